This is an optimization exercise on Yosys and OpenROAD, whose aim is a short achievable clock period and few clock cycles, not a production implementation. Where RTL was checked, it was by simulation tests only, not by an equivalence proof against the original. The runs stand in the order in which they began. Some may have run side by side, so a run need not build on the results above it, and the first need not be the original design. Not every run is shown, and edits may drop behaviour that the tests do not exercise. The RTL of runs 2 and 3 was laid out without a check of its function. Power is estimated from default activity; no workload was simulated.

===== design.v =====
`timescale 1ns/100ps
package cache_pkg;
	typedef logic [16-1:0] addr_t;
	typedef logic [32-1:0] data_t;
	typedef logic [4-1:0] index_t;
	typedef logic [(16 - 4)-1:0] tag_t;
	typedef logic [1-1:0] way_t;
	typedef logic [3-1:0] id_t;
	typedef struct packed {
		addr_t addr;
		data_t data;
		logic we;
		id_t id;
	} core_req_t;
	typedef struct packed {
		data_t data;
		id_t id;
	} core_rsp_t;
	typedef struct packed {
		addr_t addr;
		data_t data;
		logic we;
		id_t id;
		way_t way;	 
	} miss_entry_t;
	typedef struct packed {
		index_t index;
		way_t way;
		tag_t tag;
		data_t data;
		logic dirty;
	} fill_t;
	typedef struct packed {
		tag_t tag;
		logic valid;
		logic dirty;
	} victim_t;
	typedef struct packed {
		logic cyc;
		logic stb;
		logic we;
		addr_t adr;
		data_t dat;
	} wb_m2s_t;
	typedef struct packed {
		logic ack;
		data_t dat;
	} wb_s2m_t;
	typedef enum logic [1:0] {
		st_idle,
		st_evict,
		st_fetch,
		st_fill
	} refill_state_e;
endpackage
`timescale 1ns/100ps
module tag_data_array (
	input logic clk,
	input logic reset,
	input cache_pkg::index_t lookup_index_i,
	input cache_pkg::tag_t lookup_tag_i,
	output logic hit_o,
	output cache_pkg::way_t hit_way_o,
	output cache_pkg::data_t hit_data_o,
	output logic hit_dirty_o,
	input logic write_valid_i,	 
	input cache_pkg::way_t write_way_i,
	input cache_pkg::data_t write_data_i,
	input cache_pkg::index_t victim_index_i,
	input cache_pkg::way_t victim_way_i,
	output cache_pkg::victim_t victim_o,
	output cache_pkg::data_t victim_data_o,
	input logic fill_valid_i,
	input cache_pkg::fill_t fill_i
);
	cache_pkg::tag_t tag_mem [(1 << 1)][(1 << 4)];
	cache_pkg::data_t data_mem [(1 << 1)][(1 << 4)];
	logic [(1 << 4)-1:0] valid_q [(1 << 1)];
	logic [(1 << 4)-1:0] dirty_q [(1 << 1)];
	always_comb begin
		hit_o = 1'b0;
		hit_way_o = '0;
		for (int w = 0; w < (1 << 1); w++) begin
			if (valid_q[w][lookup_index_i] && (tag_mem[w][lookup_index_i] == lookup_tag_i)) begin
				hit_o = 1'b1;
				hit_way_o = w[1-1:0];
			end
		end
	end
	assign hit_data_o = data_mem[hit_way_o][lookup_index_i];
	assign hit_dirty_o = dirty_q[hit_way_o][lookup_index_i];	 
	assign victim_o.tag = tag_mem[victim_way_i][victim_index_i];
	assign victim_o.valid = valid_q[victim_way_i][victim_index_i];
	assign victim_o.dirty = dirty_q[victim_way_i][victim_index_i];
	assign victim_data_o = data_mem[victim_way_i][victim_index_i];
	always_ff @(posedge clk or negedge reset) begin
		if (!reset) begin
			for (int w = 0; w < (1 << 1); w++) begin
				valid_q[w] <= '0;
				dirty_q[w] <= '0;
			end
		end else if (fill_valid_i) begin
			valid_q[fill_i.way][fill_i.index] <= 1'b1;
			dirty_q[fill_i.way][fill_i.index] <= fill_i.dirty;
		end else if (write_valid_i) begin
			dirty_q[write_way_i][lookup_index_i] <= 1'b1;	 
		end
	end
	always_ff @(posedge clk) begin
		if (fill_valid_i) begin
			tag_mem[fill_i.way][fill_i.index] <= fill_i.tag;
			data_mem[fill_i.way][fill_i.index] <= fill_i.data;
		end else if (write_valid_i) begin
			data_mem[write_way_i][lookup_index_i] <= write_data_i;
		end
	end
endmodule
`timescale 1ns/100ps
module request_stage (
	input logic clk,
	input logic reset,
	input logic req_valid_i,
	input cache_pkg::core_req_t req_i,
	output logic stall_o,
	output logic rsp_valid_o,
	output cache_pkg::core_rsp_t rsp_o,
	input logic hit_i,
	input cache_pkg::data_t hit_data_i,
	output logic write_valid_o,
	output logic miss_push_o,
	output cache_pkg::miss_entry_t miss_o,
	input logic mq_full_i,
	input logic mq_conflict_i,
	input logic fill_valid_i,
	input cache_pkg::data_t fill_data_i,
	input cache_pkg::id_t fill_id_i,
	input logic fill_we_i
);
	logic accept;
	logic read_hit;
	logic fill_read;
	cache_pkg::way_t rr_way;
	assign stall_o = mq_full_i | fill_valid_i | (req_valid_i & mq_conflict_i);
	assign accept = req_valid_i & ~stall_o;
	assign read_hit = accept & hit_i & ~req_i.we;
	assign fill_read = fill_valid_i & ~fill_we_i;
	assign write_valid_o = accept & hit_i & req_i.we;
	assign miss_push_o = accept & ~hit_i;
	assign miss_o.addr = req_i.addr;
	assign miss_o.data = req_i.data;
	assign miss_o.we = req_i.we;
	assign miss_o.id = req_i.id;
	assign miss_o.way = rr_way;
	always_ff @(posedge clk or negedge reset) begin
		if (!reset) begin
			rr_way <= '0;
		end else if (miss_push_o) begin
			rr_way <= rr_way + 1'b1;
		end
	end
	always_ff @(posedge clk or negedge reset) begin
		if (!reset) begin
			rsp_valid_o <= 1'b0;
		end else begin
			rsp_valid_o <= read_hit | fill_read;
		end
	end
	always_ff @(posedge clk) begin
		if (fill_read) begin
			rsp_o.data <= fill_data_i;
			rsp_o.id <= fill_id_i;
		end else if (read_hit) begin
			rsp_o.data <= hit_data_i;
			rsp_o.id <= req_i.id;
		end
	end
endmodule
`timescale 1ns/100ps
module miss_queue (
	input logic clk,
	input logic reset,
	input logic push_i,
	input cache_pkg::miss_entry_t entry_i,
	input cache_pkg::index_t check_index_i,
	output logic full_o,
	output logic conflict_o,
	output logic head_valid_o,
	output cache_pkg::miss_entry_t head_o,
	input logic retire_i	 
);
	logic [16+32+3+1:0] entry_q [(1 << 2)];
	logic [(1 << 2)-1:0] valid_q;
	logic [2-1:0] head_q;
	logic [2-1:0] tail_q;
	assign full_o = valid_q[tail_q];
	assign head_valid_o = valid_q[head_q];
	assign head_o = entry_q[head_q];
	cache_pkg::miss_entry_t entry_view;
	always_comb begin
		conflict_o = 1'b0;
		entry_view = '0;
		for (int i = 0; i < (1 << 2); i++) begin
			entry_view = entry_q[i];
			if (valid_q[i] && (entry_view.addr[4-1:0] == check_index_i)) begin
				conflict_o = 1'b1;
			end
		end
	end
	always_ff @(posedge clk or negedge reset) begin
		if (!reset) begin
			valid_q <= '0;
			head_q <= '0;
			tail_q <= '0;
		end else begin
			if (push_i) begin
				valid_q[tail_q] <= 1'b1;
				tail_q <= tail_q + 1'b1;
			end
			if (retire_i) begin
				valid_q[head_q] <= 1'b0;	 
				head_q <= head_q + 1'b1;
			end
		end
	end
	always_ff @(posedge clk) begin
		if (push_i) begin
			entry_q[tail_q] <= entry_i;
		end
	end
endmodule
`timescale 1ns/100ps
module refill_fsm (
	input logic clk,
	input logic reset,
	input logic head_valid_i,
	input cache_pkg::miss_entry_t head_i,
	output logic retire_o,
	output cache_pkg::index_t victim_index_o,
	output cache_pkg::way_t victim_way_o,
	input cache_pkg::victim_t victim_i,
	input cache_pkg::data_t victim_data_i,
	output logic fill_valid_o,
	output cache_pkg::fill_t fill_o,
	output logic fill_we_o,
	output cache_pkg::id_t fill_id_o,
	output cache_pkg::data_t fill_data_o,
	output cache_pkg::wb_m2s_t wb_o,
	input cache_pkg::wb_s2m_t wb_i
);
	cache_pkg::refill_state_e state_q;
	logic cyc_q;
	logic we_q;
	cache_pkg::addr_t adr_q;
	cache_pkg::data_t dat_q;
	cache_pkg::data_t fetch_q;	 
	cache_pkg::index_t head_index;
	cache_pkg::tag_t head_tag;
	logic victim_dirty;
	logic done;
	assign head_index = head_i.addr[4-1:0];
	assign head_tag = head_i.addr[16-1:4];
	assign victim_index_o = head_index;
	assign victim_way_o = head_i.way;
	assign victim_dirty = victim_i.valid & victim_i.dirty;
	assign done = cyc_q & wb_i.ack;
	assign wb_o.cyc = cyc_q;
	assign wb_o.stb = cyc_q;
	assign wb_o.we = we_q;
	assign wb_o.adr = adr_q;
	assign wb_o.dat = dat_q;
	always_ff @(posedge clk or negedge reset) begin
		if (!reset) begin
			state_q <= cache_pkg::st_idle;
			cyc_q <= 1'b0;
		end else begin
			case (state_q)
				cache_pkg::st_idle: begin
					if (head_valid_i) begin
						state_q <= victim_dirty ? cache_pkg::st_evict : cache_pkg::st_fetch;
					end
				end
				cache_pkg::st_evict: begin
					if (!cyc_q) begin
						cyc_q <= 1'b1;
					end else if (wb_i.ack) begin
						cyc_q <= 1'b0;	 
						state_q <= cache_pkg::st_fetch;
					end
				end
				cache_pkg::st_fetch: begin
					if (!cyc_q) begin
						cyc_q <= 1'b1;
					end else if (wb_i.ack) begin
						cyc_q <= 1'b0;
						state_q <= cache_pkg::st_fill;
					end
				end
				default: begin
					state_q <= cache_pkg::st_idle;	 
				end
			endcase
		end
	end
	always_ff @(posedge clk) begin
		if (state_q == cache_pkg::st_evict && !cyc_q) begin
			we_q <= 1'b1;
			adr_q <= {victim_i.tag, head_index};	 
			dat_q <= victim_data_i;
		end else if (state_q == cache_pkg::st_fetch && !cyc_q) begin
			we_q <= 1'b0;
			adr_q <= head_i.addr;
		end
		if (state_q == cache_pkg::st_fetch && done) begin
			fetch_q <= wb_i.dat;
		end
	end
	assign fill_valid_o = (state_q == cache_pkg::st_fill);
	assign retire_o = fill_valid_o;
	assign fill_we_o = head_i.we;
	assign fill_id_o = head_i.id;
	assign fill_data_o = head_i.we ? head_i.data : fetch_q;	 
	assign fill_o.index = head_index;
	assign fill_o.way = head_i.way;
	assign fill_o.tag = head_tag;
	assign fill_o.data = fill_data_o;
	assign fill_o.dirty = head_i.we;
endmodule
`timescale 1ns/100ps
module l2_cache (
	input logic clk,
	input logic reset,
	input logic req_valid_i,
	input cache_pkg::core_req_t req_i,
	output logic stall_o,
	output logic rsp_valid_o,
	output cache_pkg::core_rsp_t rsp_o,
	output cache_pkg::wb_m2s_t wb_o,
	input cache_pkg::wb_s2m_t wb_i
);
	logic hit;
	cache_pkg::way_t hit_way;
	cache_pkg::data_t hit_data;
	logic write_valid;
	logic miss_push;
	cache_pkg::miss_entry_t miss_entry;
	logic mq_full;
	logic mq_conflict;
	logic head_valid;
	cache_pkg::miss_entry_t head_entry;
	logic retire;
	cache_pkg::index_t victim_index;
	cache_pkg::way_t victim_way;
	cache_pkg::victim_t victim;
	cache_pkg::data_t victim_data;
	logic fill_valid;
	cache_pkg::fill_t fill;
	logic fill_we;
	cache_pkg::id_t fill_id;
	cache_pkg::data_t fill_data;
	tag_data_array array_i (
		.clk(clk),
		.reset(reset),
		.lookup_index_i(req_i.addr[4-1:0]),
		.lookup_tag_i(req_i.addr[16-1:4]),
		.hit_o(hit),
		.hit_way_o(hit_way),
		.hit_data_o(hit_data),
		.hit_dirty_o(),
		.write_valid_i(write_valid),
		.write_way_i(hit_way),	 
		.write_data_i(req_i.data),
		.victim_index_i(victim_index),
		.victim_way_i(victim_way),
		.victim_o(victim),
		.victim_data_o(victim_data),
		.fill_valid_i(fill_valid),
		.fill_i(fill)
	);
	request_stage req_stage_i (
		.clk(clk),
		.reset(reset),
		.req_valid_i(req_valid_i),
		.req_i(req_i),
		.stall_o(stall_o),
		.rsp_valid_o(rsp_valid_o),
		.rsp_o(rsp_o),
		.hit_i(hit),
		.hit_data_i(hit_data),
		.write_valid_o(write_valid),
		.miss_push_o(miss_push),
		.miss_o(miss_entry),
		.mq_full_i(mq_full),
		.mq_conflict_i(mq_conflict),
		.fill_valid_i(fill_valid),
		.fill_data_i(fill_data),
		.fill_id_i(fill_id),
		.fill_we_i(fill_we)
	);
	miss_queue mq_i (
		.clk(clk),
		.reset(reset),
		.push_i(miss_push),
		.entry_i(miss_entry),
		.check_index_i(req_i.addr[4-1:0]),
		.full_o(mq_full),
		.conflict_o(mq_conflict),
		.head_valid_o(head_valid),
		.head_o(head_entry),
		.retire_i(retire)
	);
	refill_fsm refill_i (
		.clk(clk),
		.reset(reset),
		.head_valid_i(head_valid),
		.head_i(head_entry),
		.retire_o(retire),
		.victim_index_o(victim_index),
		.victim_way_o(victim_way),
		.victim_i(victim),
		.victim_data_i(victim_data),
		.fill_valid_o(fill_valid),
		.fill_o(fill),
		.fill_we_o(fill_we),
		.fill_id_o(fill_id),
		.fill_data_o(fill_data),
		.wb_o(wb_o),
		.wb_i(wb_i)
	);
endmodule
`timescale 1ns/100ps
module l2_cache_top (
	input logic clk,
	input logic rst_n,
	input logic req_valid,
	input logic [15:0] req_addr,
	input logic [31:0] req_wdata,
	input logic req_we,
	input logic [2:0] req_id,
	output logic stall,
	output logic rsp_valid,
	output logic [31:0] rsp_data,
	output logic [2:0] rsp_id,
	output logic wb_cyc,
	output logic wb_stb,
	output logic wb_we,
	output logic [15:0] wb_adr,
	output logic [31:0] wb_dat_w,
	input logic wb_ack,
	input logic [31:0] wb_dat_r
);
	cache_pkg::core_req_t req;
	cache_pkg::core_rsp_t rsp;
	cache_pkg::wb_m2s_t wb_m2s;
	cache_pkg::wb_s2m_t wb_s2m;
	assign req.addr = req_addr;
	assign req.data = req_wdata;
	assign req.we = req_we;
	assign req.id = req_id;
	assign rsp_data = rsp.data;
	assign rsp_id = rsp.id;
	assign wb_cyc = wb_m2s.cyc;
	assign wb_stb = wb_m2s.stb;
	assign wb_we = wb_m2s.we;
	assign wb_adr = wb_m2s.adr;
	assign wb_dat_w = wb_m2s.dat;
	assign wb_s2m.ack = wb_ack;
	assign wb_s2m.dat = wb_dat_r;
	l2_cache cache_i (
		.clk(clk),
		.reset(rst_n),
		.req_valid_i(req_valid),
		.req_i(req),
		.stall_o(stall),
		.rsp_valid_o(rsp_valid),
		.rsp_o(rsp),
		.wb_o(wb_m2s),
		.wb_i(wb_s2m)
	);
endmodule

===== run.sh =====
#!/bin/bash
# synth_recipe.tcl (not shown) runs the flow's synth.tcl, then flattens the netlist and writes it again
# the make line also repeats each setting of config.mk as NAME=value (left out here)
make -C /OpenROAD-flow-scripts/flow DESIGN_CONFIG=/design/flow/config.mk WORK_HOME=/design/flow/orfs CLKGATE_MAP_FILE= SYNTH_SCRIPT=/design/flow/synth_recipe.tcl finish

===== config.mk =====
export PLATFORM = sky130hd
export DESIGN_NAME = l2_cache_top
export DESIGN_NICKNAME = l2_cache_top
export VERILOG_FILES = /design/flow/design.v
export SDC_FILE = /design/flow/constraint.sdc
export NUM_CORES = 4
export LEC_CHECK = 0
export CAP_MARGIN = 20
export CORE_MARGIN = 2
export CORE_UTILIZATION = 40
export SLEW_MARGIN = 20

===== constraint.sdc =====
create_clock -name core_clock -period 5.5 [get_ports {clk}]
set_input_delay 1.1000 -clock core_clock [delete_from_list [all_inputs] [get_ports {clk}]]
set_output_delay 1.1000 -clock core_clock [all_outputs]
set_load 0.01 [all_outputs]

==> flow_summary_export.csv, run 1 <==
group,metric,value,unit
status,status,"timing/DRC/antenna clean",
route,vias_per_cell,6.43,
route,top_layer,"met5",
route,drt_iter0_markers,6781,
placement,place_ws,-0.175,ns
timing,skew,0.0691,ns
clock_network,ctsHtreeMaxLevel,4,
pwr,power.internal,31.5,mW
pwr,cellLeakagePower,30.2,nW
route,wl_met3,28900,um
worst_setup_path,crit_path_end_kind,"flip-flop",
clock_network,cts_hold_buffers,0,
die,die-width,458,um
synth,synth_seq_area_share,65.7,%
synth,syn_area,0.0823,sq mm
synth,ys.flop_type,"edfxtp_1",
finish,regArea,0.0541,sq mm
clock_network,cts_resized,0,
finish,fin_cells,7321,
placement,portBuffers,175,
timing,rsz0062_at_grt,"no",
timing,fin_setup_tns,0,ns
timing,fin_crit,4.95,ns
worst_setup_path,worstSetupStartpointType,"input pin",
timing,relSlewSlack,19.4,%
grt,grt_pass1_vias,46387,
grt,track_usage,25.1,%
flow_run,maxCapViolCount,0,
timing,worst_slew_pin_slew,1.18,ns
timing,setup_viol,0,
timing,report.final.slew_viol_count,0,
clock_network,clkTransAtPathRegs,0.06,ns
finish,fin_util,46.5,%
route,wl_per_cell,36.1,um
finish,multi_input_area,0.0269,sq mm
finish,drive_gt1_share,32.4,%
clock_network,cts_sinks,1813,
route,route.met2.wl,118000,um
worst_setup_path,worstSetupPathType,"input pin to flip-flop",
worst_setup_path,crit_arrival,5.49,ns
pwr,ir_worst_vdd,452,uV
worst_setup_path,cp_data_required_time,6.04,ns
clock_network,cts_buffer_depth,3,
route,vias,47056,
timing,fin_ws,0.547,ns
clock_network,cts-buffers-inserted,193,
clock_network,cts_tree,"built",
placement,placedCellCount,6965,
pwr,p_sw,16.8,mW
synth,yosysUniqueCellTypes,95,
finish,nFillCells,16951,
synth,syn_avg_cell_area,20.0,sq um
pwr,power.density,508,mW/mm^2
pwr,comb_power_share,34.5,%
placement,place_congestion,0.893,
route,dr.pass1.iters,6,
grt,grt_pass1_wl,371000,um
clock_network,cts_setup_buffers,0,
die,fp.dieH,458,um
route,drc_errors,0,
worst_setup_path,crit_fanout,32,
hold_path,min_path_type,"input pin to async pin",
die,num_rows,166,
route,drt-total-wl,264000,um
grt,grt_start_max_net_pins,93,
grt,antenna_found_initial,14,
synth,synth_cells,4123,
clock_network,cts-root-buf,"clkbuf_16",
route,ant_nets,0,
finish,syn_to_final_growth,15.6,%
synth,ys_ff_latch,1813,
synth,synth_nets,4237,
finish,nNetsFinal,4586,
pwr,switching_share,34.8,%
grt,overflow,0,
timing,fmax,202,MHz
clock_network,worst_skew_pair.late_latency,0.86,ns
pwr,clock_power_share,26.2,%
timing,fin_crit_sh,90.1,%
placement,dp_hpwl,172000,um
die,start_util,40.2,%
die,io-pin-count,176,
timing,hold_violations,0,
synth,yosys_warnings,6,
die,coreArea,0.205,sq mm
pwr,p_seq_share,39.3,%
die,die_area,0.209,sq mm
synth,synth_enable_flop_cells,1735,
synth,synthArstFlopShare,4.25,%
route,wl_met1,109000,um
[routing by layer]
metal,GRT usage (%),vias to the layer above
li1,-,18487
met4,7.79,2
met2,36.9,2740
met3,6.35,396
met1,36.8,25431
met5,0,-
[placed cells by master (no fill, tap or decap), types with 15 or more instances in the layout]
cell type        count
a21oi_1             35
a221oi_1            20
a22o_1              16
a22oi_1            162
a22oi_2             32
buf_12              70
buf_4              204
clkbuf_1            38
clkbuf_16          197
clkdlybuf4s50_1    170
clkinv_1            55
clkinv_2            33
dfrtp_1             75
edfxtp_1          1735
ha_1                25
mux2_2              55
mux2_4              33
mux2i_1            153
mux4_2             777
nand2_1            141
nand3_1             33
nand4_1             33
nor2_1              65
nor3_1              15
o21ai_0             93
o21bai_1            23
xnor2_1             26
xor2_1              26
[power by group through the flow]
stage / Combinational [mW] / Clock, mW / Sequential (mW)
2_1_floorplan: 9.80 / 0 / 19.0
3_3_place_gp: 16.5 / 0 / 19.2
6_report: 16.7 / 12.7 / 19.0
4_1_cts: 16.6 / 12.8 / 19.0
5_1_grt: 17.5 / 13.4 / 19.1
3_5_place_dp: 16.6 / 0 / 19.2
[critical path: stages]
cell and delay [ns]:
buf_8 0.33, buf_4 0.29, mux4_1 0.57, mux2i_1 0.19
xnor2_1 0.08, a2111oi_0 0.61, a41o_1 0.19, and4b_4 0.42
buf_12 0.38, mux2i_1 1.01, o21ai_0 0.18
[kinds of logic after synthesis]
family / Yosys count / synth area share [%]
compound gates: 520 / 4.51
xor+xnor: 52 / 0.553
simple gates: 372 / 2.23
fa+ha+maj: 26 / 0.395
buf+inv: 310 / 1.97
flops: 1813 / 65.7
mux: 1030 / 24.7
[synth_stat cells, drive strengths merged (4+ instances only)]
master,instances,area (sq um)
a311oi,13,114
xnor2,26,228
edfxtp,1735,52100
a22oi,194,1460
a31oi,12,75.1
a21o,9,75.1
a21oi,37,200
xor2,26,228
nor2b,10,62.6
mux2,92,1160
mux2i,158,1580
o211ai,4,30.0
ha,26,325
nand2b,11,68.8
clkbuf,143,546
nor2,76,302
o21a,6,45.0
o21bai,23,173
a221oi,21,190
nand4,37,283
a2bb2oi,6,52.6
nand2,142,536
inv,15,56.3
and3,18,113
o21ai,109,564
or2,4,25.0
a22o,16,140
a21boi,5,37.5
a31o,8,70.1
nand3,34,175
nor3,15,75.1
o22ai,12,81.3
and2,10,62.6
o41ai,6,52.6
dfrtp,77,1930
nor4,6,58.8
mux4,780,17600
o31ai,10,75.1
buf,151,1020
[through the flow]
step | power [mW] | hold slack (ns) | instance area [sq um]
after floorplan | 28.8 | 0.445 | 82300
after global placement | 35.7 | 0.450 | 89100
after detailed placement | 35.8 | 0.467 | 89100
after CTS | 48.4 | 0.00582 | 95200
after global routing | 49.9 | 0.0399 | 95200
final | 48.3 | 0.0692 | 95200
[area by class of cell]
class                   count  area share (%)
well taps                2688            3.53
clock buffers             235            5.33
multi-input cells        2000            28.3
flip-flops and latches   1813            56.8
inverters                  16          0.0789
repair buffers            448            4.93
diodes                      4          0.0105
clock inverters           117            1.01
[final timing paths]
path                                             start                               end  slack [ns]  depth (start not counted)
worst max register to register  cache_i.mq_i.head_q[0]  cache_i.array_i.data_mem[19][16]        0.99                          7
min in group core_clock          cache_i.refill_i.we_q             cache_i.refill_i.we_q        0.47                          2
max in group asynchronous                        rst_n            cache_i.mq_i.head_q[1]        4.19                          2
worst min-delay path                             rst_n       cache_i.refill_i.state_q[1]        0.07                          1
worst max-delay path                       req_addr[0]     cache_i.req_stage_i.rsp_o[17]        0.55                         11
worst min register to register   cache_i.refill_i.we_q             cache_i.refill_i.we_q        0.47                          2
[sequential cells by signal (all words and copies together) (netlist names)]
| signal | count |
|---|---|
| cache_i.req_stage_i.rr_way | 1 |
| cache_i.refill_i.adr_q | 16 |
| cache_i.mq_i.valid_q | 4 |
| cache_i.refill_i.fetch_q | 32 |
| cache_i.refill_i.we_q | 1 |
| cache_i.array_i.tag_mem | 384 |
| cache_i.req_stage_i.rsp_valid_o | 1 |
| cache_i.refill_i.dat_q | 32 |
| cache_i.array_i.data_mem | 1024 |
| cache_i.mq_i.entry_q | 212 |
| cache_i.array_i.dirty_q | 32 |
| cache_i.req_stage_i.rsp_o | 35 |
| cache_i.refill_i.cyc_q | 1 |
| cache_i.refill_i.state_q | 2 |
| cache_i.mq_i.head_q | 2 |
| cache_i.mq_i.tail_q | 2 |
| cache_i.array_i.valid_q | 32 |
Testbench counts, summed over its fixed seeds: cycles 130,344.
==> run 2, diff against run 1 <==
==> design.v (replaced) <==
`timescale 1ns/100ps
package cache_pkg;
	typedef logic [16-1:0] addr_t;
	typedef logic [32-1:0] data_t;
	typedef logic [3-1:0] index_t;
	typedef logic [(16 - 3)-1:0] tag_t;
	typedef logic [3-1:0] way_t;
	typedef logic [3-1:0] id_t;
	typedef struct packed {
		addr_t addr;
		data_t data;
		logic we;
		id_t id;
	} core_req_t;
	typedef struct packed {
		data_t data;
		id_t id;
	} core_rsp_t;
	typedef struct packed {
		addr_t addr;
		data_t data;
		logic we;
		id_t id;
		way_t way;	 
	} miss_entry_t;
	typedef struct packed {
		index_t index;
		way_t way;
		tag_t tag;
		data_t data;
		logic dirty;
	} fill_t;
	typedef struct packed {
		tag_t tag;
		logic valid;
		logic dirty;
	} victim_t;
	typedef struct packed {
		logic cyc;
		logic stb;
		logic we;
		addr_t adr;
		data_t dat;
	} wb_m2s_t;
	typedef struct packed {
		logic ack;
		data_t dat;
	} wb_s2m_t;
	typedef enum logic [1:0] {
		st_idle,
		st_evict,
		st_fetch,
		st_fill
	} refill_state_e;
endpackage
`timescale 1ns/100ps
module l2_cache (
	input logic clk,
	input logic reset,
	input logic req_valid_i,
	input cache_pkg::core_req_t req_i,
	output logic stall_o,
	output logic rsp_valid_o,
	output cache_pkg::core_rsp_t rsp_o,
	output cache_pkg::wb_m2s_t wb_o,
	input cache_pkg::wb_s2m_t wb_i
);
	localparam int AB = 16;
	localparam int DB = 32;
	localparam int IB = 3;
	localparam int WB = 3;
	localparam int TB = (16 - 3);
	localparam int S = (1 << 3);
	localparam int W = (1 << 3);
	localparam int N = S * W;	 
	localparam int LB = WB + IB;
	localparam int IDB = 3;
	localparam int NID = 1 << IDB;
	localparam int FQB = 3;	 
	localparam int FQD = 1 << FQB;
	localparam int WQB = 3;	 
	localparam int WQD = 1 << WQB;
	localparam int RMD = 4;	 
	localparam int PFD = 4;	 
	logic k_v;
	logic [AB-1:0] k_addr;
	logic k_we;
	logic [DB-1:0] k_wd;
	logic [IDB-1:0] k_id;
	logic push, a_load;
	logic r_v, r_we;
	logic [AB-1:0] r_addr;
	logic [DB-1:0] r_wd;
	logic [IDB-1:0] r_id;
	logic [S-1:0] r_oh;
	logic [TB-1:0] r_tag;
	assign push = req_valid_i & ~k_v;
	assign stall_o = k_v;
	assign r_v = k_v | req_valid_i;
	assign r_addr = k_v ? k_addr : req_i.addr;
	assign r_we = k_v ? k_we : req_i.we;
	assign r_wd = k_v ? k_wd : req_i.data;
	assign r_id = k_v ? k_id : req_i.id;
	assign r_tag = r_addr[AB-1:IB];
	always_comb begin
		r_oh = '0;
		r_oh[r_addr[IB-1:0]] = 1'b1;
	end
	always_ff @(posedge clk or negedge reset) begin
		if (!reset) k_v <= 1'b0;
		else if (a_load) k_v <= 1'b0;
		else if (push) k_v <= 1'b1;
	end
	always_ff @(posedge clk) begin
		if (push & ~a_load) begin
			k_addr <= req_i.addr; k_we <= req_i.we; k_wd <= req_i.data; k_id <= req_i.id;
		end
	end
	logic [TB-1:0] tag_q [N];
	logic [DB-1:0] dat_q [N];
	logic [N-1:0] val_q;	 
	logic [N-1:0] dty_q;	 
	logic [N-1:0] pnd_q;	 
	logic [N-1:0] dvl_q;	 
	logic [N-1:0] reu_q;	 
	logic [N-1:0] pfb_q;	 
	logic [WB-1:0] rr_q [S];	 
	logic a_v, a_we, a_hit, a_bad;
	logic [AB-1:0] a_addr;
	logic [DB-1:0] a_wd;
	logic [IDB-1:0] a_id;
	logic [S-1:0] a_oh;
	logic [N-1:0] a_match, a_vic;
	logic [WB-1:0] a_vidx;
	logic [N-1:0] a_alloc;	 
	logic [AB-1:0] wq_addr [WQD];
	logic [DB-1:0] wq_dat [WQD];
	logic [WQD-1:0] wq_v;
	logic [WQB:0] wq_cnt;
	logic [FQB:0] fq_cnt;
	logic cyc_q, we_q;
	logic [AB-1:0] adr_q;
	assign a_alloc = a_vic & {N{a_v & ~a_hit}};
	logic [N-1:0] t_match, l_match;
	logic l_same, l_hit, l_evm, l_wqm, l_bad;
	always_comb begin
		l_same = a_v & (a_addr == r_addr);
		for (int e = 0; e < N; e++) begin
			t_match[e] = r_oh[e % S] & val_q[e] & (tag_q[e] == r_tag);
			l_match[e] = a_alloc[e] ? (r_oh[e % S] & l_same) : t_match[e];
		end
		l_hit = |l_match;
		l_evm = |(t_match & a_alloc & dty_q);
		l_wqm = l_evm | (cyc_q & we_q & (adr_q == r_addr));
		for (int i = 0; i < WQD; i++) l_wqm = l_wqm | (wq_v[i] & (wq_addr[i] == r_addr));
	end
	logic [W-1:0] sv, sp, sr, sd, sf, sx, inv, avail, cold_c, cold_d, rr_oh, l_vw;
	logic [WB-1:0] l_vidx, s_rr;
	logic [N-1:0] l_vic;
	always_comb begin
		s_rr = '0;
		for (int s = 0; s < S; s++) s_rr = s_rr | (rr_q[s] & {WB{r_oh[s]}});
		for (int w = 0; w < W; w++) begin
			sv[w] = 1'b0; sp[w] = 1'b0; sr[w] = 1'b0; sd[w] = 1'b0; sf[w] = 1'b0; sx[w] = 1'b0;
			for (int s = 0; s < S; s++) begin
				sv[w] = sv[w] | (r_oh[s] & val_q[w*S+s]);
				sp[w] = sp[w] | (r_oh[s] & pnd_q[w*S+s]);
				sr[w] = sr[w] | (r_oh[s] & reu_q[w*S+s]);
				sd[w] = sd[w] | (r_oh[s] & dty_q[w*S+s]);
				sf[w] = sf[w] | (r_oh[s] & pfb_q[w*S+s]);
				sx[w] = sx[w] | (r_oh[s] & a_alloc[w*S+s]);
			end
		end
		inv = ~sv & ~sx;
		avail = ~sp & ~sx;
		cold_c = avail & ~sr & ~sd & ~sf;
		cold_d = avail & ~sr & ~sf;
		rr_oh = '0;
		rr_oh[s_rr] = 1'b1;
		l_vw = '0;
		if (|inv) begin
			for (int w = W - 1; w >= 0; w--) if (inv[w]) begin l_vw = '0; l_vw[w] = 1'b1; end
		end else if (|cold_c) begin
			for (int w = W - 1; w >= 0; w--) if (cold_c[w]) begin l_vw = '0; l_vw[w] = 1'b1; end
		end else if (|cold_d) begin
			for (int w = W - 1; w >= 0; w--) if (cold_d[w]) begin l_vw = '0; l_vw[w] = 1'b1; end
		end else if (|(rr_oh & avail)) begin
			l_vw = rr_oh;
		end else begin
			for (int w = W - 1; w >= 0; w--) if (avail[w]) begin l_vw = '0; l_vw[w] = 1'b1; end
		end
		l_vidx = '0;
		for (int w = 0; w < W; w++) if (l_vw[w]) l_vidx = w[WB-1:0];
		for (int w = 0; w < W; w++)
			for (int s = 0; s < S; s++)
				l_vic[w*S+s] = l_vw[w] & r_oh[s];
		l_bad = ~l_hit & (~(|avail) | (wq_cnt >= WQD - 1) |
			(~r_we & ((fq_cnt >= FQD - 1) | l_wqm)));
	end
	logic [W-1:0] hv, hp, hr, hd, hf, h_inv, h_avail, h_cc, h_cd, h_rr_oh, h_vw;
	logic [WB-1:0] h_vidx, h_rr;
	logic [N-1:0] h_vic;
	logic h_wqm, h_bad;
	always_comb begin
		h_rr = '0;
		for (int s = 0; s < S; s++) h_rr = h_rr | (rr_q[s] & {WB{a_oh[s]}});
		for (int w = 0; w < W; w++) begin
			hv[w] = 1'b0; hp[w] = 1'b0; hr[w] = 1'b0; hd[w] = 1'b0; hf[w] = 1'b0;
			for (int s = 0; s < S; s++) begin
				hv[w] = hv[w] | (a_oh[s] & val_q[w*S+s]);
				hp[w] = hp[w] | (a_oh[s] & pnd_q[w*S+s]);
				hr[w] = hr[w] | (a_oh[s] & reu_q[w*S+s]);
				hd[w] = hd[w] | (a_oh[s] & dty_q[w*S+s]);
				hf[w] = hf[w] | (a_oh[s] & pfb_q[w*S+s]);
			end
		end
		h_inv = ~hv;
		h_avail = ~hp;
		h_cc = h_avail & ~hr & ~hd & ~hf;
		h_cd = h_avail & ~hr & ~hf;
		h_rr_oh = '0;
		h_rr_oh[h_rr] = 1'b1;
		h_vw = '0;
		if (|h_inv) begin
			for (int w = W - 1; w >= 0; w--) if (h_inv[w]) begin h_vw = '0; h_vw[w] = 1'b1; end
		end else if (|h_cc) begin
			for (int w = W - 1; w >= 0; w--) if (h_cc[w]) begin h_vw = '0; h_vw[w] = 1'b1; end
		end else if (|h_cd) begin
			for (int w = W - 1; w >= 0; w--) if (h_cd[w]) begin h_vw = '0; h_vw[w] = 1'b1; end
		end else if (|(h_rr_oh & h_avail)) begin
			h_vw = h_rr_oh;
		end else begin
			for (int w = W - 1; w >= 0; w--) if (h_avail[w]) begin h_vw = '0; h_vw[w] = 1'b1; end
		end
		h_vidx = '0;
		for (int w = 0; w < W; w++) if (h_vw[w]) h_vidx = w[WB-1:0];
		for (int w = 0; w < W; w++)
			for (int s = 0; s < S; s++)
				h_vic[w*S+s] = h_vw[w] & a_oh[s];
		h_wqm = cyc_q & we_q & (adr_q == a_addr);
		for (int i = 0; i < WQD; i++) h_wqm = h_wqm | (wq_v[i] & (wq_addr[i] == a_addr));
		h_bad = ~a_hit & (~(|h_avail) | (wq_cnt >= WQD) |
			(~a_we & ((fq_cnt >= FQD - 1) | h_wqm)));
	end
	assign a_load = ~a_v | ~a_bad;
	always_ff @(posedge clk or negedge reset) begin
		if (!reset) begin
			a_v <= 1'b0;
			a_bad <= 1'b0;
		end else if (a_load) begin
			a_v <= r_v;
			a_bad <= r_v & l_bad;
		end else begin
			a_bad <= h_bad;
		end
	end
	always_ff @(posedge clk) begin
		if (a_load) begin
			a_addr <= r_addr;
			a_we <= r_we;
			a_wd <= r_wd;
			a_id <= r_id;
			a_oh <= r_oh;
			a_match <= l_match;
			a_hit <= l_hit;
			a_vic <= l_vic;
			a_vidx <= l_vidx;
		end else begin
			a_vic <= h_vic;
			a_vidx <= h_vidx;
		end
	end
	logic a_go, a_dvl, a_rhit, a_park, a_miss, v_dty;
	logic [WB-1:0] a_hway;
	logic [DB-1:0] hit_dat, vic_dat;
	logic [TB-1:0] vic_tag;
	always_comb begin
		a_go = a_v & ~a_bad;
		a_dvl = |(a_match & dvl_q);
		a_rhit = a_go & a_hit & ~a_we & a_dvl;
		a_park = a_go & a_hit & ~a_we & ~a_dvl;
		a_miss = a_go & ~a_hit;
		v_dty = |(a_vic & val_q & dty_q);
		a_hway = '0;
		for (int w = 0; w < W; w++) if (|a_match[w*S +: S]) a_hway = a_hway | w[WB-1:0];
		hit_dat = '0;
		vic_dat = '0;
		vic_tag = '0;
		for (int e = 0; e < N; e++) begin
			hit_dat = hit_dat | (dat_q[e] & {DB{a_match[e]}});
			vic_dat = vic_dat | (dat_q[e] & {DB{a_vic[e]}});
			vic_tag = vic_tag | (tag_q[e] & {TB{a_vic[e]}});
		end
	end
	logic fetch_ack, cur_pf;
	logic [WB-1:0] cur_way;
	logic [IDB-1:0] cur_id;
	logic f_v;
	logic [S-1:0] f_oh;
	logic [W-1:0] f_wo;
	logic [LB-1:0] f_idx;
	logic [DB-1:0] f_dat;
	always_ff @(posedge clk or negedge reset) begin
		if (!reset) f_v <= 1'b0;
		else f_v <= fetch_ack;
	end
	always_ff @(posedge clk) begin
		if (fetch_ack) begin
			f_oh <= '0;
			f_oh[adr_q[IB-1:0]] <= 1'b1;
			f_wo <= '0;
			f_wo[cur_way] <= 1'b1;
			f_idx <= {cur_way, adr_q[IB-1:0]};
			f_dat <= wb_i.dat;
		end
	end
	logic [AB-1:0] rm_nx [RMD];	 
	logic [RMD-1:0] rm_v;
	logic [1:0] rm_wr;
	logic [AB-1:0] sn_addr;	 
	logic sn_v;
	logic [2:0] pf_ahead;	 
	logic [AB-1:0] pf_addr;	 
	logic [S-1:0] pf_oh;
	logic trig_s, trig_n, pf_restart;
	logic [AB-1:0] a_addr_nx, pf_addr_d;
	assign a_addr_nx = a_addr + 1'b1;
	always_comb begin
		trig_s = a_go & sn_v & (a_addr == sn_addr);
		trig_n = 1'b0;
		for (int i = 0; i < RMD; i++) trig_n = trig_n | (rm_v[i] & (rm_nx[i] == a_addr));
		trig_n = trig_n & a_miss & ~trig_s;
		pf_restart = trig_n | (trig_s & (pf_ahead == 3'd0));
	end
	logic [N-1:0] p_match;
	logic [W-1:0] pv, pc, p_vw;
	logic p1_look, p1_ok;
	always_comb begin
		for (int w = 0; w < W; w++) begin
			pv[w] = 1'b0;
			pc[w] = 1'b0;
			for (int s = 0; s < S; s++) begin
				p_match[w*S+s] = pf_oh[s] & val_q[w*S+s] & (tag_q[w*S+s] == pf_addr[AB-1:IB]);
				pv[w] = pv[w] | (pf_oh[s] & val_q[w*S+s]);
				pc[w] = pc[w] | (pf_oh[s] & ~pnd_q[w*S+s] & ~reu_q[w*S+s] & ~dty_q[w*S+s] & ~pfb_q[w*S+s]);
			end
		end
		p_vw = '0;
		if (|(~pv)) begin
			for (int w = W - 1; w >= 0; w--) if (~pv[w]) begin p_vw = '0; p_vw[w] = 1'b1; end
		end else begin
			for (int w = W - 1; w >= 0; w--) if (pc[w]) begin p_vw = '0; p_vw[w] = 1'b1; end
		end
	end
	logic p2_v, p2_hit, p2_vany, p2_conf, p2_wqm, p2_done, p2_alloc;
	logic [AB-1:0] p2_addr;
	logic [W-1:0] p2_vw;
	logic [S-1:0] p2_oh;
	logic [WB-1:0] p2_vidx;
	logic pf_wait;
	logic [AB-1:0] pf_faddr;	 
	logic [WB-1:0] pf_way;
	always_comb begin
		p2_conf = (r_v & (r_addr[IB-1:0] == p2_addr[IB-1:0])) | (a_v & (a_addr[IB-1:0] == p2_addr[IB-1:0]));
		p2_wqm = cyc_q & we_q & (adr_q == p2_addr);
		for (int i = 0; i < WQD; i++) p2_wqm = p2_wqm | (wq_v[i] & (wq_addr[i] == p2_addr));
		p2_done = p2_v & ~p2_conf & ~pf_restart;
		p2_alloc = p2_done & ~p2_hit & p2_vany & ~p2_wqm;
		p2_vidx = '0;
		for (int w = 0; w < W; w++) if (p2_vw[w]) p2_vidx = w[WB-1:0];
		p1_look = sn_v & ~pf_wait & ~p2_v & (pf_ahead < PFD) & ~pf_restart;
		p1_ok = p1_look & ~(r_v & (r_addr[IB-1:0] == pf_addr[IB-1:0])) & ~(a_v & (a_addr[IB-1:0] == pf_addr[IB-1:0]));
		pf_addr_d = pf_restart ? a_addr_nx : (pf_addr + 1'b1);
	end
	logic start_p;
	always_ff @(posedge clk or negedge reset) begin
		if (!reset) begin
			rm_v <= '0;
			rm_wr <= '0;
			sn_v <= 1'b0;
			pf_ahead <= '0;
			p2_v <= 1'b0;
			pf_wait <= 1'b0;
		end else begin
			if (a_miss) begin
				rm_v[rm_wr] <= 1'b1;
				rm_wr <= rm_wr + 1'b1;
			end
			if (trig_s | trig_n) sn_v <= 1'b1;
			if (pf_restart) pf_ahead <= '0;
			else pf_ahead <= pf_ahead - {2'b0, trig_s} + {2'b0, p2_done};
			p2_v <= p1_ok;
			if (p2_alloc) pf_wait <= 1'b1;
			else if (start_p) pf_wait <= 1'b0;
		end
	end
	always_ff @(posedge clk) begin
		if (a_miss) rm_nx[rm_wr] <= a_addr_nx;
		if (trig_s | trig_n) sn_addr <= a_addr_nx;
		if (pf_restart | p2_done) begin
			pf_addr <= pf_addr_d;
			pf_oh <= '0;
			pf_oh[pf_addr_d[IB-1:0]] <= 1'b1;
		end
		if (p1_ok) begin
			p2_addr <= pf_addr;
			p2_oh <= pf_oh;
			p2_hit <= |p_match;
			p2_vw <= p_vw;
			p2_vany <= |p_vw;
		end
		if (p2_alloc) begin
			pf_faddr <= p2_addr;
			pf_way <= p2_vidx;
		end
	end
	for (genvar w = 0; w < W; w++) begin : g_w
		for (genvar s = 0; s < S; s++) begin : g_s
			localparam int E = w * S + s;
			logic use_e, wr_e, al_e, fl_e, pa_e;
			assign use_e = a_go & a_match[E];	 
			assign wr_e = use_e & a_we;	 
			assign al_e = a_miss & a_vic[E];	 
			assign fl_e = f_v & f_oh[s] & f_wo[w];	 
			assign pa_e = p2_alloc & p2_oh[s] & p2_vw[w];	 
			always_ff @(posedge clk or negedge reset) begin
				if (!reset) begin
					val_q[E] <= 1'b0;
					dty_q[E] <= 1'b0;
					pnd_q[E] <= 1'b0;
					dvl_q[E] <= 1'b0;
					reu_q[E] <= 1'b0;
					pfb_q[E] <= 1'b0;
				end else if (al_e) begin
					val_q[E] <= 1'b1;
					dty_q[E] <= a_we;
					pnd_q[E] <= ~a_we;
					dvl_q[E] <= a_we;
					reu_q[E] <= 1'b0;
					pfb_q[E] <= 1'b0;
				end else if (pa_e) begin
					val_q[E] <= 1'b1;
					dty_q[E] <= 1'b0;
					pnd_q[E] <= 1'b1;
					dvl_q[E] <= 1'b0;
					reu_q[E] <= 1'b0;
					pfb_q[E] <= 1'b1;
				end else begin
					if (use_e) begin
						reu_q[E] <= reu_q[E] | ~pfb_q[E];
						pfb_q[E] <= 1'b0;
					end
					if (wr_e) begin
						dty_q[E] <= 1'b1;
						dvl_q[E] <= 1'b1;
					end
					if (fl_e) begin
						pnd_q[E] <= 1'b0;
						dvl_q[E] <= 1'b1;
					end
				end
			end
			always_ff @(posedge clk) begin
				if (al_e) tag_q[E] <= a_addr[AB-1:IB];
				else if (pa_e) tag_q[E] <= p2_addr[AB-1:IB];
				if (wr_e | (al_e & a_we)) dat_q[E] <= a_wd;
				else if (fl_e & ~dvl_q[E]) dat_q[E] <= f_dat;
			end
		end
	end
	for (genvar s = 0; s < S; s++) begin : g_rr
		always_ff @(posedge clk or negedge reset) begin
			if (!reset) rr_q[s] <= '0;
			else if (a_miss & a_oh[s]) rr_q[s] <= rr_q[s] + 1'b1;
		end
	end
	logic [AB-1:0] fq_addr [FQD];
	logic [WB-1:0] fq_way [FQD];
	logic [IDB-1:0] fq_id [FQD];
	logic [FQB-1:0] fq_rd, fq_wr;
	logic fq_push, fq_pop, fq_need;
	logic [WQB-1:0] wq_rd, wq_wr;
	logic wq_push, wq_pop;
	logic bus_free, start_f, start_b, start_w;
	assign fq_need = a_miss & ~a_we;
	assign fq_push = fq_need & ~start_b;
	assign wq_push = a_miss & v_dty;
	always_ff @(posedge clk or negedge reset) begin
		if (!reset) begin
			fq_rd <= '0;
			fq_wr <= '0;
			fq_cnt <= '0;
			wq_rd <= '0;
			wq_wr <= '0;
			wq_v <= '0;
			wq_cnt <= '0;
		end else begin
			if (fq_push) fq_wr <= fq_wr + 1'b1;
			if (fq_pop) fq_rd <= fq_rd + 1'b1;
			fq_cnt <= fq_cnt + {{FQB{1'b0}}, fq_push} - {{FQB{1'b0}}, fq_pop};
			if (wq_push) begin
				wq_wr <= wq_wr + 1'b1;
				wq_v[wq_wr] <= 1'b1;
			end
			if (wq_pop) begin
				wq_rd <= wq_rd + 1'b1;
				wq_v[wq_rd] <= 1'b0;
			end
			wq_cnt <= wq_cnt + {{WQB{1'b0}}, wq_push} - {{WQB{1'b0}}, wq_pop};
		end
	end
	always_ff @(posedge clk) begin
		if (fq_push) begin
			fq_addr[fq_wr] <= a_addr;
			fq_way[fq_wr] <= a_vidx;
			fq_id[fq_wr] <= a_id;
		end
		if (wq_push) begin
			wq_addr[wq_wr] <= {vic_tag, a_addr[IB-1:0]};
			wq_dat[wq_wr] <= vic_dat;
		end
	end
	logic [DB-1:0] wdat_q;
	assign fetch_ack = cyc_q & ~we_q & wb_i.ack;
	assign bus_free = ~cyc_q | wb_i.ack;
	assign start_f = bus_free & (fq_cnt != 0);
	assign start_b = bus_free & (fq_cnt == 0) & fq_need;
	assign start_p = bus_free & (fq_cnt == 0) & ~fq_need & pf_wait;
	assign start_w = bus_free & (fq_cnt == 0) & ~fq_need & ~pf_wait & (|wq_v);
	assign fq_pop = start_f;
	assign wq_pop = start_w;
	assign wb_o.cyc = cyc_q;
	assign wb_o.stb = cyc_q;
	assign wb_o.we = we_q;
	assign wb_o.adr = adr_q;
	assign wb_o.dat = wdat_q;
	always_ff @(posedge clk or negedge reset) begin
		if (!reset) cyc_q <= 1'b0;
		else if (bus_free) cyc_q <= start_f | start_b | start_p | start_w;
	end
	always_ff @(posedge clk) begin
		if (start_f) begin
			we_q <= 1'b0;
			adr_q <= fq_addr[fq_rd];
			cur_way <= fq_way[fq_rd];
			cur_id <= fq_id[fq_rd];
			cur_pf <= 1'b0;
		end else if (start_b) begin
			we_q <= 1'b0;
			adr_q <= a_addr;
			cur_way <= a_vidx;
			cur_id <= a_id;
			cur_pf <= 1'b0;
		end else if (start_p) begin
			we_q <= 1'b0;
			adr_q <= pf_faddr;
			cur_way <= pf_way;
			cur_pf <= 1'b1;
		end else if (start_w) begin
			we_q <= 1'b1;
			adr_q <= wq_addr[wq_rd];
			wdat_q <= wq_dat[wq_rd];
		end
	end
	logic [NID-1:0] w_v, w_rdy, w_fill;
	logic [LB-1:0] w_line [NID];
	logic [DB-1:0] w_dat [NID];
	logic [NID-1:0] w_pick;
	logic w_any, fill_direct, fill_park;
	logic [DB-1:0] w_pdat;
	logic [IDB-1:0] w_pid;
	always_comb begin
		for (int i = 0; i < NID; i++) w_fill[i] = f_v & w_v[i] & ~w_rdy[i] & (w_line[i] == f_idx);
		w_any = |w_rdy;
		w_pick = '0;
		for (int i = NID - 1; i >= 0; i--) if (w_rdy[i]) begin w_pick = '0; w_pick[i] = 1'b1; end
		w_pdat = '0;
		w_pid = '0;
		for (int i = 0; i < NID; i++) begin
			w_pdat = w_pdat | (w_dat[i] & {DB{w_pick[i]}});
			w_pid = w_pid | (i[IDB-1:0] & {IDB{w_pick[i]}});
		end
		fill_direct = fetch_ack & ~cur_pf & ~a_rhit & ~w_any;
		fill_park = fetch_ack & ~cur_pf & ~fill_direct;
	end
	logic rsp_v_q;
	logic [DB-1:0] rsp_dat_q;
	logic [IDB-1:0] rsp_id_q;
	always_ff @(posedge clk or negedge reset) begin
		if (!reset) begin
			rsp_v_q <= 1'b0;
			w_v <= '0;
			w_rdy <= '0;
		end else begin
			rsp_v_q <= a_rhit | w_any | fill_direct;
			for (int i = 0; i < NID; i++) begin
				if (~a_rhit & w_pick[i]) begin
					w_v[i] <= 1'b0;
					w_rdy[i] <= 1'b0;
				end
				if (w_fill[i]) w_rdy[i] <= 1'b1;
				if (a_park & (a_id == i[IDB-1:0])) begin
					w_v[i] <= 1'b1;
					w_rdy[i] <= f_v & ({a_hway, a_addr[IB-1:0]} == f_idx);
				end
				if (fill_park & (cur_id == i[IDB-1:0])) begin
					w_v[i] <= 1'b1;
					w_rdy[i] <= 1'b1;
				end
			end
		end
	end
	always_ff @(posedge clk) begin
		for (int i = 0; i < NID; i++) begin
			if (w_fill[i]) w_dat[i] <= f_dat;
			if (a_park & (a_id == i[IDB-1:0])) begin
				w_line[i] <= {a_hway, a_addr[IB-1:0]};
				w_dat[i] <= f_dat;
			end
			if (fill_park & (cur_id == i[IDB-1:0])) w_dat[i] <= wb_i.dat;
		end
		if (a_rhit) begin
			rsp_dat_q <= hit_dat;
			rsp_id_q <= a_id;
		end else if (w_any) begin
			rsp_dat_q <= w_pdat;
			rsp_id_q <= w_pid;
		end else if (fill_direct) begin
			rsp_dat_q <= wb_i.dat;
			rsp_id_q <= cur_id;
		end
	end
	assign rsp_valid_o = rsp_v_q;
	assign rsp_o.data = rsp_dat_q;
	assign rsp_o.id = rsp_id_q;
endmodule
`timescale 1ns/100ps
module l2_cache_top (
	input logic clk,
	input logic rst_n,
	input logic req_valid,
	input logic [15:0] req_addr,
	input logic [31:0] req_wdata,
	input logic req_we,
	input logic [2:0] req_id,
	output logic stall,
	output logic rsp_valid,
	output logic [31:0] rsp_data,
	output logic [2:0] rsp_id,
	output logic wb_cyc,
	output logic wb_stb,
	output logic wb_we,
	output logic [15:0] wb_adr,
	output logic [31:0] wb_dat_w,
	input logic wb_ack,
	input logic [31:0] wb_dat_r
);
	cache_pkg::core_req_t req;
	cache_pkg::core_rsp_t rsp;
	cache_pkg::wb_m2s_t wb_m2s;
	cache_pkg::wb_s2m_t wb_s2m;
	assign req.addr = req_addr;
	assign req.data = req_wdata;
	assign req.we = req_we;
	assign req.id = req_id;
	assign rsp_data = rsp.data;
	assign rsp_id = rsp.id;
	assign wb_cyc = wb_m2s.cyc;
	assign wb_stb = wb_m2s.stb;
	assign wb_we = wb_m2s.we;
	assign wb_adr = wb_m2s.adr;
	assign wb_dat_w = wb_m2s.dat;
	assign wb_s2m.ack = wb_ack;
	assign wb_s2m.dat = wb_dat_r;
	l2_cache cache_i (
		.clk(clk),
		.reset(rst_n),
		.req_valid_i(req_valid),
		.req_i(req),
		.stall_o(stall),
		.rsp_valid_o(rsp_valid),
		.rsp_o(rsp),
		.wb_o(wb_m2s),
		.wb_i(wb_s2m)
	);
endmodule
--- a/config.mk
+++ b/config.mk
@@ -6,6 +6,9 @@
 export NUM_CORES = 4
 export LEC_CHECK = 0
+export ABC_CLOCK_PERIOD_IN_PS = 2500
 export CAP_MARGIN = 20
 export CORE_MARGIN = 2
 export CORE_UTILIZATION = 40
+export SETUP_SLACK_MARGIN = 3.0
 export SLEW_MARGIN = 20
+export TNS_END_PERCENT = 100
==> run 2 against run 1 <==
  * The flow now stops in global routing (5_1_grt)
  * Area after synthesis grew to 3.2 times the previous value
  * Synthesized cell count grew to 5.4 times the previous value
==> flow_summary_export.csv, run 2 <==
group,metric,value,unit
clock_network,cts-buffers-inserted,558,
synth,ys_ff_latch,4760,
synth,syn_area,0.261,sq mm
synth,synth_top_cell_by_area,"edfxtp_1",
grt,track_usage,70.8,%
synth,yosys_warnings,6,
clock_network,ctsHtreeMaxLevel,6,
synth,ys.flop_type,"edfxtp_1",
synth,synthArstFlopShare,9.87,%
placement,portBuffers,175,
placement,place_congestion,1.17,
synth,syn_avg_cell_area,11.8,sq um
synth,synth_cells,22141,
placement,dp_hpwl,1510000,um
synth,yosysUniqueCellTypes,101,
synth,synth_seq_area_share,53.6,%
die,start_util,40.1,%
status,error_line,"[ERROR GRT-0232] Routing congestion too high. Check the congestion heatmap in the GUI.",
status,haltStage,"global routing (5_1_grt)",
clock_network,cts_sinks,4760,
die,die-width,812,um
synth,synth_enable_flop_cells,4221,
die,io-pin-count,176,
synth,synthTopCellsByArea,"edfxtp_1, mux2_2, nand2_1",
synth,synth_nets,22293,
synth,yosysMostFrequentCell,"edfxtp_1",
die,num_rows,296,
synth,synthTopCellsByCount,"edfxtp_1, nand2_1, mux2_2, clkbuf_1, a221oi_1",
grt,overflow,3,
synth,synth_top_area_share,48.6,%
grt,grt_start_max_net_pins,139,
clock_network,cts_buffer_depth,4,
die,fp.dieH,812,um
status,status,"aborted with a tool error",
placement,placedCellCount,30929,
clock_network,cts-root-buf,"clkbuf_16",
run 2: cell count changes after synthesis, sizes merged, moves of 1188 or more:
cell / change
nand2: +2999
edfxtp: +2486
mux2: +2359
clkbuf: +1544
a221oi: +1290
a22o: +1188
run 2: logic make-up after synthesis:
group                    after synthesis  synth area share [%]
flip-flops                          4760                  53.6
AND/OR/NAND/NOR                     5686                  10.1
XOR/XNOR                            2326                  7.82
AO/OA/AOI/OAI                       4145                  12.3
buffers and inverters               2449                  3.58
adder cells (fa/ha/maj)               64                 0.315
multiplexers                        2711                  12.3
run 2: metrics by stage:
stage          worst slack, ns  utilization [%]  cell area (sq um)
2_1_floorplan            0.256                -             262000
3_3_place_gp             -1.44             44.7             291000
3_5_place_dp             -1.35             44.8             291000
4_1_cts                  0.541             48.0             312000
run 2: how the worst min path moves through the flow:
stage                   endpoint  slack [ns]
2_1_floorplan   cache_i.f_idx[5]        0.42
3_3_place_gp   cache_i.val_q[35]        0.46
3_5_place_dp   cache_i.val_q[35]        0.46
4_1_cts         cache_i.k_wd[12]        0.46
run 2: per-layer routing:
metal	overflow	GRT usage, %
met1	0	72.3
met2	0	86.6
met3	0	53.2
met4	3	71.9
met5	0	24.8
run 2: power by group through the flow:
stage	logic (mW)	registers (mW)	clock network [mW]
floorplan	34.7	53.6	0
global placement	84.5	59.6	0
detailed placement	84.9	59.6	0
CTS	86.5	58.8	38.9
run 2: timing repair:
action,in CTS
endpoints found under the hold margin,19
hold buffers,1
endpoints found under the setup margin,8513
gates cloned,10
pin swaps,53
resized for setup,210
setup buffers,121
==> run 3, diff against run 2 <==
--- a/design.v
+++ b/design.v
@@ -83,36 +83,43 @@
 	localparam int RMD = 4;	 
 	localparam int PFD = 4;	 
-	logic k_v;
-	logic [AB-1:0] k_addr;
-	logic k_we;
-	logic [DB-1:0] k_wd;
-	logic [IDB-1:0] k_id;
-	logic push, a_load;
-	logic r_v, r_we;
-	logic [AB-1:0] r_addr;
-	logic [DB-1:0] r_wd;
-	logic [IDB-1:0] r_id;
-	logic [S-1:0] r_oh;
-	logic [TB-1:0] r_tag;
-	assign push = req_valid_i & ~k_v;
-	assign stall_o = k_v;
-	assign r_v = k_v | req_valid_i;
-	assign r_addr = k_v ? k_addr : req_i.addr;
-	assign r_we = k_v ? k_we : req_i.we;
-	assign r_wd = k_v ? k_wd : req_i.data;
-	assign r_id = k_v ? k_id : req_i.id;
-	assign r_tag = r_addr[AB-1:IB];
+	logic m_v, k_v, stall_q;
+	logic [AB-1:0] m_addr, k_addr;
+	logic m_we, k_we;
+	logic [DB-1:0] m_wd, k_wd;
+	logic [IDB-1:0] m_id, k_id;
+	logic [S-1:0] m_oh, k_oh;
+	logic push, m_free, a_load;
+	logic [S-1:0] in_oh;
+	assign push = req_valid_i & ~stall_q;
+	assign m_free = ~m_v | a_load;
+	assign stall_o = stall_q;
 	always_comb begin
-		r_oh = '0;
-		r_oh[r_addr[IB-1:0]] = 1'b1;
+		in_oh = '0;
+		in_oh[req_i.addr[IB-1:0]] = 1'b1;
 	end
 	always_ff @(posedge clk or negedge reset) begin
-		if (!reset) k_v <= 1'b0;
-		else if (a_load) k_v <= 1'b0;
-		else if (push) k_v <= 1'b1;
+		if (!reset) begin
+			m_v <= 1'b0;
+			k_v <= 1'b0;
+			stall_q <= 1'b0;
+		end else if (m_free) begin
+			m_v <= k_v | push;
+			k_v <= k_v & push;
+			stall_q <= k_v & push;
+		end else begin
+			k_v <= k_v | push;
+			stall_q <= k_v | push;
+		end
 	end
 	always_ff @(posedge clk) begin
-		if (push & ~a_load) begin
-			k_addr <= req_i.addr; k_we <= req_i.we; k_wd <= req_i.data; k_id <= req_i.id;
+		if (m_free) begin
+			if (k_v) begin
+				m_addr <= k_addr; m_we <= k_we; m_wd <= k_wd; m_id <= k_id; m_oh <= k_oh;
+			end else begin
+				m_addr <= req_i.addr; m_we <= req_i.we; m_wd <= req_i.data; m_id <= req_i.id; m_oh <= in_oh;
+			end
+		end
+		if (push & ~(m_free & ~k_v)) begin
+			k_addr <= req_i.addr; k_we <= req_i.we; k_wd <= req_i.data; k_id <= req_i.id; k_oh <= in_oh;
 		end
 	end
@@ -142,103 +149,141 @@
 	logic [AB-1:0] adr_q;
 	assign a_alloc = a_vic & {N{a_v & ~a_hit}};
+	logic [N-1:0] m_tm;
+	always_comb begin
+		for (int e = 0; e < N; e++)
+			m_tm[e] = m_oh[e % S] & val_q[e] & (tag_q[e] == m_addr[AB-1:IB]);
+	end
+	logic q_v, q_we;
+	logic [AB-1:0] q_addr;
+	logic [DB-1:0] q_wd;
+	logic [IDB-1:0] q_id;
+	logic [S-1:0] q_oh;
+	logic [N-1:0] q_tm;
+	logic [N-1:0] ra_a;	 
+	logic [AB-1:0] ra_addr;	 
 	logic [N-1:0] t_match, l_match;
 	logic l_same, l_hit, l_evm, l_wqm, l_bad;
 	always_comb begin
-		l_same = a_v & (a_addr == r_addr);
-		for (int e = 0; e < N; e++) begin
-			t_match[e] = r_oh[e % S] & val_q[e] & (tag_q[e] == r_tag);
-			l_match[e] = a_alloc[e] ? (r_oh[e % S] & l_same) : t_match[e];
-		end
+		t_match = (q_tm & ~ra_a) | (ra_a & {N{ra_addr == q_addr}});
+		l_same = a_v & (a_addr == q_addr);
+		for (int e = 0; e < N; e++) l_match[e] = a_alloc[e] ? l_same : t_match[e];
 		l_hit = |l_match;
 		l_evm = |(t_match & a_alloc & dty_q);
-		l_wqm = l_evm | (cyc_q & we_q & (adr_q == r_addr));
-		for (int i = 0; i < WQD; i++) l_wqm = l_wqm | (wq_v[i] & (wq_addr[i] == r_addr));
+		l_wqm = l_evm | (cyc_q & we_q & (adr_q == q_addr));
+		for (int i = 0; i < WQD; i++) l_wqm = l_wqm | (wq_v[i] & (wq_addr[i] == q_addr));
 	end
-	logic [W-1:0] sv, sp, sr, sd, sf, sx, inv, avail, cold_c, cold_d, rr_oh, l_vw;
-	logic [WB-1:0] l_vidx, s_rr;
-	logic [N-1:0] l_vic;
-	always_comb begin
-		s_rr = '0;
-		for (int s = 0; s < S; s++) s_rr = s_rr | (rr_q[s] & {WB{r_oh[s]}});
-		for (int w = 0; w < W; w++) begin
-			sv[w] = 1'b0; sp[w] = 1'b0; sr[w] = 1'b0; sd[w] = 1'b0; sf[w] = 1'b0; sx[w] = 1'b0;
-			for (int s = 0; s < S; s++) begin
-				sv[w] = sv[w] | (r_oh[s] & val_q[w*S+s]);
-				sp[w] = sp[w] | (r_oh[s] & pnd_q[w*S+s]);
-				sr[w] = sr[w] | (r_oh[s] & reu_q[w*S+s]);
-				sd[w] = sd[w] | (r_oh[s] & dty_q[w*S+s]);
-				sf[w] = sf[w] | (r_oh[s] & pfb_q[w*S+s]);
-				sx[w] = sx[w] | (r_oh[s] & a_alloc[w*S+s]);
+	always_ff @(posedge clk or negedge reset) begin
+		if (!reset) q_v <= 1'b0;
+		else if (a_load) q_v <= m_v;
+	end
+	always_ff @(posedge clk) begin
+		if (a_load) begin
+			q_addr <= m_addr;
+			q_we <= m_we;
+			q_wd <= m_wd;
+			q_id <= m_id;
+			q_oh <= m_oh;
+			q_tm <= m_tm;
+		end else begin
+			q_tm <= t_match;	 
+		end
+	end
+	logic [1:0] age_q [N];	 
+	logic [N-1:0] ra_q;	 
+	logic [W-1:0] vr_w [S];
+	logic [W-1:0] vr_pw [S];	 
+	logic [S-1:0] vr_ok, vr_pf;
+	for (genvar s = 0; s < S; s++) begin : g_vr
+		logic [W-1:0] v, cc_o, cd_o, cc_y, cd_y, av, rro, pick, ppick;
+		always_comb begin
+			for (int w = 0; w < W; w++) begin
+				v[w] = val_q[w*S+s];
+				av[w] = ~pnd_q[w*S+s];
+				cc_y[w] = av[w] & ~reu_q[w*S+s] & ~dty_q[w*S+s] & ~pfb_q[w*S+s];
+				cd_y[w] = av[w] & ~reu_q[w*S+s] & ~pfb_q[w*S+s];
+				cc_o[w] = cc_y[w] & age_q[w*S+s][1];
+				cd_o[w] = cd_y[w] & age_q[w*S+s][1];
+			end
+			rro = '0;
+			rro[rr_q[s]] = 1'b1;
+			pick = '0;
+			if (|(~v)) begin
+				for (int w = W - 1; w >= 0; w--) if (~v[w]) begin pick = '0; pick[w] = 1'b1; end
+			end else if (|cc_o) begin
+				for (int w = W - 1; w >= 0; w--) if (cc_o[w]) begin pick = '0; pick[w] = 1'b1; end
+			end else if (|cd_o) begin
+				for (int w = W - 1; w >= 0; w--) if (cd_o[w]) begin pick = '0; pick[w] = 1'b1; end
+			end else if (|cc_y) begin
+				for (int w = W - 1; w >= 0; w--) if (cc_y[w]) begin pick = '0; pick[w] = 1'b1; end
+			end else if (|cd_y) begin
+				for (int w = W - 1; w >= 0; w--) if (cd_y[w]) begin pick = '0; pick[w] = 1'b1; end
+			end else if (|(rro & av)) begin
+				pick = rro;
+			end else begin
+				for (int w = W - 1; w >= 0; w--) if (av[w]) begin pick = '0; pick[w] = 1'b1; end
+			end
+			ppick = '0;
+			if (|(~v)) begin
+				for (int w = W - 1; w >= 0; w--) if (~v[w]) begin ppick = '0; ppick[w] = 1'b1; end
+			end else if (|cc_o) begin
+				for (int w = W - 1; w >= 0; w--) if (cc_o[w]) begin ppick = '0; ppick[w] = 1'b1; end
+			end else begin
+				for (int w = W - 1; w >= 0; w--) if (cc_y[w]) begin ppick = '0; ppick[w] = 1'b1; end
+			end
+		end
+		always_ff @(posedge clk or negedge reset) begin
+			if (!reset) begin
+				vr_w[s] <= '0;
+				vr_ok[s] <= 1'b0;
+				vr_pf[s] <= 1'b0;
+				vr_pw[s] <= '0;
+			end else begin
+				vr_pw[s] <= ppick;
+				vr_w[s] <= pick;
+				vr_ok[s] <= |av;
+				vr_pf[s] <= |(~v) | (|cc_y);
 			end
 		end
-		inv = ~sv & ~sx;
-		avail = ~sp & ~sx;
-		cold_c = avail & ~sr & ~sd & ~sf;
-		cold_d = avail & ~sr & ~sf;
-		rr_oh = '0;
-		rr_oh[s_rr] = 1'b1;
+	end
+	logic [W-1:0] l_vw;
+	logic [WB-1:0] l_vidx;
+	logic [N-1:0] l_vic;
+	logic l_vok;
+	always_comb begin
 		l_vw = '0;
-		if (|inv) begin
-			for (int w = W - 1; w >= 0; w--) if (inv[w]) begin l_vw = '0; l_vw[w] = 1'b1; end
-		end else if (|cold_c) begin
-			for (int w = W - 1; w >= 0; w--) if (cold_c[w]) begin l_vw = '0; l_vw[w] = 1'b1; end
-		end else if (|cold_d) begin
-			for (int w = W - 1; w >= 0; w--) if (cold_d[w]) begin l_vw = '0; l_vw[w] = 1'b1; end
-		end else if (|(rr_oh & avail)) begin
-			l_vw = rr_oh;
-		end else begin
-			for (int w = W - 1; w >= 0; w--) if (avail[w]) begin l_vw = '0; l_vw[w] = 1'b1; end
+		l_vok = 1'b0;
+		for (int s = 0; s < S; s++) begin
+			l_vw = l_vw | (vr_w[s] & {W{q_oh[s]}});
+			l_vok = l_vok | (vr_ok[s] & q_oh[s]);
 		end
 		l_vidx = '0;
-		for (int w = 0; w < W; w++) if (l_vw[w]) l_vidx = w[WB-1:0];
+		for (int w = 0; w < W; w++) if (l_vw[w]) l_vidx = l_vidx | w[WB-1:0];
 		for (int w = 0; w < W; w++)
 			for (int s = 0; s < S; s++)
-				l_vic[w*S+s] = l_vw[w] & r_oh[s];
-		l_bad = ~l_hit & (~(|avail) | (wq_cnt >= WQD - 1) |
-			(~r_we & ((fq_cnt >= FQD - 1) | l_wqm)));
+				l_vic[w*S+s] = l_vw[w] & q_oh[s];
+		l_vok = l_vok & ~(|(l_vic & (ra_q | a_alloc)));
+		l_bad = ~l_hit & (~l_vok | (wq_cnt >= WQD - 1) |
+			(~q_we & ((fq_cnt >= FQD - 1) | l_wqm)));
 	end
-	logic [W-1:0] hv, hp, hr, hd, hf, h_inv, h_avail, h_cc, h_cd, h_rr_oh, h_vw;
-	logic [WB-1:0] h_vidx, h_rr;
+	logic [W-1:0] h_vw;
+	logic [WB-1:0] h_vidx;
 	logic [N-1:0] h_vic;
-	logic h_wqm, h_bad;
+	logic h_vok, h_wqm, h_bad;
 	always_comb begin
-		h_rr = '0;
-		for (int s = 0; s < S; s++) h_rr = h_rr | (rr_q[s] & {WB{a_oh[s]}});
-		for (int w = 0; w < W; w++) begin
-			hv[w] = 1'b0; hp[w] = 1'b0; hr[w] = 1'b0; hd[w] = 1'b0; hf[w] = 1'b0;
-			for (int s = 0; s < S; s++) begin
-				hv[w] = hv[w] | (a_oh[s] & val_q[w*S+s]);
-				hp[w] = hp[w] | (a_oh[s] & pnd_q[w*S+s]);
-				hr[w] = hr[w] | (a_oh[s] & reu_q[w*S+s]);
-				hd[w] = hd[w] | (a_oh[s] & dty_q[w*S+s]);
-				hf[w] = hf[w] | (a_oh[s] & pfb_q[w*S+s]);
-			end
-		end
-		h_inv = ~hv;
-		h_avail = ~hp;
-		h_cc = h_avail & ~hr & ~hd & ~hf;
-		h_cd = h_avail & ~hr & ~hf;
-		h_rr_oh = '0;
-		h_rr_oh[h_rr] = 1'b1;
 		h_vw = '0;
-		if (|h_inv) begin
-			for (int w = W - 1; w >= 0; w--) if (h_inv[w]) begin h_vw = '0; h_vw[w] = 1'b1; end
-		end else if (|h_cc) begin
-			for (int w = W - 1; w >= 0; w--) if (h_cc[w]) begin h_vw = '0; h_vw[w] = 1'b1; end
-		end else if (|h_cd) begin
-			for (int w = W - 1; w >= 0; w--) if (h_cd[w]) begin h_vw = '0; h_vw[w] = 1'b1; end
-		end else if (|(h_rr_oh & h_avail)) begin
-			h_vw = h_rr_oh;
-		end else begin
-			for (int w = W - 1; w >= 0; w--) if (h_avail[w]) begin h_vw = '0; h_vw[w] = 1'b1; end
+		h_vok = 1'b0;
+		for (int s = 0; s < S; s++) begin
+			h_vw = h_vw | (vr_w[s] & {W{a_oh[s]}});
+			h_vok = h_vok | (vr_ok[s] & a_oh[s]);
 		end
 		h_vidx = '0;
-		for (int w = 0; w < W; w++) if (h_vw[w]) h_vidx = w[WB-1:0];
+		for (int w = 0; w < W; w++) if (h_vw[w]) h_vidx = h_vidx | w[WB-1:0];
 		for (int w = 0; w < W; w++)
 			for (int s = 0; s < S; s++)
 				h_vic[w*S+s] = h_vw[w] & a_oh[s];
+		h_vok = h_vok & ~(|(h_vic & ra_q));
 		h_wqm = cyc_q & we_q & (adr_q == a_addr);
 		for (int i = 0; i < WQD; i++) h_wqm = h_wqm | (wq_v[i] & (wq_addr[i] == a_addr));
-		h_bad = ~a_hit & (~(|h_avail) | (wq_cnt >= WQD) |
+		h_bad = ~a_hit & (~h_vok | (wq_cnt >= WQD) |
 			(~a_we & ((fq_cnt >= FQD - 1) | h_wqm)));
 	end
@@ -249,6 +294,6 @@
 			a_bad <= 1'b0;
 		end else if (a_load) begin
-			a_v <= r_v;
-			a_bad <= r_v & l_bad;
+			a_v <= q_v;
+			a_bad <= q_v & l_bad;
 		end else begin
 			a_bad <= h_bad;
@@ -257,9 +302,9 @@
 	always_ff @(posedge clk) begin
 		if (a_load) begin
-			a_addr <= r_addr;
-			a_we <= r_we;
-			a_wd <= r_wd;
-			a_id <= r_id;
-			a_oh <= r_oh;
+			a_addr <= q_addr;
+			a_we <= q_we;
+			a_wd <= q_wd;
+			a_id <= q_id;
+			a_oh <= q_oh;
 			a_match <= l_match;
 			a_hit <= l_hit;
@@ -333,25 +378,23 @@
 		pf_restart = trig_n | (trig_s & (pf_ahead == 3'd0));
 	end
-	logic [N-1:0] p_match;
-	logic [W-1:0] pv, pc, p_vw;
+	logic [N-1:0] p_match, p_vic;
+	logic [W-1:0] p_vw;
+	logic p_vok;
 	logic p1_look, p1_ok;
 	always_comb begin
-		for (int w = 0; w < W; w++) begin
-			pv[w] = 1'b0;
-			pc[w] = 1'b0;
+		p_vw = '0;
+		p_vok = 1'b0;
+		for (int s = 0; s < S; s++) begin
+			p_vw = p_vw | (vr_pw[s] & {W{pf_oh[s]}});
+			p_vok = p_vok | (vr_pf[s] & pf_oh[s]);
+		end
+		for (int w = 0; w < W; w++)
 			for (int s = 0; s < S; s++) begin
 				p_match[w*S+s] = pf_oh[s] & val_q[w*S+s] & (tag_q[w*S+s] == pf_addr[AB-1:IB]);
-				pv[w] = pv[w] | (pf_oh[s] & val_q[w*S+s]);
-				pc[w] = pc[w] | (pf_oh[s] & ~pnd_q[w*S+s] & ~reu_q[w*S+s] & ~dty_q[w*S+s] & ~pfb_q[w*S+s]);
+				p_vic[w*S+s] = p_vw[w] & pf_oh[s];
 			end
-		end
-		p_vw = '0;
-		if (|(~pv)) begin
-			for (int w = W - 1; w >= 0; w--) if (~pv[w]) begin p_vw = '0; p_vw[w] = 1'b1; end
-		end else begin
-			for (int w = W - 1; w >= 0; w--) if (pc[w]) begin p_vw = '0; p_vw[w] = 1'b1; end
-		end
+		p_vok = p_vok & ~(|(p_vic & ra_q));
 	end
-	logic p2_v, p2_hit, p2_vany, p2_conf, p2_wqm, p2_done, p2_alloc;
+	logic p2_v, p2_hit, p2_vany, p2_conf, p2_wqm, p2_done, p2_alloc, p2_clean;
 	logic [AB-1:0] p2_addr;
 	logic [W-1:0] p2_vw;
@@ -362,13 +405,19 @@
 	logic [WB-1:0] pf_way;
 	always_comb begin
-		p2_conf = (r_v & (r_addr[IB-1:0] == p2_addr[IB-1:0])) | (a_v & (a_addr[IB-1:0] == p2_addr[IB-1:0]));
+		p2_conf = (m_v & (m_addr[IB-1:0] == p2_addr[IB-1:0])) | (q_v & (q_addr[IB-1:0] == p2_addr[IB-1:0])) |
+			(a_v & (a_addr[IB-1:0] == p2_addr[IB-1:0]));
 		p2_wqm = cyc_q & we_q & (adr_q == p2_addr);
 		for (int i = 0; i < WQD; i++) p2_wqm = p2_wqm | (wq_v[i] & (wq_addr[i] == p2_addr));
 		p2_done = p2_v & ~p2_conf & ~pf_restart;
-		p2_alloc = p2_done & ~p2_hit & p2_vany & ~p2_wqm;
+		p2_clean = 1'b0;
+		for (int w = 0; w < W; w++)
+			for (int s = 0; s < S; s++)
+				p2_clean = p2_clean | (p2_vw[w] & p2_oh[s] & ~pnd_q[w*S+s] & (~val_q[w*S+s] | ~dty_q[w*S+s]));
+		p2_alloc = p2_done & ~p2_hit & p2_vany & p2_clean & ~p2_wqm;
 		p2_vidx = '0;
 		for (int w = 0; w < W; w++) if (p2_vw[w]) p2_vidx = w[WB-1:0];
 		p1_look = sn_v & ~pf_wait & ~p2_v & (pf_ahead < PFD) & ~pf_restart;
-		p1_ok = p1_look & ~(r_v & (r_addr[IB-1:0] == pf_addr[IB-1:0])) & ~(a_v & (a_addr[IB-1:0] == pf_addr[IB-1:0]));
+		p1_ok = p1_look & ~(m_v & (m_addr[IB-1:0] == pf_addr[IB-1:0])) & ~(q_v & (q_addr[IB-1:0] == pf_addr[IB-1:0])) &
+			~(a_v & (a_addr[IB-1:0] == pf_addr[IB-1:0]));
 		pf_addr_d = pf_restart ? a_addr_nx : (pf_addr + 1'b1);
 	end
@@ -408,5 +457,5 @@
 			p2_hit <= |p_match;
 			p2_vw <= p_vw;
-			p2_vany <= |p_vw;
+			p2_vany <= p_vok;
 		end
 		if (p2_alloc) begin
@@ -424,4 +473,6 @@
 			assign fl_e = f_v & f_oh[s] & f_wo[w];	 
 			assign pa_e = p2_alloc & p2_oh[s] & p2_vw[w];	 
+			assign al_vec[E] = al_e;
+			assign pa_vec[E] = pa_e;
 			always_ff @(posedge clk or negedge reset) begin
 				if (!reset) begin
@@ -469,4 +520,27 @@
 		end
 	end
+	logic [N-1:0] al_vec, pa_vec;
+	for (genvar w = 0; w < W; w++) begin : g_age
+		for (genvar s = 0; s < S; s++) begin : g_as
+			localparam int E = w * S + s;
+			logic set_al;
+			assign set_al = (a_miss & a_oh[s]) | (p2_alloc & p2_oh[s]);
+			always_ff @(posedge clk or negedge reset) begin
+				if (!reset) age_q[E] <= 2'd3;
+				else if (al_vec[E] | pa_vec[E]) age_q[E] <= 2'd0;
+				else if (set_al & (age_q[E] != 2'd3)) age_q[E] <= age_q[E] + 2'd1;
+			end
+		end
+	end
+	always_ff @(posedge clk or negedge reset) begin
+		if (!reset) begin
+			ra_q <= '0;
+			ra_a <= '0;
+		end else begin
+			ra_q <= al_vec | pa_vec;
+			ra_a <= al_vec;
+		end
+	end
+	always_ff @(posedge clk) ra_addr <= a_addr;
 	for (genvar s = 0; s < S; s++) begin : g_rr
 		always_ff @(posedge clk or negedge reset) begin
==> run 3 against run 2 <==
  * The flow again stops in global routing (5_1_grt)
  * Synthesized cell count is 7.1% higher
  * Area after synthesis rose by 11%
==> flow_summary_export.csv, run 3 <==
group,metric,value,unit
placement,dp_hpwl,1420000,um
synth,yosysUniqueCellTypes,99,
synth,syn_avg_cell_area,12.2,sq um
grt,grt_pass1_wl,3900000,um
synth,yosys_warnings,9,
synth,synth_seq_area_share,53.7,%
clock_network,cts-root-buf,"clkbuf_16",
synth,synth_cells,23723,
status,error_line,"[ERROR GRT-0116] Global routing finished with congestion. Check the congestion regions in the DRC Viewer.",
die,start_util,40.1,%
status,haltStage,"global routing (5_1_grt)",
grt,grt_pass1_vias,320369,
placement,portBuffers,175,
synth,synthTopCellsByArea,"edfxtp_1, mux2_2, dfrtp_1",
die,die-width,855,um
synth,ys.flop_type,"edfxtp_1",
placement,place_congestion,1.16,
synth,synth_top_cell_by_area,"edfxtp_1",
synth,synthArstFlopShare,16.2,%
grt,overflow,4184,
grt,track_usage,79.6,%
clock_network,cts_buffer_depth,4,
synth,ys_ff_latch,5370,
grt,grt_start_max_net_pins,136,
die,fp.dieH,855,um
synth,synthTopCellsByCount,"edfxtp_1, mux2_2, clkbuf_1, nand2_1, xnor2_1",
synth,synth_nets,23963,
status,status,"aborted with a tool error",
clock_network,cts-buffers-inserted,631,
synth,yosysMostFrequentCell,"edfxtp_1",
clock_network,ctsHtreeMaxLevel,6,
synth,syn_area,0.289,sq mm
clock_network,cts_sinks,5370,
die,num_rows,312,
die,io-pin-count,176,
synth,synth_top_area_share,45.1,%
synth,synth_enable_flop_cells,4349,
==> run 3: cell types whose count changed after synthesis, sizes merged, moves of 131 or more <==
cell,previous run,this run
nor2,420,596
inv,114,307
xnor2,1113,1582
xor2,1213,842
nand2,3141,1725
mux2,2451,2926
dfrtp,470,744
a21oi,383,582
clkbuf,1687,1916
o21ai,519,388
==> run 3: through the flow <==
stage,setup WS (ns),total power [mW],instances,instance area [sq um]
after floorplan,1.65,106,23723,290000
after global placement,-0.281,164,32507,311000
after detailed placement,0.672,165,32536,311000
after CTS,1.43,245,36548,399000
==> run 3: power groups by stage <==
| stage | combinational, mW | clock, mW | sequential (mW) |
|---|---|---|---|
| after floorplan | 44.9 | 0 | 60.9 |
| after global placement | 95.1 | 0 | 69.3 |
| after detailed placement | 96.0 | 0 | 69.2 |
| after CTS | 136 | 43.1 | 66.5 |
==> run 3: cells by family after synthesis <==
logic type                 after synthesis  share of synthesized area, %
xor gates and xnor gates              2424                          7.34
and+or+nand+nor                       5024                          8.76
buffers and inverters                 2784                          3.69
adders and majority gates              152                         0.665
muxes                                 3236                          13.1
AOI/OAI and AO/OA                     4733                          12.7
DFF                                   5370                          53.7
==> run 3: timing repair <==
action,in CTS
setup buffers,2273
setup endpoints to repair,9009
gates cloned,587
gates resized for setup,6914
pin swaps,883
hold buffers,0
==> run 3: how the worst max path moves through the flow <==
stage	end	slack, ns	cells after the start
after detailed placement	cache_i.tag_q[48][7]	0.67	15
after floorplan	cache_i.dat_q[60][0]	1.65	5
after CTS	cache_i.tag_q[63][12]	1.43	16
after global placement	cache_i.w_rdy[7]	-0.28	7
==> run 3: routing by layer <==
layer  GRT overflow  GRT usage (%)
met5             62           48.7
met3            365           72.6
met2           2017           88.4
met4           1404           73.7
met1            336           81.6
==> run 4, diff against run 3 <==
--- a/design.v
+++ b/design.v
@@ -89,8 +89,8 @@
 	logic [IDB-1:0] m_id, k_id;
 	logic [S-1:0] m_oh, k_oh;
-	logic push, m_free, a_load;
+	logic push, m_free, a_load, l_adv, l_conf;
 	logic [S-1:0] in_oh;
 	assign push = req_valid_i & ~stall_q;
-	assign m_free = ~m_v | a_load;
+	assign m_free = ~m_v | l_adv;
 	assign stall_o = stall_q;
 	always_comb begin
@@ -133,5 +133,6 @@
 	logic [N-1:0] pfb_q;	 
 	logic [WB-1:0] rr_q [S];	 
-	logic a_v, a_we, a_hit, a_bad;
+	logic a_v, a_we, a_hit, a_bad, a_started;
+	logic start_l;	 
 	logic [AB-1:0] a_addr;
 	logic [DB-1:0] a_wd;
@@ -139,6 +140,10 @@
 	logic [S-1:0] a_oh;
 	logic [N-1:0] a_match, a_vic;
+	logic [N-1:0] a_sel;	 
 	logic [WB-1:0] a_vidx;
-	logic [N-1:0] a_alloc;	 
+	logic [N-1:0] a_al;	 
+	logic a_alany;	 
+	logic a_dvl;	 
+	logic a_vdty;	 
 	logic [AB-1:0] wq_addr [WQD];
 	logic [DB-1:0] wq_dat [WQD];
@@ -148,35 +153,37 @@
 	logic cyc_q, we_q;
 	logic [AB-1:0] adr_q;
-	assign a_alloc = a_vic & {N{a_v & ~a_hit}};
-	logic [N-1:0] m_tm;
+	logic [N-1:0] m_tm, m_match;
+	logic m_same, m_hit, m_evm;
 	always_comb begin
 		for (int e = 0; e < N; e++)
 			m_tm[e] = m_oh[e % S] & val_q[e] & (tag_q[e] == m_addr[AB-1:IB]);
+		m_same = a_alany & (a_addr == m_addr);
+		m_match = ((m_tm & ~a_al) | (a_al & {N{m_same}})) & {N{m_v}};
+		m_hit = |m_match;
+		m_evm = |(m_tm & a_al & val_q & dty_q);
 	end
-	logic q_v, q_we;
+	logic q_v, q_we, q_hit;
 	logic [AB-1:0] q_addr;
 	logic [DB-1:0] q_wd;
 	logic [IDB-1:0] q_id;
 	logic [S-1:0] q_oh;
-	logic [N-1:0] q_tm;
-	logic [N-1:0] ra_a;	 
-	logic [AB-1:0] ra_addr;	 
-	logic [N-1:0] t_match, l_match;
-	logic l_same, l_hit, l_evm, l_wqm, l_bad;
+	logic [N-1:0] q_match;
+	logic q_evm;	 
+	logic [N-1:0] f_line, k_match;
+	logic lw;	 
+	logic l_same, l_dvl, l_bad;
 	always_comb begin
-		t_match = (q_tm & ~ra_a) | (ra_a & {N{ra_addr == q_addr}});
+		l_conf = q_v & a_alany & (a_addr[IB-1:0] == q_addr[IB-1:0]);
 		l_same = a_v & (a_addr == q_addr);
-		for (int e = 0; e < N; e++) l_match[e] = a_alloc[e] ? l_same : t_match[e];
-		l_hit = |l_match;
-		l_evm = |(t_match & a_alloc & dty_q);
-		l_wqm = l_evm | (cyc_q & we_q & (adr_q == q_addr));
-		for (int i = 0; i < WQD; i++) l_wqm = l_wqm | (wq_v[i] & (wq_addr[i] == q_addr));
+		l_dvl = (|(q_match & (dvl_q | f_line))) | (l_same & a_we);
+		k_match = (q_match & ~a_al) | (a_al & {N{a_alany & l_same}});
 	end
+	assign l_adv = a_load & ~l_conf;
 	always_ff @(posedge clk or negedge reset) begin
 		if (!reset) q_v <= 1'b0;
-		else if (a_load) q_v <= m_v;
+		else if (l_adv) q_v <= m_v;
 	end
 	always_ff @(posedge clk) begin
-		if (a_load) begin
+		if (l_adv) begin
 			q_addr <= m_addr;
 			q_we <= m_we;
@@ -184,7 +191,11 @@
 			q_id <= m_id;
 			q_oh <= m_oh;
-			q_tm <= m_tm;
+			q_match <= m_match;
+			q_hit <= m_hit;
+			q_evm <= m_evm;
 		end else begin
-			q_tm <= t_match;	 
+			q_match <= k_match;
+			q_hit <= |k_match;
+			q_evm <= |(q_match & a_al & val_q & dty_q);
 		end
 	end
@@ -246,28 +257,57 @@
 		end
 	end
-	logic [W-1:0] l_vw;
-	logic [WB-1:0] l_vidx;
+	logic [W-1:0] m_vw, k2_vw;
+	logic [N-1:0] m_vic, k2_vic, q_vic;
+	logic [WB-1:0] m_vidx, k2_vidx, q_vidx, l_vidx;
+	logic m_vok, k2_vok, q_vok, l_vok, l_vdty;
 	logic [N-1:0] l_vic;
-	logic l_vok;
 	always_comb begin
-		l_vw = '0;
-		l_vok = 1'b0;
+		m_vw = '0;
+		m_vok = 1'b0;
+		k2_vw = '0;
+		k2_vok = 1'b0;
 		for (int s = 0; s < S; s++) begin
-			l_vw = l_vw | (vr_w[s] & {W{q_oh[s]}});
-			l_vok = l_vok | (vr_ok[s] & q_oh[s]);
+			m_vw = m_vw | (vr_w[s] & {W{m_oh[s]}});
+			m_vok = m_vok | (vr_ok[s] & m_oh[s]);
+			k2_vw = k2_vw | (vr_w[s] & {W{q_oh[s]}});
+			k2_vok = k2_vok | (vr_ok[s] & q_oh[s]);
+		end
+		m_vidx = '0;
+		k2_vidx = '0;
+		for (int w = 0; w < W; w++) begin
+			if (m_vw[w]) m_vidx = m_vidx | w[WB-1:0];
+			if (k2_vw[w]) k2_vidx = k2_vidx | w[WB-1:0];
 		end
-		l_vidx = '0;
-		for (int w = 0; w < W; w++) if (l_vw[w]) l_vidx = l_vidx | w[WB-1:0];
 		for (int w = 0; w < W; w++)
-			for (int s = 0; s < S; s++)
-				l_vic[w*S+s] = l_vw[w] & q_oh[s];
-		l_vok = l_vok & ~(|(l_vic & (ra_q | a_alloc)));
-		l_bad = ~l_hit & (~l_vok | (wq_cnt >= WQD - 1) |
-			(~q_we & ((fq_cnt >= FQD - 1) | l_wqm)));
+			for (int s = 0; s < S; s++) begin
+				m_vic[w*S+s] = m_vw[w] & m_oh[s];
+				k2_vic[w*S+s] = k2_vw[w] & q_oh[s];
+			end
+		m_vok = m_vok & ~(|(m_vic & (ra_q | a_al)));
+		k2_vok = k2_vok & ~(|(k2_vic & (ra_q | a_al)));
+	end
+	always_ff @(posedge clk) begin
+		if (l_adv) begin
+			q_vic <= m_vic;
+			q_vidx <= m_vidx;
+			q_vok <= m_vok;
+		end else begin
+			q_vic <= k2_vic;
+			q_vidx <= k2_vidx;
+			q_vok <= k2_vok;
+		end
+	end
+	always_comb begin
+		l_vic = q_vic;
+		l_vidx = q_vidx;
+		l_vok = q_vok;
+		l_vdty = |(q_vic & ((val_q & dty_q) | (a_match & {N{a_we}})));
+		l_bad = ~q_hit & (~l_vok | (wq_cnt >= WQD - 1) |
+			(~q_we & ((fq_cnt >= FQD - 1) | lw | q_evm)));
 	end
 	logic [W-1:0] h_vw;
 	logic [WB-1:0] h_vidx;
 	logic [N-1:0] h_vic;
-	logic h_vok, h_wqm, h_bad;
+	logic h_vok, h_wqm, h_bad, h_vdty;
 	always_comb begin
 		h_vw = '0;
@@ -283,4 +323,5 @@
 				h_vic[w*S+s] = h_vw[w] & a_oh[s];
 		h_vok = h_vok & ~(|(h_vic & ra_q));
+		h_vdty = |(h_vic & val_q & dty_q);
 		h_wqm = cyc_q & we_q & (adr_q == a_addr);
 		for (int i = 0; i < WQD; i++) h_wqm = h_wqm | (wq_v[i] & (wq_addr[i] == a_addr));
@@ -293,9 +334,12 @@
 			a_v <= 1'b0;
 			a_bad <= 1'b0;
+			a_alany <= 1'b0;
 		end else if (a_load) begin
-			a_v <= q_v;
-			a_bad <= q_v & l_bad;
+			a_v <= q_v & ~l_conf;
+			a_bad <= q_v & ~l_conf & l_bad;
+			a_alany <= q_v & ~l_conf & ~q_hit & ~l_bad;
 		end else begin
 			a_bad <= h_bad;
+			a_alany <= ~h_bad;
 		end
 	end
@@ -307,14 +351,25 @@
 			a_id <= q_id;
 			a_oh <= q_oh;
-			a_match <= l_match;
-			a_hit <= l_hit;
+			a_match <= q_match & {N{~l_conf}};
+			a_hit <= q_hit;
+			a_dvl <= l_dvl;
+			a_vdty <= l_vdty;
+			a_started <= start_l;
 			a_vic <= l_vic;
 			a_vidx <= l_vidx;
+			a_sel <= q_match | (l_vic & {N{~q_hit}});
 		end else begin
 			a_vic <= h_vic;
 			a_vidx <= h_vidx;
+			a_sel <= h_vic;
+			a_vdty <= h_vdty;
 		end
 	end
-	logic a_go, a_dvl, a_rhit, a_park, a_miss, v_dty;
+	always_ff @(posedge clk or negedge reset) begin
+		if (!reset) a_al <= '0;
+		else if (a_load) a_al <= l_vic & {N{q_v & ~l_conf & ~q_hit & ~l_bad}};
+		else a_al <= h_vic & {N{~h_bad}};
+	end
+	logic a_go, a_rhit, a_park, a_miss, v_dty;
 	logic [WB-1:0] a_hway;
 	logic [DB-1:0] hit_dat, vic_dat;
@@ -322,19 +377,17 @@
 	always_comb begin
 		a_go = a_v & ~a_bad;
-		a_dvl = |(a_match & dvl_q);
-		a_rhit = a_go & a_hit & ~a_we & a_dvl;
-		a_park = a_go & a_hit & ~a_we & ~a_dvl;
-		a_miss = a_go & ~a_hit;
-		v_dty = |(a_vic & val_q & dty_q);
+		a_rhit = a_v & a_hit & ~a_we & a_dvl;	 
+		a_park = a_v & a_hit & ~a_we & ~a_dvl;
+		a_miss = a_alany;
+		v_dty = a_vdty;
 		a_hway = '0;
 		for (int w = 0; w < W; w++) if (|a_match[w*S +: S]) a_hway = a_hway | w[WB-1:0];
 		hit_dat = '0;
-		vic_dat = '0;
 		vic_tag = '0;
 		for (int e = 0; e < N; e++) begin
-			hit_dat = hit_dat | (dat_q[e] & {DB{a_match[e]}});
-			vic_dat = vic_dat | (dat_q[e] & {DB{a_vic[e]}});
-			vic_tag = vic_tag | (tag_q[e] & {TB{a_vic[e]}});
+			hit_dat = hit_dat | (dat_q[e] & {DB{a_sel[e]}});
+			vic_tag = vic_tag | (tag_q[e] & {TB{a_sel[e]}});
 		end
+		vic_dat = hit_dat;
 	end
 	logic fetch_ack, cur_pf;
@@ -350,4 +403,9 @@
 		else f_v <= fetch_ack;
 	end
+	always_comb begin
+		for (int w = 0; w < W; w++)
+			for (int s = 0; s < S; s++)
+				f_line[w*S+s] = f_v & f_oh[s] & f_wo[w];
+	end
 	always_ff @(posedge clk) begin
 		if (fetch_ack) begin
@@ -368,17 +426,32 @@
 	logic [AB-1:0] pf_addr;	 
 	logic [S-1:0] pf_oh;
-	logic trig_s, trig_n, pf_restart;
+	logic trig_s, trig_n, pf_restart, e_s, e_n;
+	logic t_s, t_n;	 
+	logic [AB-1:0] t_nx;	 
 	logic [AB-1:0] a_addr_nx, pf_addr_d;
 	assign a_addr_nx = a_addr + 1'b1;
 	always_comb begin
-		trig_s = a_go & sn_v & (a_addr == sn_addr);
-		trig_n = 1'b0;
-		for (int i = 0; i < RMD; i++) trig_n = trig_n | (rm_v[i] & (rm_nx[i] == a_addr));
-		trig_n = trig_n & a_miss & ~trig_s;
+		e_s = a_go & (((t_s | t_n) & (a_addr == t_nx)) | (~(t_s | t_n) & sn_v & (a_addr == sn_addr)));
+		e_n = 1'b0;
+		for (int i = 0; i < RMD; i++) e_n = e_n | (rm_v[i] & (rm_nx[i] == a_addr));
+		e_n = e_n & a_miss;
+		trig_s = t_s;
+		trig_n = t_n & ~t_s;
 		pf_restart = trig_n | (trig_s & (pf_ahead == 3'd0));
 	end
+	always_ff @(posedge clk or negedge reset) begin
+		if (!reset) begin
+			t_s <= 1'b0;
+			t_n <= 1'b0;
+		end else begin
+			t_s <= e_s;
+			t_n <= e_n;
+		end
+	end
+	always_ff @(posedge clk) t_nx <= a_addr_nx;
 	logic [N-1:0] p_match, p_vic;
 	logic [W-1:0] p_vw;
-	logic p_vok;
+	logic p_vok, p_clean, p_wqm;
+	logic [S-1:0] tch_q;	 
 	logic p1_look, p1_ok;
 	always_comb begin
@@ -394,5 +467,7 @@
 				p_vic[w*S+s] = p_vw[w] & pf_oh[s];
 			end
-		p_vok = p_vok & ~(|(p_vic & ra_q));
+		p_clean = |(pf_oh & ~tch_q);
+		p_wqm = cyc_q & we_q & (adr_q == pf_addr);
+		for (int i = 0; i < WQD; i++) p_wqm = p_wqm | (wq_v[i] & (wq_addr[i] == pf_addr));
 	end
 	logic p2_v, p2_hit, p2_vany, p2_conf, p2_wqm, p2_done, p2_alloc, p2_clean;
@@ -407,18 +482,12 @@
 		p2_conf = (m_v & (m_addr[IB-1:0] == p2_addr[IB-1:0])) | (q_v & (q_addr[IB-1:0] == p2_addr[IB-1:0])) |
 			(a_v & (a_addr[IB-1:0] == p2_addr[IB-1:0]));
-		p2_wqm = cyc_q & we_q & (adr_q == p2_addr);
-		for (int i = 0; i < WQD; i++) p2_wqm = p2_wqm | (wq_v[i] & (wq_addr[i] == p2_addr));
-		p2_done = p2_v & ~p2_conf & ~pf_restart;
-		p2_clean = 1'b0;
-		for (int w = 0; w < W; w++)
-			for (int s = 0; s < S; s++)
-				p2_clean = p2_clean | (p2_vw[w] & p2_oh[s] & ~pnd_q[w*S+s] & (~val_q[w*S+s] | ~dty_q[w*S+s]));
+		p2_done = p2_v & ~p2_conf;
 		p2_alloc = p2_done & ~p2_hit & p2_vany & p2_clean & ~p2_wqm;
 		p2_vidx = '0;
 		for (int w = 0; w < W; w++) if (p2_vw[w]) p2_vidx = w[WB-1:0];
 		p1_look = sn_v & ~pf_wait & ~p2_v & (pf_ahead < PFD) & ~pf_restart;
-		p1_ok = p1_look & ~(m_v & (m_addr[IB-1:0] == pf_addr[IB-1:0])) & ~(q_v & (q_addr[IB-1:0] == pf_addr[IB-1:0])) &
+		p1_ok = p1_look & p_clean & ~(m_v & (m_addr[IB-1:0] == pf_addr[IB-1:0])) & ~(q_v & (q_addr[IB-1:0] == pf_addr[IB-1:0])) &
 			~(a_v & (a_addr[IB-1:0] == pf_addr[IB-1:0]));
-		pf_addr_d = pf_restart ? a_addr_nx : (pf_addr + 1'b1);
+		pf_addr_d = pf_restart ? t_nx : (pf_addr + 1'b1);
 	end
 	logic start_p;
@@ -446,5 +515,5 @@
 	always_ff @(posedge clk) begin
 		if (a_miss) rm_nx[rm_wr] <= a_addr_nx;
-		if (trig_s | trig_n) sn_addr <= a_addr_nx;
+		if (trig_s | trig_n) sn_addr <= t_nx;
 		if (pf_restart | p2_done) begin
 			pf_addr <= pf_addr_d;
@@ -458,4 +527,6 @@
 			p2_vw <= p_vw;
 			p2_vany <= p_vok;
+			p2_clean <= p_clean;
+			p2_wqm <= p_wqm;	 
 		end
 		if (p2_alloc) begin
@@ -468,7 +539,7 @@
 			localparam int E = w * S + s;
 			logic use_e, wr_e, al_e, fl_e, pa_e;
-			assign use_e = a_go & a_match[E];	 
+			assign use_e = a_match[E];	 
 			assign wr_e = use_e & a_we;	 
-			assign al_e = a_miss & a_vic[E];	 
+			assign al_e = a_al[E];	 
 			assign fl_e = f_v & f_oh[s] & f_wo[w];	 
 			assign pa_e = p2_alloc & p2_oh[s] & p2_vw[w];	 
@@ -534,13 +605,28 @@
 	end
 	always_ff @(posedge clk or negedge reset) begin
+		if (!reset) tch_q <= '0;
+		else tch_q <= (a_oh & {S{a_alany | (a_v & a_hit & a_we)}}) | (p2_oh & {S{p2_alloc}});
+	end
+	always_ff @(posedge clk or negedge reset) begin
 		if (!reset) begin
 			ra_q <= '0;
-			ra_a <= '0;
 		end else begin
 			ra_q <= al_vec | pa_vec;
-			ra_a <= al_vec;
 		end
 	end
-	always_ff @(posedge clk) ra_addr <= a_addr;
+	logic lw_m, lw_q, lw_d;
+	always_comb begin
+		lw_m = cyc_q & we_q & (adr_q == m_addr);
+		lw_q = cyc_q & we_q & (adr_q == q_addr);
+		for (int i = 0; i < WQD; i++) begin
+			lw_m = lw_m | (wq_v[i] & (wq_addr[i] == m_addr));
+			lw_q = lw_q | (wq_v[i] & (wq_addr[i] == q_addr));
+		end
+		lw_d = l_adv ? lw_m : lw_q;
+	end
+	always_ff @(posedge clk or negedge reset) begin
+		if (!reset) lw <= 1'b0;
+		else lw <= lw_d;
+	end
 	for (genvar s = 0; s < S; s++) begin : g_rr
 		always_ff @(posedge clk or negedge reset) begin
@@ -557,5 +643,5 @@
 	logic wq_push, wq_pop;
 	logic bus_free, start_f, start_b, start_w;
-	assign fq_need = a_miss & ~a_we;
+	assign fq_need = a_miss & ~a_we & ~a_started;
 	assign fq_push = fq_need & ~start_b;
 	assign wq_push = a_miss & v_dty;
@@ -600,4 +686,6 @@
 	assign start_f = bus_free & (fq_cnt != 0);
 	assign start_b = bus_free & (fq_cnt == 0) & fq_need;
+	assign start_l = bus_free & (fq_cnt == 0) & ~fq_need & ~pf_wait & ~(|wq_v) &
+		l_adv & q_v & ~q_we & ~q_hit & ~l_bad;
 	assign start_p = bus_free & (fq_cnt == 0) & ~fq_need & pf_wait;
 	assign start_w = bus_free & (fq_cnt == 0) & ~fq_need & ~pf_wait & (|wq_v);
@@ -606,12 +694,34 @@
 	assign wb_o.cyc = cyc_q;
 	assign wb_o.stb = cyc_q;
-	assign wb_o.we = we_q;
-	assign wb_o.adr = adr_q;
+	assign wb_o.we = o_we;
+	assign wb_o.adr = o_adr;
 	assign wb_o.dat = wdat_q;
 	always_ff @(posedge clk or negedge reset) begin
 		if (!reset) cyc_q <= 1'b0;
-		else if (bus_free) cyc_q <= start_f | start_b | start_p | start_w;
+		else if (bus_free) cyc_q <= start_f | start_b | start_l | start_p | start_w;
+	end
+	logic [AB-1:0] adr_d, o_adr;
+	logic o_we;
+	always_comb begin
+		adr_d = wq_addr[wq_rd];
+		if (start_f) adr_d = fq_addr[fq_rd];
+		else if (start_b) adr_d = a_addr;
+		else if (start_l) adr_d = q_addr;
+		else if (start_p) adr_d = pf_faddr;
+	end
+	always_ff @(posedge clk or negedge reset) begin
+		if (!reset) begin
+			o_adr <= '0;
+			o_we <= 1'b0;
+		end else if (start_f | start_b | start_l | start_p | start_w) begin
+			o_adr <= adr_d;
+			o_we <= start_w;
+		end
 	end
 	always_ff @(posedge clk) begin
+		if (start_f | start_b | start_l | start_p | start_w) begin
+			adr_q <= adr_d;
+			we_q <= start_w;
+		end
 		if (start_f) begin
 			we_q <= 1'b0;
@@ -626,4 +736,10 @@
 			cur_id <= a_id;
 			cur_pf <= 1'b0;
+		end else if (start_l) begin
+			we_q <= 1'b0;
+			adr_q <= q_addr;
+			cur_way <= l_vidx;
+			cur_id <= q_id;
+			cur_pf <= 1'b0;
 		end else if (start_p) begin
 			we_q <= 1'b0;
--- a/config.mk
+++ b/config.mk
@@ -9,6 +9,7 @@
 export CAP_MARGIN = 20
 export CORE_MARGIN = 2
-export CORE_UTILIZATION = 40
-export SETUP_SLACK_MARGIN = 3.0
+export CORE_UTILIZATION = 35
+export PLACE_DENSITY = 0.45
+export SETUP_SLACK_MARGIN = 2.5
 export SLEW_MARGIN = 20
 export TNS_END_PERCENT = 100
==> run 4 against run 3 <==
  * The layout now fails its checks (antenna rules)
  * Area after synthesis is 1.8% lower
  * Synthesized cell count is 3.2% lower
==> flow_summary_export.csv, run 4 <==
group,metric,value,unit
timing,fin_crit_sh,64.4,%
clock_network,worst_skew_pair.late_latency,1.25,ns
die,coreArea,0.811,sq mm
placement,place_congestion,1.09,
clock_network,cts_sinks,5474,
route,vias,255837,
worst_setup_path,r2r_slack,1.96,ns
worst_setup_path,r2r-end,"cache_i.q_hit",
status,so_faults,"antenna rules",
grt,overflow,0,
timing,fin_crit,3.54,ns
flow_run,maxCapViolCount,0,
status,status,"failed layout checks",
grt,grt_pass1_vias,221310,
grt,antenna_found_initial,353,
clock_network,cts-buffers-inserted,668,
worst_setup_path,cpMostUsedCell,"or4_4",
die,fp.dieH,905,um
finish,nNetsFinal,24545,
route,ant_nets,1,
route,drt-total-wl,2210000,um
grt,track_usage,50.5,%
placement,dp_hpwl,1410000,um
worst_setup_path,cpPeakStageDelay,1.11,ns
timing,report.final.slew_viol_count,0,
pwr,cellLeakagePower,124,nW
synth,syn_avg_cell_area,12.4,sq um
synth,synthTopCellsByArea,"edfxtp_1, mux2_2, xnor2_1",
grt,grt_start_max_net_pins,139,
finish,top_regs,"cache_i.dat_q (2048), cache_i.tag_q (832)",
clock_network,cts_buffer_depth,4,
synth,synth_nets,23205,
grt,grt_pass1_wl,2660000,um
timing,hold_violations,0,
placement,place_ws,0.874,ns
synth,synthArstFlopShare,16.5,%
synth,yosys_warnings,9,
hold_path,hold_start,"cache_i.m_wd[26]",
timing,fin_setup_tns,0,ns
finish,syn_to_final_growth,27.1,%
clock_network,ctsHtreeMaxLevel,6,
die,die_area,0.819,sq mm
synth,synth_top_area_share,46.0,%
placement,portBuffers,175,
hold_path,min_to,"cache_i.q_wd[26]",
synth,yosysMostFrequentCell,"edfxtp_1",
hold_path,hold_path_depth,0,
synth,synth_top_cell_by_area,"edfxtp_1",
worst_setup_path,slowest_stage,"edfxtp_1",
finish,final_cell_mix,"edfxtp_1, mux2_2, xnor2_1",
worst_setup_path,crit_chain,"xnor2_1, nand4_1, or4_4, nor2_4, a21oi_2, o211ai_1, or4_4, nor3_4, a22oi_1",
timing,rsz0062_at_grt,"yes",
finish,drive_gt1_share,37.3,%
die,num_rows,331,
timing,fin_ws,1.96,ns
clock_network,cts_tree,"built",
clock_network,cts-root-buf,"clkbuf_16",
timing,fmax,282,MHz
pwr,ir_worst_vdd,531,uV
route,drt_iter0_markers,50056,
timing,worst_slew_pin_slew,1.43,ns
worst_setup_path,reg2regPathDepth,9,
worst_setup_path,worstSetupStartpointType,"flip-flop",
synth,ys_ff_latch,5474,
finish,top_register,"cache_i.dat_q",
worst_setup_path,crit_path_end_kind,"flip-flop",
worst_setup_path,regToRegStartpoint,"cache_i.tag_q[57][5]",
clock_network,clkTransAtPathRegs,0.06,ns
synth,yosysUniqueCellTypes,95,
synth,ys.flop_type,"edfxtp_1",
route,wl_per_cell,61.2,um
route,dr.pass1.iters,9,
timing,setup_viol,0,
worst_setup_path,crit_arrival,4.63,ns
synth,synthTopCellsByCount,"edfxtp_1, mux2_2, xnor2_1, clkbuf_1, nand2_1",
finish,layout_commonest_cell,"edfxtp_1",
timing,skew,0.0911,ns
worst_setup_path,cp_data_required_time,6.59,ns
timing,relSlewSlack,4.92,%
synth,synth_cells,22966,
synth,syn_area,0.284,sq mm
pwr,power.density,646,mW/mm^2
synth,synth_enable_flop_cells,4353,
route,vias_per_cell,7.09,
die,start_util,35.1,%
route,drc_errors,0,
die,io-pin-count,176,
hold_path,min_path_type,"flip-flop to flip-flop",
die,die-width,905,um
worst_setup_path,worstSetupPathType,"flip-flop to flip-flop",
worst_setup_path,crit_fanout,3,
finish,largest_reg_flops,2048,
synth,synth_seq_area_share,55.5,%
run 4: cell count changes after synthesis, moves of 456 or more:
cell,previous run,this run
o21ai_0,324,804
a22o_1,1273,817
a221oi_1,1269,742
xnor2_1,1582,2327
nand2_1,1725,1190
xor2_1,842,259
run 4: final cells by class:
type | count | area [sq um]
inverters | 403 | 1580
diodes | 393 | 983
fillers | 74781 | 450000
clock buffers | 884 | 18200
well taps | 10822 | 13500
clock inverters | 342 | 3190
flip-flops and latches | 5474 | 158000
repair buffers | 3119 | 38500
repair inverters | 3 | 26.3
multi-input cells | 14637 | 127000
run 4: worst max-delay path by stage:
| stage | start | endpoint | cells past startpoint |
|---|---|---|---|
| 5_1_grt | cache_i.m_addr[9] | cache_i.q_hit | 12 |
| 3_3_place_gp | cache_i.a_oh[7] | cache_i.a_al[56] | 10 |
| 3_5_place_dp | wb_ack | cache_i.adr_q[13] | 12 |
| 2_1_floorplan | cache_i.a_addr[1] | cache_i.k_addr[0] | 8 |
| 6_report | cache_i.tag_q[57][5] | cache_i.q_hit | 9 |
| 4_1_cts | cache_i.a_addr[3] | cache_i.a_al[30] | 13 |
run 4: report_power, final:
group | leakage [nW] | internal (mW) | switching, mW
clock network | 10.4 | 24.8 | 20.3
logic | 61.5 | 36.7 | 81.1
registers | 52.1 | 59.0 | 11.6
total | 124 | 120 | 113
run 4: metrics by stage:
stage          utilization, %  instances  instance area (sq um)  hold slack (ns)  power (mW)
6_report                 44.6      36077                 361000            0.411         233
4_1_cts                  42.7      35038                 346000            0.407         219
5_1_grt                  44.5      35789                 361000            0.423         231
3_5_place_dp             37.7      32892                 306000            0.405         163
2_1_floorplan               -      22966                 285000            0.400         106
3_3_place_gp             37.6      32863                 305000            0.402         163
run 4: worst max-delay path: cells and delay by family, from the launching register on:
family          cells  cell delay (ns)
compound gates      3             0.63
xor+xnor            1             0.20
flops               1             1.11
simple gates        5             1.48
run 4: cells by family (layout without fill, tap and decap cells):
family          Yosys count  after routing  synth area share, %
simple gates           4302           4311                 7.64
mux                    3408           3408                 14.1
compound gates         4179           4181                 10.3
other cells               0            393                    0
flops                  5474           5474                 55.5
fa+ha+maj               151            151                0.673
xor+xnor               2586           2586                 7.97
buf+inv                2866           4751                 3.89
run 4: repair_timing:
action | 4_1_cts | 5_1_grt
hold buffers | 1 | 0
hold endpoints to repair | 1 | 0
pin swaps | 312 | 411
endpoints found under the setup margin | 5425 | 2481
gates resized for setup | 2078 | 1522
setup buffers | 815 | 529
cloned | 104 | 113
run 4: metal layers:
layer  track usage, %  part of all wire (%)  up-vias
met2             67.1                    38    24989
met3             21.8                    14     7090
met5            0.104                 0.060        -
met1             62.9                    36   133597
li1                 -                     -    90051
met4             41.7                    11      110
Testbench counts for the RTL of run 4, summed over its fixed seeds: cycles 36,099.
==> run 5, diff against run 4 <==
--- a/design.v
+++ b/design.v
@@ -3,6 +3,6 @@
 	typedef logic [16-1:0] addr_t;
 	typedef logic [32-1:0] data_t;
-	typedef logic [3-1:0] index_t;
-	typedef logic [(16 - 3)-1:0] tag_t;
+	typedef logic [2-1:0] index_t;
+	typedef logic [(16 - 2)-1:0] tag_t;
 	typedef logic [3-1:0] way_t;
 	typedef logic [3-1:0] id_t;
@@ -68,8 +68,8 @@
 	localparam int AB = 16;
 	localparam int DB = 32;
-	localparam int IB = 3;
+	localparam int IB = 2;
 	localparam int WB = 3;
-	localparam int TB = (16 - 3);
-	localparam int S = (1 << 3);
+	localparam int TB = (16 - 2);
+	localparam int S = (1 << 2);
 	localparam int W = (1 << 3);
 	localparam int N = S * W;	 
@@ -310,4 +310,5 @@
 	logic [N-1:0] h_vic;
 	logic h_vok, h_wqm, h_bad, h_vdty;
+	logic aw, aw_a;
 	always_comb begin
 		h_vw = '0;
@@ -324,6 +325,5 @@
 		h_vok = h_vok & ~(|(h_vic & ra_q));
 		h_vdty = |(h_vic & val_q & dty_q);
-		h_wqm = cyc_q & we_q & (adr_q == a_addr);
-		for (int i = 0; i < WQD; i++) h_wqm = h_wqm | (wq_v[i] & (wq_addr[i] == a_addr));
+		h_wqm = aw;
 		h_bad = ~a_hit & (~h_vok | (wq_cnt >= WQD) |
 			(~a_we & ((fq_cnt >= FQD - 1) | h_wqm)));
@@ -475,4 +475,5 @@
 	logic [W-1:0] p2_vw;
 	logic [S-1:0] p2_oh;
+	logic [N-1:0] p2_line;
 	logic [WB-1:0] p2_vidx;
 	logic pf_wait;
@@ -480,6 +481,5 @@
 	logic [WB-1:0] pf_way;
 	always_comb begin
-		p2_conf = (m_v & (m_addr[IB-1:0] == p2_addr[IB-1:0])) | (q_v & (q_addr[IB-1:0] == p2_addr[IB-1:0])) |
-			(a_v & (a_addr[IB-1:0] == p2_addr[IB-1:0]));
+		p2_conf = m_v & (m_addr[IB-1:0] == p2_addr[IB-1:0]);
 		p2_done = p2_v & ~p2_conf;
 		p2_alloc = p2_done & ~p2_hit & p2_vany & p2_clean & ~p2_wqm;
@@ -526,4 +526,5 @@
 			p2_hit <= |p_match;
 			p2_vw <= p_vw;
+			p2_line <= p_vic;
 			p2_vany <= p_vok;
 			p2_clean <= p_clean;
@@ -543,5 +544,5 @@
 			assign al_e = a_al[E];	 
 			assign fl_e = f_v & f_oh[s] & f_wo[w];	 
-			assign pa_e = p2_alloc & p2_oh[s] & p2_vw[w];	 
+			assign pa_e = p2_alloc & p2_line[E];	 
 			assign al_vec[E] = al_e;
 			assign pa_vec[E] = pa_e;
@@ -624,4 +625,11 @@
 		end
 		lw_d = l_adv ? lw_m : lw_q;
+		aw_a = cyc_q & we_q & (adr_q == a_addr);
+		for (int i = 0; i < WQD; i++) aw_a = aw_a | (wq_v[i] & (wq_addr[i] == a_addr));
+	end
+	always_ff @(posedge clk or negedge reset) begin
+		if (!reset) aw <= 1'b0;
+		else if (a_load) aw <= lw_q | q_evm | lw;
+		else aw <= aw_a;
 	end
 	always_ff @(posedge clk or negedge reset) begin
--- a/config.mk
+++ b/config.mk
@@ -10,6 +10,5 @@
 export CORE_MARGIN = 2
 export CORE_UTILIZATION = 35
-export PLACE_DENSITY = 0.45
-export SETUP_SLACK_MARGIN = 2.5
+export SETUP_SLACK_MARGIN = 2.0
 export SLEW_MARGIN = 20
 export TNS_END_PERCENT = 100
==> run 5 against run 4 <==
  * The layout fails its checks (slew limit)
  * Register-to-register slack worse by 0.24 ns
  * Clock power down about 40%
  * Routed wire length down 61%
  * Utilization down 4.5 points
  * Setup slack worse by 0.24 ns
  * Critical path type unchanged
==> flow_summary_export.csv, run 5 <==
group,metric,value,unit
worst_setup_path,worstSetupPathType,"flip-flop to flip-flop",
synth,synth-simple-area-share,8.19,%
clock_network,worst_skew_pair.late_latency,1.05,ns
placement,dp_hpwl,548000,um
synth,synth_seq_area_share,57.3,%
worst_setup_path,crit_path_end_kind,"flip-flop",
timing,report.final.slew_viol_count,1,
finish,largest_reg_flops,1024,
synth,synthAdderAreaFrac,0.664,%
grt,met3_usage,11.9,%
route,wl_per_cell,41.1,um
route,drt_iter0_markers,24320,
clock_network,cts_hold_buffers,0,
synth,yosysMostFrequentCell,"edfxtp_1",
hold_path,min_path_type,"input pin to async pin",
synth,synth_top_cell_by_area,"edfxtp_1",
synth,yosys_warnings,9,
finish,final_cell_mix,"edfxtp_1, mux2_2, xnor2_1",
pwr,p_seq_share,39.0,%
timing,fin_crit_sh,68.8,%
timing,rsz0062_at_grt,"yes",
die,fp.dieH,718,um
clock_network,cts_sinks,3525,
pwr,cellLeakagePower,68.6,nW
flow_run,maxCapViolCount,0,
pwr,ir_worst_vdd,543,uV
clock_network,ctsHtreeMaxLevel,5,
pwr,p_sw,50.1,mW
timing,hold_violations,0,
clock_network,cts_tree,"built",
synth,ys_ff_latch,3525,
timing,worst_slew_pin_slew,1.53,ns
placement,portBuffers,175,
route,dr.pass1.iters,7,
grt,antenna_found_initial,97,
route,drt-total-wl,861000,um
synth,synthTopCellsByArea,"edfxtp_1, mux2_2, dfrtp_1",
finish,syn_to_final_growth,14.2,%
pwr,switching_share,42.7,%
route,vias_per_cell,6.53,
pwr,power.density,576,mW/mm^2
clock_network,cts-buffers-inserted,388,
synth,synth_compound_area_share,8.28,%
timing,fin_crit,3.78,ns
timing,relSlewSlack,-1.77,%
finish,nFillCells,47542,
clock_network,cts_buffer_depth,4,
route,ant_nets,0,
synth,synth_comb_area_leader,"multiplexers",
worst_setup_path,crit_fanout,24,
timing,setup_viol,0,
timing,skew,0.110,ns
finish,top_register,"cache_i.dat_q",
grt,grt_pass1_wl,1140000,um
grt,use_met1,40.5,%
synth,syn_avg_cell_area,12.8,sq um
timing,fmax,264,MHz
route,vias,136634,
status,so_faults,"slew limit",
synth,synth_top_area_share,48.9,%
worst_setup_path,crit_arrival,4.32,ns
grt,overflow,0,
synth,synthArstFlopShare,14.0,%
die,die_area,0.516,sq mm
placement,place_congestion,1.07,
pwr,clock_power_share,22.9,%
worst_setup_path,worstSetupStartpointType,"flip-flop",
finish,layout_commonest_cell,"edfxtp_1",
pwr,comb_power_share,38.1,%
synth,synthTopCellsByCount,"edfxtp_1, mux2_2, clkbuf_1, xnor2_1, nand2_1",
pwr,power.internal,67.2,mW
finish,top_regs,"cache_i.dat_q (1024), cache_i.tag_q (448)",
worst_setup_path,cp_data_required_time,6.04,ns
finish,nNetsFinal,13985,
synth,synth_enable_flop_cells,2907,
synth,synth_nets,14121,
die,num_rows,262,
grt,use_met2,45.6,%
finish,drive_gt1_share,25.0,%
grt,grt_pass1_vias,127116,
clock_network,cts-root-buf,"clkbuf_16",
die,start_util,35.1,%
die,die-width,718,um
finish,fin_util,40.1,%
route,drc_errors,0,
synth,synth_cells,13940,
timing,whs,0.0847,ns
synth,synthMuxAreaShare,13.7,%
grt,busiest_layer,"met2",
synth,yosysUniqueCellTypes,104,
timing,fin_setup_tns,0,ns
grt,grt_start_max_net_pins,108,
synth,syn_area,0.179,sq mm
synth,ys.flop_type,"edfxtp_1",
status,status,"failed layout checks",
grt,track_usage,32.0,%
die,io-pin-count,176,
die,coreArea,0.508,sq mm
clock_network,clkTransAtPathRegs,0.06,ns
synth,synth-xor-area-share,8.59,%
## run 5: cell types whose count changed after synthesis, sizes merged, moves of 542 or more
| cell | change |
|---|---|
| a22o | -688 |
| xnor2 | -1379 |
| mux2 | -1343 |
| edfxtp | -1446 |
| clkbuf | -867 |
| xor2 | +542 |
| a221oi | -608 |
## run 5: area by class of cell
cell class                      count  area, sq um  area share [%]
Timing Repair inverter              1         7.51         0.00368
Multi-Input combinational cell   8913        72000            35.3
Antenna cell                       59          148          0.0724
Clock inverter                    228         2420            1.19
Clock buffer                      487        10400            5.09
Tap cell                         6732         8420            4.13
Inverter                          177          688           0.338
Sequential cell                  3525       102000            50.2
Timing Repair Buffer              798         7480            3.67
## run 5: repair_timing
action	4_1_cts	5_1_grt
resized for setup	36	59
gates cloned	3	8
pin swaps	12	12
setup buffers	40	27
setup endpoints to repair	990	925
## run 5: power by group through the flow
stage               Clock [mW]  Sequential [mW]  Combinational [mW]
floorplan                    0             40.2                24.9
CTS                       26.9             45.4                42.0
global placement             0             46.0                40.8
finish                    26.9             45.8                44.7
global route              27.8             45.9                45.1
detailed placement           0             46.1                41.2
## run 5: per-layer routing
metal	up-vias	wire [um]
li1	52303	-
met1	69485	311000
met2	11618	354000
met3	3162	124000
met4	66	71000
met5	-	463
## run 5: cells by family (layout without fill, tap and decap cells)
kind of cell             Yosys count  in the layout
AND/OR/NAND/NOR                 2863           2872
flip-flops                      3525           3525
XOR/XNOR                        1749           1749
adder cells (fa/ha/maj)           93             93
buffers and inverters           1511           1691
AO/OA/AOI/OAI                   2153           2153
other                              0             59
multiplexers                    2046           2046
## run 5: final timing paths
check | start | to | slack [ns] | depth (start not counted)
worst max-delay path | cache_i.a_sel[12] | cache_i.wq_addr[7][12] | 1.72 | 4
worst min-delay path | rst_n | cache_i.val_q[8] | 0.08 | 1
worst max register to register | cache_i.a_sel[12] | cache_i.wq_addr[7][12] | 1.72 | 4
worst min register to register | cache_i.m_wd[22] | cache_i.q_wd[22] | 0.35 | 0
max in group asynchronous | rst_n | cache_i.vr_w[3][2] | 3.88 | 2
min in group core_clock | cache_i.m_wd[22] | cache_i.q_wd[22] | 0.35 | 0
## run 5: through the flow
stage	area (sq um)	total power, mW	setup WS [ns]	std cells
detailed placement	190000	87.3	0.538	20057
floorplan	179000	65.1	1.67	13940
global route	204000	119	2.00	20864
CTS	203000	114	1.87	20815
global placement	189000	86.9	0.551	20054
finish	204000	117	1.72	20920
## run 5: worst max-delay path: stages, from the launching register on
cell and delay [ns]:
dfxtp_4 0.54, buf_12 0.30, a22oi_1 1.21, nand3_1 0.14, or4_1 1.04
Testbench counts for the RTL of run 5, summed over its fixed seeds: cycles 39,968.
==> run 6, diff against run 5 <==
==> design.v: back to that of run 1 <==
--- a/config.mk
+++ b/config.mk
@@ -6,9 +6,9 @@
 export NUM_CORES = 4
 export LEC_CHECK = 0
-export ABC_CLOCK_PERIOD_IN_PS = 2500
+export ABC_CLOCK_PERIOD_IN_PS = 3500
 export CAP_MARGIN = 20
 export CORE_MARGIN = 2
-export CORE_UTILIZATION = 35
-export SETUP_SLACK_MARGIN = 2.0
+export CORE_UTILIZATION = 40
+export SETUP_SLACK_MARGIN = 1.5
 export SLEW_MARGIN = 20
 export TNS_END_PERCENT = 100
==> run 6 against run 5 <==
  * The run now finishes clean
  * Synthesized cell count is 70% lower
  * Combinational power is 57% lower
  * Cell area is 50% lower
  * Sequential share of layout area is 2.4 points higher
  * Sequential power is 59% lower
  * Count of clock-buffer cells in the layout is 252 lower
==> flow_summary_export.csv, run 6 <==
group,metric,value,unit
pwr,comb_power_share,37.8,%
synth,yosysUniqueCellTypes,95,
synth,syn_avg_cell_area,20.0,sq um
clock_network,ctsHtreeMaxLevel,4,
worst_setup_path,crit_path_end_kind,"flip-flop",
timing,worst_slew_pin_slew,1.17,ns
worst_setup_path,r2r_slack,1.50,ns
die,die_area,0.209,sq mm
timing,fin_setup_tns,0,ns
clock_network,cts-root-buf,"clkbuf_16",
finish,drive_gt1_share,38.4,%
worst_setup_path,crit_arrival,4.86,ns
clock_network,cts_buffer_depth,3,
placement,place_area,0.0888,sq mm
die,num_rows,166,
synth,synthTopCellsByCount,"edfxtp_1, mux4_2, a22oi_1, mux2i_1, nand2_1",
finish,design_area,0.103,sq mm
synth,ys_ff_latch,1813,
pwr,p_seq_share,37.1,%
timing,setup_viol,0,
timing,fin_crit_sh,78.0,%
finish,top_regs,"cache_i.array_i.data_mem (1024), cache_i.array_i.tag_mem (384), cache_i.mq_i.entry_q (212)",
timing,relSlewSlack,22.0,%
finish,nNetsFinal,4912,
worst_setup_path,crit_fanout,16,
synth,yosys_warnings,6,
grt,grt_pass1_wl,414000,um
clock_network,cts_hold_buffers,0,
pwr,cellLeakagePower,33.5,nW
route,dr.pass1.iters,6,
finish,layout_commonest_cell,"edfxtp_1",
grt,grt_pass1_vias,49112,
placement,portBuffers,175,
synth,synth_enable_flop_cells,1735,
status,status,"timing/DRC/antenna clean",
grt,track_usage,28.8,%
timing,fin_crit,4.29,ns
route,wl_per_cell,41.6,um
finish,syn_to_final_growth,24.8,%
pwr,switching_share,36.0,%
pwr,p_sw,18.4,mW
finish,regArea,0.0541,sq mm
die,io-pin-count,176,
finish,multi_input_area,0.0287,sq mm
synth,synth_top_cell_by_area,"edfxtp_1",
hold_path,min_path_type,"input pin to async pin",
worst_setup_path,reg2regPathDepth,9,
grt,grt_start_max_net_pins,110,
die,start_util,40.2,%
die,fp.dieH,458,um
route,vias_per_cell,6.83,
route,drc_errors,0,
finish,nFillCells,16092,
synth,synth_cells,4123,
pwr,ir_worst_vdd,407,uV
finish,fin_util,50.2,%
worst_setup_path,r2r-end,"cache_i.array_i.data_mem[30][9]",
synth,synthArstFlopShare,4.25,%
timing,report.final.slew_viol_count,0,
synth,synth_nets,4237,
clock_network,worst_skew_pair.late_latency,0.89,ns
synth,synth_top_area_share,63.3,%
synth,synth_seq_area_share,65.7,%
flow_run,maxCapViolCount,0,
worst_setup_path,worstSetupStartpointType,"input pin",
synth,syn_area,0.0823,sq mm
synth,synthTopCellsByArea,"edfxtp_1, mux4_2, dfrtp_1",
clock_network,clkTransAtPathRegs,0.06,ns
clock_network,cts_tree,"built",
route,vias,52289,
pwr,power.density,497,mW/mm^2
worst_setup_path,regToRegStartpoint,"cache_i.mq_i.head_q[1]",
route,drt_iter0_markers,8957,
clock_network,cts_sinks,1813,
timing,fmax,233,MHz
placement,place_ws,-0.302,ns
route,drt-total-wl,318000,um
clock_network,cts-buffers-inserted,191,
pwr,p_total,51.1,mW
placement,place_congestion,0.902,
die,coreArea,0.205,sq mm
worst_setup_path,worstSetupPathType,"input pin to flip-flop",
route,ant_nets,0,
grt,overflow,0,
finish,largest_reg_flops,1024,
pwr,power.internal,32.7,mW
placement,dp_hpwl,165000,um
timing,fin_ws,1.21,ns
timing,hold_violations,0,
pwr,clock_power_share,25.1,%
timing,rsz0062_at_grt,"yes",
finish,final_cell_mix,"edfxtp_1, mux4_2, clkbuf_16",
grt,antenna_found_initial,29,
timing,skew,0.0893,ns
die,die-width,458,um
synth,yosysMostFrequentCell,"edfxtp_1",
worst_setup_path,cp_data_required_time,6.07,ns
finish,top_register,"cache_i.array_i.data_mem",
synth,ys.flop_type,"edfxtp_1",
run 6: changes by cell type after synthesis, sizes merged, moves of 347 or more:
cell / change
nand4: -374
mux4: +640
mux2: -1732
dfrtp: -353
nand2: -673
a21oi: -347
edfxtp: -1172
xor2: -775
xnor2: -922
clkbuf: -891
a22oi: -547
run 6: layout make-up:
type / instances / share of cell area, %
Sequential cell: 1813 / 52.6
Multi-Input combinational cell: 2070 / 27.9
Timing Repair Buffer: 706 / 10.1
Clock buffer: 235 / 4.87
Tap cell: 2688 / 3.27
Clock inverter: 115 / 1.08
Inverter: 16 / 0.112
Antenna cell: 13 / 0.0317
run 6: layer usage:
layer,up-vias,track usage (%),wire length (um)
met1,27738,40.3,116000
met3,785,10.2,51800
met4,10,11.6,14800
met5,-,0,117
li1,19329,-,-
met2,4427,40.9,135000
run 6: cells by family (layout without fill, tap and decap cells):
kind of cell | Yosys count | in the layout | synth area share [%]
compound gates | 520 | 520 | 4.51
xor+xnor | 52 | 52 | 0.553
fa+ha+maj | 26 | 26 | 0.395
buf+inv | 310 | 1072 | 1.97
flops | 1813 | 1813 | 65.7
mux | 1030 | 1100 | 24.7
other cells | 0 | 13 | 0
simple gates | 372 | 372 | 2.23
run 6: metrics by stage:
stage	instances	hold slack (ns)
final	7656	0.294
after global routing	7648	0.331
after CTS	7549	0.432
after detailed placement	6924	0.460
after global placement	6922	0.450
after floorplan	4123	0.445
run 6: timing repair:
action | CTS | global route
pin swaps | 42 | 35
setup buffers | 146 | 40
endpoints found under the setup margin | 2159 | 2249
gates resized for setup | 309 | 148
cloned | 129 | 53
hold endpoints to repair | 0 | 0
run 6: power groups by stage:
stage / Clock [mW] / Sequential (mW) / Combinational, mW
2_1_floorplan: 0 / 19.0 / 9.83
3_3_place_gp: 0 / 19.2 / 16.5
3_5_place_dp: 0 / 19.3 / 16.6
4_1_cts: 12.9 / 19.0 / 18.1
5_1_grt: 13.4 / 19.0 / 19.8
6_report: 12.8 / 18.9 / 19.3
run 6: worst max-delay path by stage:
| stage | to | slack [ns] | from | depth (start not counted) |
|---|---|---|---|---|
| floorplan | cache_i.array_i.data_mem[0][0] | 0.56 | req_addr[0] | 12 |
| global placement | cache_i.req_stage_i.rsp_o[18] | -0.27 | req_addr[0] | 13 |
| detailed placement | cache_i.req_stage_i.rsp_o[18] | -0.30 | req_addr[0] | 13 |
| CTS | cache_i.array_i.data_mem[12][22] | 1.37 | req_addr[0] | 19 |
| global route | cache_i.array_i.data_mem[23][13] | 1.26 | req_addr[0] | 18 |
| finish | cache_i.array_i.data_mem[23][18] | 1.21 | req_addr[0] | 19 |
run 6: critical path: stages:
cell and delay (ns):
buf_16 0.14, buf_16 0.18, buf_4 0.14, mux2i_1 0.14
a22oi_1 0.34, buf_4 0.21, and3_1 0.16, o221ai_1 0.13
o31a_1 0.15, nor4_4 0.51, buf_4 0.22, a21o_4 0.17
buf_6 0.11, nand4_4 0.14, buf_6 0.21, buf_6 0.11
a22oi_2 0.17, buf_6 0.20, clkbuf_16 0.24
Testbench counts for the RTL of run 6, summed over its fixed seeds: cycles 130,344.

## re-timing with driven ports
The results above use ideal ports. As a check the final layouts listed here were re-extracted and re-timed, cells and wires unchanged. Step 1: set_driving_cell puts a clkbuf_16 on clk and a buf_2 on each other input, an assumption about the parent block. Step 2, shift: input delay + t, output delay - t, t = (earliest + latest rising clock arrival at the registers) / 2. This alone moves slack from input paths to output paths. a / b / c = no drivers / after step 1 / after step 2; a / b = the first two.
run | t, ns | setup WS [ns] | latest minus earliest clock arrival (ns) | cell pins on the clock port's net
run 1 | 0.920 | 0.547 / 0.552 / -0.369 | 0.070 / 0.069 | 1
run 4 | 1.351 | 1.959 / 1.959 / 1.353 | 0.101 / 0.101 | 1
run 5 | 1.110 | 1.717 / 1.717 / 1.134 | 0.115 / 0.115 | 1
run 6 | 0.936 | 1.209 / 1.209 / 0.272 | 0.089 / 0.089 | 1
Met with ideal ports but missed after step 2: setup timing in run 1. The setup slack of run 6, which loses most, moves by 0.000 ns with the drivers and by -0.937 ns with both steps.
